Source: an optimization exercise on an open RTL-to-GDS flow (aim: small area). Production flows keep margins and buffers that such runs may drop. In this exercise RTL edits were held to simulation tests only and were not proved equivalent to the original. Runs are listed by start time; runs that overlapped did not see each other's results, and the first one shown may already differ from the original design. Not every run is shown, and edits may drop behaviour that the tests do not exercise. Power is estimated from default activity; no workload was simulated.

File: flow/run.sh
#!/bin/bash
# synth_recipe.tcl (not shown) runs the flow's synth.tcl, then flattens the netlist and writes it again
# the make line also repeats each setting of config.mk as NAME=value (left out here)
make -C /OpenROAD-flow-scripts/flow DESIGN_CONFIG=/design/flow/config.mk WORK_HOME=/design/flow/orfs CLKGATE_MAP_FILE= SYNTH_SCRIPT=/design/flow/synth_recipe.tcl finish
File: flow/config.mk
export PLATFORM = sky130hd
export DESIGN_NAME = fmap_core
export DESIGN_NICKNAME = fmap_core
export VERILOG_FILES = /design/flow/design.v
export SDC_FILE = /design/flow/constraint.sdc
export NUM_CORES = 4
export LEC_CHECK = 0
export CAP_MARGIN = 20
export CORE_MARGIN = 2
export CORE_UTILIZATION = 40
export SLEW_MARGIN = 20
File: flow/constraint.sdc
create_clock -name core_clock -period 8.0 [get_ports {i_clk}]
set_input_delay 1.6000 -clock core_clock [delete_from_list [all_inputs] [get_ports {i_clk}]]
set_output_delay 1.6000 -clock core_clock [all_outputs]
set_load 0.01 [all_outputs]
File: flow/design.v
package fmap_pkg;
	localparam int MAP_DIM    = 8;      
	localparam int PIX_AW     = 6;      
	localparam int NUM_CH     = 32;
	localparam int LOAD_BYTES = 2048;   
	localparam int PIX_W      = 8;
	localparam int SUM_W   = 13;   
	localparam int ACC_W   = 17;   
	localparam int ORG_MAX = MAP_DIM - 2;
	typedef enum logic [3:0] {
		OP_LOAD_MAP    = 4'd0,
		OP_SHIFT_RIGHT = 4'd1,
		OP_SHIFT_LEFT  = 4'd2,
		OP_SHIFT_UP    = 4'd3,
		OP_SHIFT_DOWN  = 4'd4,
		OP_SCALE_DOWN  = 4'd5,
		OP_SCALE_UP    = 4'd6,
		OP_CONV_SHOW   = 4'd7
	} op_mode_e;
	typedef enum logic [2:0] {
		WIN_NONE,
		WIN_RIGHT,
		WIN_LEFT,
		WIN_UP,
		WIN_DOWN,
		WIN_HALF,
		WIN_DOUBLE,
		WIN_DEPTH_MAX
	} win_cmd_e;
	typedef enum logic [1:0] {DEPTH_8, DEPTH_16, DEPTH_32} depth_e;
endpackage
`timescale 1ns/1ps
import fmap_pkg::*;
module op_sequencer (
	input  logic     i_clk,
	input  logic     i_rst_n,
	input  logic     i_op_valid,
	input  logic [3:0] i_op_mode,
	output logic     o_op_ready,
	output logic     o_in_ready,
	output logic     o_load_en,
	input  logic     i_load_done,
	output logic [2:0] o_win_cmd,
	output logic     o_conv_start,
	input  logic     i_conv_done
);
	typedef enum logic [2:0] {S_IDLE, S_FETCH, S_EXEC, S_LOAD, S_CONV} seq_state_e;
	seq_state_e state;
	seq_state_e state_nx;
	always_comb begin
		state_nx     = state;
		o_win_cmd    = WIN_NONE;
		o_conv_start = 1'b0;
		case (state)
			S_IDLE:  state_nx = S_FETCH;
			S_FETCH: state_nx = S_EXEC;
			S_EXEC: begin
				if (i_op_valid) begin
					state_nx = S_FETCH;   
					case (i_op_mode)
						OP_LOAD_MAP: begin
							o_win_cmd = WIN_DEPTH_MAX;   
							state_nx  = S_LOAD;
						end
						OP_SHIFT_RIGHT: o_win_cmd = WIN_RIGHT;
						OP_SHIFT_LEFT:  o_win_cmd = WIN_LEFT;
						OP_SHIFT_UP:    o_win_cmd = WIN_UP;
						OP_SHIFT_DOWN:  o_win_cmd = WIN_DOWN;
						OP_SCALE_DOWN:  o_win_cmd = WIN_HALF;
						OP_SCALE_UP:    o_win_cmd = WIN_DOUBLE;
						OP_CONV_SHOW: begin
							o_conv_start = 1'b1;
							state_nx     = S_CONV;
						end
						default: ;
					endcase
				end
			end
			S_LOAD: if (i_load_done) state_nx = S_FETCH;
			S_CONV: if (i_conv_done) state_nx = S_FETCH;
			default: state_nx = S_IDLE;
		endcase
	end
	always_ff @(posedge i_clk or negedge i_rst_n) begin
		if (!i_rst_n) begin
			state <= S_IDLE;
		end else begin
			state <= state_nx;
		end
	end
	assign o_op_ready = (state == S_EXEC);   
	assign o_load_en  = (state == S_LOAD);
	assign o_in_ready = o_load_en;
endmodule
`timescale 1ns/1ps
import fmap_pkg::*;
module channel_sum_store (
	input  logic             i_clk,
	input  logic             i_rst_n,
	input  logic             i_load_en,
	input  logic             i_in_valid,
	input  logic [PIX_W-1:0] i_in_data,
	output logic             o_load_done,
	input  logic             i_rd_en,
	input  logic [PIX_AW-1:0] i_rd_addr,
	input  logic [1:0]           i_rd_bank,
	output logic [SUM_W-1:0] o_rd_data
);
	logic [$clog2(LOAD_BYTES)-1:0] byte_cnt;
	logic [$clog2(NUM_CH)-1:0]     chan;
	logic [PIX_AW-1:0]             pix;
	logic                          accept;
	logic [SUM_W-1:0]              new_sum;
	logic [SUM_W-1:0] bank_8  [2**PIX_AW];
	logic [SUM_W-1:0] bank_16 [2**PIX_AW];
	logic [SUM_W-1:0] bank_32 [2**PIX_AW];
	assign {chan, pix} = byte_cnt;   
	assign accept      = i_load_en && i_in_valid;
	assign o_load_done = accept && (byte_cnt == LOAD_BYTES - 1);
	assign new_sum = (chan == '0) ? SUM_W'(i_in_data) : bank_32[pix] + SUM_W'(i_in_data);
	always_ff @(posedge i_clk or negedge i_rst_n) begin
		if (!i_rst_n)
			byte_cnt <= '0;
		else if (accept)
			byte_cnt <= byte_cnt + 1'b1;   
	end
	always_ff @(posedge i_clk) begin
		if (accept) begin
			bank_32[pix] <= new_sum;
			if (chan < NUM_CH / 2)
				bank_16[pix] <= new_sum;
			if (chan < NUM_CH / 4)
				bank_8[pix] <= new_sum;
		end
	end
	always_ff @(posedge i_clk) begin
		if (i_rd_en) begin
			case (i_rd_bank)
				DEPTH_8:  o_rd_data <= bank_8[i_rd_addr];
				DEPTH_16: o_rd_data <= bank_16[i_rd_addr];
				default:  o_rd_data <= bank_32[i_rd_addr];
			endcase
		end
	end
endmodule
`timescale 1ns/1ps
import fmap_pkg::*;
module window_state (
	input  logic       i_clk,
	input  logic       i_rst_n,
	input  logic [2:0]   i_win_cmd,
	output logic [2:0] o_org_row,
	output logic [2:0] o_org_col,
	output logic [1:0]     o_depth
);
	always_ff @(posedge i_clk or negedge i_rst_n) begin
		if (!i_rst_n) begin
			o_org_row <= 3'd0;
			o_org_col <= 3'd0;
			o_depth   <= DEPTH_32;
		end else begin
			case (i_win_cmd)
				WIN_RIGHT: begin
					if (o_org_col < ORG_MAX)
						o_org_col <= o_org_col + 3'd1;
				end
				WIN_LEFT: begin
					if (o_org_col != 3'd0)
						o_org_col <= o_org_col - 3'd1;
				end
				WIN_UP: begin
					if (o_org_row != 3'd0)
						o_org_row <= o_org_row - 3'd1;
				end
				WIN_DOWN: begin
					if (o_org_row < ORG_MAX)
						o_org_row <= o_org_row + 3'd1;
				end
				WIN_HALF: begin
					if (o_depth == DEPTH_32)
						o_depth <= DEPTH_16;
					else if (o_depth == DEPTH_16)
						o_depth <= DEPTH_8;   
				end
				WIN_DOUBLE: begin
					if (o_depth == DEPTH_8)
						o_depth <= DEPTH_16;
					else if (o_depth == DEPTH_16)
						o_depth <= DEPTH_32;
				end
				WIN_DEPTH_MAX: o_depth <= DEPTH_32;
				default: ;
			endcase
		end
	end
endmodule
`timescale 1ns/1ps
import fmap_pkg::*;
module conv_engine (
	input  logic             i_clk,
	input  logic             i_rst_n,
	input  logic             i_conv_start,
	input  logic [2:0]       i_org_row,
	input  logic [2:0]       i_org_col,
	input  logic [1:0]           i_depth,
	output logic             o_rd_en,
	output logic [PIX_AW-1:0] o_rd_addr,
	output logic [1:0]           o_rd_bank,
	input  logic [SUM_W-1:0] i_rd_data,
	output logic             o_out_valid,
	output logic [SUM_W-1:0] o_out_data,
	output logic             o_conv_done
);
	typedef enum logic [1:0] {C_IDLE, C_GATHER, C_DRAIN, C_OUT} conv_state_e;
	conv_state_e      state;
	logic [3:0]       step;       
	logic [3:0]       step_d;     
	logic             data_vld;
	logic             data_hit;   
	logic [1:0]       out_idx;
	logic [3:0]       cell_row;
	logic [3:0]       cell_col;
	logic [SUM_W-1:0] px_val;
	logic [2:0]       wgt [4];
	logic [ACC_W-1:0] acc [4];    
	logic [ACC_W-1:0] acc_sel;
	function automatic [1:0] tap(input logic [1:0] pos, input logic [1:0] ctr);
		if (pos == ctr)
			tap = 2'd2;
		else if (pos + 2'd1 == ctr || pos == ctr + 2'd1)
			tap = 2'd1;
		else
			tap = 2'd0;
	endfunction
	assign cell_row = {1'b0, i_org_row} + {2'b00, step[3:2]} - 4'd1;
	assign cell_col = {1'b0, i_org_col} + {2'b00, step[1:0]} - 4'd1;
	assign o_rd_en   = (state == C_GATHER) && !cell_row[3] && !cell_col[3];
	assign o_rd_addr = {cell_row[2:0], cell_col[2:0]};
	assign o_rd_bank = i_depth;
	always_ff @(posedge i_clk or negedge i_rst_n) begin
		if (!i_rst_n) begin
			state    <= C_IDLE;
			step     <= 4'd0;
			step_d   <= 4'd0;
			data_vld <= 1'b0;
			data_hit <= 1'b0;
			out_idx  <= 2'd0;
		end else begin
			step_d   <= step;
			data_vld <= (state == C_GATHER);
			data_hit <= o_rd_en;
			case (state)
				C_IDLE: begin
					if (i_conv_start) begin
						state <= C_GATHER;
						step  <= 4'd0;
					end
				end
				C_GATHER: begin
					step <= step + 4'd1;
					if (step == 4'd15)
						state <= C_DRAIN;   
				end
				C_DRAIN: begin
					state   <= C_OUT;
					out_idx <= 2'd0;
				end
				C_OUT: begin
					out_idx <= out_idx + 2'd1;
					if (out_idx == 2'd3)
						state <= C_IDLE;
				end
				default: state <= C_IDLE;
			endcase
		end
	end
	assign px_val = data_hit ? i_rd_data : '0;
	always_comb begin
		for (int k = 0; k < 4; k++) begin
			wgt[k] = {1'b0, tap(step_d[3:2], 2'(k >> 1) + 2'd1)}
				* {1'b0, tap(step_d[1:0], 2'(k & 1) + 2'd1)};   
		end
	end
	always_ff @(posedge i_clk) begin
		for (int k = 0; k < 4; k++) begin
			if (state == C_IDLE && i_conv_start)
				acc[k] <= '0;
			else if (data_vld)
				acc[k] <= acc[k] + ACC_W'(px_val) * ACC_W'(wgt[k]);
		end
	end
	assign acc_sel     = acc[out_idx];
	assign o_out_data  = acc_sel[ACC_W-1:4] + SUM_W'(acc_sel[3]);
	assign o_out_valid = (state == C_OUT);
	assign o_conv_done = o_out_valid && (out_idx == 2'd3);
endmodule
`timescale 1ns/1ps
import fmap_pkg::*;
module fmap_core (
	input  logic             i_clk,
	input  logic             i_rst_n,
	input  logic             i_op_valid,
	input  logic [3:0]       i_op_mode,
	output logic             o_op_ready,
	input  logic             i_in_valid,
	input  logic [PIX_W-1:0] i_in_data,
	output logic             o_in_ready,
	output logic             o_out_valid,
	output logic [SUM_W-1:0] o_out_data
);
	logic [2:0] win_cmd;
	logic       load_en;
	logic       load_done;
	logic       conv_start;
	logic       conv_done;
	logic [2:0] org_row;
	logic [2:0] org_col;
	logic [1:0] depth;
	logic              rd_en;
	logic [PIX_AW-1:0] rd_addr;
	logic [1:0]        rd_bank;
	logic [SUM_W-1:0]  rd_data;
	op_sequencer u_op_sequencer (
		.i_clk        (i_clk),
		.i_rst_n      (i_rst_n),
		.i_op_valid   (i_op_valid),
		.i_op_mode    (i_op_mode),
		.o_op_ready   (o_op_ready),
		.o_in_ready   (o_in_ready),
		.o_load_en    (load_en),
		.i_load_done  (load_done),
		.o_win_cmd    (win_cmd),
		.o_conv_start (conv_start),
		.i_conv_done  (conv_done)
	);
	channel_sum_store u_channel_sum_store (
		.i_clk       (i_clk),
		.i_rst_n     (i_rst_n),
		.i_load_en   (load_en),
		.i_in_valid  (i_in_valid),
		.i_in_data   (i_in_data),
		.o_load_done (load_done),
		.i_rd_en     (rd_en),
		.i_rd_addr   (rd_addr),
		.i_rd_bank   (rd_bank),
		.o_rd_data   (rd_data)
	);
	window_state u_window_state (
		.i_clk     (i_clk),
		.i_rst_n   (i_rst_n),
		.i_win_cmd (win_cmd),
		.o_org_row (org_row),
		.o_org_col (org_col),
		.o_depth   (depth)
	);
	conv_engine u_conv_engine (
		.i_clk        (i_clk),
		.i_rst_n      (i_rst_n),
		.i_conv_start (conv_start),
		.i_org_row    (org_row),
		.i_org_col    (org_col),
		.i_depth      (depth),
		.o_rd_en      (rd_en),
		.o_rd_addr    (rd_addr),
		.o_rd_bank    (rd_bank),
		.i_rd_data    (rd_data),
		.o_out_valid  (o_out_valid),
		.o_out_data   (o_out_data),
		.o_conv_done  (conv_done)
	);
endmodule
==> impl_metrics.ini, run 1 <==
[critical_path]
required_ns = 6.40
arrival_ns = 4.68
rr_startpoint = u_channel_sum_store.byte_cnt[2]
cp-end-kind = output pin
slowest_stage = ha_1
cp_top_family = adder cells
worstSetupStartpointType = flip-flop
critPathBufInv = 2
critPathMaxFanout = 17
path_common_cell = ha_1
crit_type = reg -> out
path_cells = inv_1 -> ha_1 -> mux2i_1 -> ha_1 -> ha_1 -> nand3_1 -> nand3b_1 -> nor2_1 -> nand3_1 -> xnor2_1 -> clkdlybuf4s50_1
startpoint = u_conv_engine.out_idx[0]
cp_slowest_stage_delay_ns = 0.88

[sta]
setup_viol = 0
finalCritPeriodShare = 0.786
slew_viol_final = 0
fin_setup_tns_ns = 0
fin_skew_ns = 0.0698
rsz0062_at_grt = false
max_freq_ghz = 0.159
min_period_ns = 6.28
holdWs_ns = 0.493
tightest_slew_ns = 1.17
maxSlewHeadroom = 0.215
hold_viol = 0

[power]
p_total_mw = 57.1
leakage_nw = 41.3
p_per_area_nw_per_um2 = 440
max-vdd-ir-drop_v = 0.000715

[clock_network]
clock_sinks = 2613
insertion_delay_ns = 0.88
cts.path.max_buffers = 4
ctsResizeCount = 0
clockRootBuffer = clkbuf_16
htree_levels = 5
numCtsBuffers = 279
cts_tree = done
post-cts-setup-buffer-count = 0
hold_buffers = 0
clk_pin_slew_ns = 0.06

[synth]
synth_fp_nets = 6427
yosys_warnings = 6
async_flop_share = 0.0138
synth_xor_area_frac = 0.0101
synth_seq_area_share = 0.681
synth.area.mux_share = 0.167
synth_cell_types = 83
ys_ff_latch = 2613
syn_area_per_cell_sq_um = 18.4
synth_ff_type = edfxtp_1
synthAdderAreaFrac = 0.0271
synthSimpleGateAreaFrac = 0.0399
synth_compound_area_frac = 0.0538
syn_area_sq_um = 114000
synthCells = 6198
synth_comb_area_leader = multiplexers
synth-edff-count = 2509

[drt]
vias = 64500
dr.first_iter.drc_count = 8538
drc = 0
drt_pass1_iterations = 9
via_per_inst = 6.24
wl_per_cell_um = 31.6
ant_nets = 0
wirelength_mm = 326

[floorplanning]
initial_core_util = 0.403
core_sq_um = 283000
dieArea_sq_um = 289000
die_w_um = 538
io_pins = 32
row_count = 195
fp.dieH_um = 538

[hold_path]
hp-class = reg -> reg
min_from = u_conv_engine.acc[1][2]

[place]
portBuffers = 31
hpwlAfterDp_mm = 198
gp_congestion = 0.870
placed_cell_area_sq_um = 121000

[grt]
grt_overflow = 0
grt_pass1_wl_mm = 466
grt_pass1_vias = 63400
grt_use_total = 0.223
grt_max_degree = 193
grt_antenna_before_repair = 20

[layout]
final_area_sq_um = 130000
area_delta_synth_final_pct = 13.8
final_common_cell = edfxtp_1
final_nets = 6595
layout-drive-gt1-share = 0.258
layout_common_cells = edfxtp_1 (2509), mux4_2 (795), a22oi_1 (301), clkbuf_16 (285), buf_4 (235)

[flow_run]
drv_cap = 0

[outcome]
status = no timing/DRC/antenna violations
[power breakdown]
part	switching (mW)	internal [mW]	total, mW
combinational	16.6	11.8	28.4
clock	5.39	7.26	12.6
sequential	0.460	15.5	16.0
total	22.5	34.6	57.1
[flip-flops by register name, indices dropped and copies added, names as in the netlist]
signal / count
u_conv_engine.step: 4
u_conv_engine.out_idx: 2
u_channel_sum_store.bank_32: 832
u_conv_engine.step_d: 4
u_window_state.o_depth: 2
u_window_state.o_org_col: 3
u_channel_sum_store.byte_cnt: 11
u_conv_engine.data_vld: 1
u_conv_engine.data_hit: 1
u_channel_sum_store.bank_8: 832
u_window_state.o_org_row: 3
u_conv_engine.state: 2
u_conv_engine.acc: 68
u_channel_sum_store.o_rd_data: 13
u_op_sequencer.state: 3
u_channel_sum_store.bank_16: 832
[cells by family (layout without fill, tap and decap cells)]
group | count (synthesis) | in the layout
compound gates | 841 | 841
xor+xnor | 131 | 131
fa+ha+maj | 213 | 213
buf+inv | 569 | 950
flops | 2613 | 2613
mux | 906 | 906
other cells | 0 | 10
simple gates | 925 | 925
[path summary, 6_finish.rpt]
path	end	slack, ns	depth (start not counted)
max	o_out_data[12]	1.72	11
min	u_conv_engine.acc[1][2]	0.49	2
max reg2reg	u_channel_sum_store.bank_16[44][12]	1.73	15
min reg2reg	u_conv_engine.acc[1][2]	0.49	2
max in group asynchronous	u_channel_sum_store.byte_cnt[1]	6.65	2
min in group asynchronous	u_channel_sum_store.byte_cnt[9]	0.84	2
[cell usage after synthesis, types with 28 or more instances]
cell,n,area [sq um]
dfrtp_1,35,876
mux2_2,28,315
a21oi_1,111,556
xor2_1,34,298
buf_2,128,641
a21o_1,31,233
ha_1,156,1950
xnor2_1,97,850
mux4_2,795,17900
fa_1,57,1140
buf_1,54,203
nor2_1,236,886
a31oi_1,56,350
a22o_1,49,429
inv_1,155,582
a22oi_1,301,2260
mux2i_1,82,821
a221oi_1,43,377
dfxtp_1,68,1360
o21ai_0,50,250
nand3_1,53,265
clkbuf_1,215,807
nor2b_1,38,238
nor3_1,165,826
nand2_1,231,867
nand4_1,31,194
edfxtp_1,2509,75300
[final cells by class]
type                            count  area (sq um)
Fill cell                       23500        153000
Clock buffer                      337          7340
Multi-Input combinational cell   3016         35200
Clock inverter                    157          1480
Inverter                          155           582
Antenna cell                       10          25.0
Sequential cell                  2613         77600
Tap cell                         3743          4680
Timing Repair Buffer              301          2770
[tightest hold or removal path, delay by kind of cell, from the launching register on]
| kind | cells | cell delay [ns] |
|---|---|---|
| flip-flops | 1 | 0.31 |
| AND/OR/NAND/NOR | 1 | 0.08 |
| AO/OA/AOI/OAI | 1 | 0.05 |
[metrics by stage]
stage | std cells | setup WS, ns | utilization
floorplan | 6198 | 0.589 | -
global placement | 9827 | 1.95 | 0.427
detailed placement | 9827 | 1.95 | 0.427
CTS | 10300 | 1.59 | 0.459
global route | 10300 | 1.41 | 0.459
finish | 10300 | 1.72 | 0.459
[metal layers]
layer / global-route usage / vias to the layer above / share of wire
li1: - / 26100 / -
met1: 0.317 / 34200 / 0.41
met2: 0.341 / 3587 / 0.46
met3: 0.0486 / 641 / 0.098
met4: 0.0769 / 10 / 0.036
met5: 0 / - / 0.00021
==> inputs of run 2 (changes only) <==
==> flow/design.v (replaced) <==
package fmap_pkg;
	localparam int MAP_DIM    = 8;      
	localparam int PIX_AW     = 6;      
	localparam int NUM_CH     = 32;
	localparam int LOAD_BYTES = 2048;   
	localparam int PIX_W      = 8;
	localparam int SUM_W   = 13;   
	localparam int ACC_W   = 17;   
	localparam int ORG_MAX = MAP_DIM - 2;
	typedef enum logic [3:0] {
		OP_LOAD_MAP    = 4'd0,
		OP_SHIFT_RIGHT = 4'd1,
		OP_SHIFT_LEFT  = 4'd2,
		OP_SHIFT_UP    = 4'd3,
		OP_SHIFT_DOWN  = 4'd4,
		OP_SCALE_DOWN  = 4'd5,
		OP_SCALE_UP    = 4'd6,
		OP_CONV_SHOW   = 4'd7
	} op_mode_e;
	typedef enum logic [2:0] {
		WIN_NONE,
		WIN_RIGHT,
		WIN_LEFT,
		WIN_UP,
		WIN_DOWN,
		WIN_HALF,
		WIN_DOUBLE,
		WIN_DEPTH_MAX
	} win_cmd_e;
	typedef enum logic [1:0] {DEPTH_8, DEPTH_16, DEPTH_32} depth_e;
endpackage
`timescale 1ns/1ps
module fmap_core (
	input  logic        i_clk,
	input  logic        i_rst_n,
	input  logic        i_op_valid,
	input  logic [3:0]  i_op_mode,
	output logic        o_op_ready,
	input  logic        i_in_valid,
	input  logic [7:0]  i_in_data,
	output logic        o_in_ready,
	output logic        o_out_valid,
	output logic [12:0] o_out_data
);
	localparam int WW = 34;   
	localparam logic [2:0] S_IDLE = 3'd0, S_FETCH = 3'd1, S_EXEC = 3'd2,
	                       S_LOAD = 3'd3, S_CONV = 3'd4;
	logic [2:0]  state;
	logic [4:0]  t;           
	logic        op_take;
	logic        load_last;
	logic [10:0] prod_cnt;    
	logic        accept;
	assign o_op_ready  = (state == S_EXEC);
	assign o_in_ready  = (state == S_LOAD);
	assign op_take     = o_op_ready && i_op_valid;
	assign accept      = o_in_ready && i_in_valid;
	assign load_last   = accept && (prod_cnt == 11'd2047);
	assign o_out_valid = (state == S_CONV) && (t >= 5'd17);
	always_ff @(posedge i_clk or negedge i_rst_n) begin
		if (!i_rst_n) begin
			state <= S_IDLE;
			t     <= 5'd0;
		end else begin
			t <= t + 5'd1;
			case (state)
				S_IDLE:  state <= S_FETCH;
				S_FETCH: state <= S_EXEC;
				S_EXEC: begin
					t <= 5'd0;
					if (i_op_valid) begin
						if (i_op_mode == 4'd0)      state <= S_LOAD;
						else if (i_op_mode == 4'd7) state <= S_CONV;
						else                        state <= S_FETCH;
					end
				end
				S_LOAD:  if (load_last) state <= S_FETCH;
				S_CONV:  if (t == 5'd20) state <= S_FETCH;
				default: state <= S_IDLE;
			endcase
		end
	end
	logic [2:0] row, col;
	logic [1:0] depth;   
	always_ff @(posedge i_clk or negedge i_rst_n) begin
		if (!i_rst_n) begin
			row   <= 3'd0;
			col   <= 3'd0;
			depth <= 2'd2;
		end else if (op_take) begin
			case (i_op_mode)
				4'd0: depth <= 2'd2;
				4'd1: if (col != 3'd6) col <= col + 3'd1;
				4'd2: if (col != 3'd0) col <= col - 3'd1;
				4'd3: if (row != 3'd0) row <= row - 3'd1;
				4'd4: if (row != 3'd6) row <= row + 3'd1;
				4'd5: if (depth != 2'd0) depth <= depth - 2'd1;
				4'd6: if (depth != 2'd2) depth <= depth + 2'd1;
				default: ;
			endcase
		end
	end
	logic [3:0]  ph;
	logic [10:0] cons_cnt;    
	logic [7:0]  x_byte;      
	logic        x_vld;
	logic [3:0]  x_wait;      
	logic [7:0]  dl [15];     
	logic        pend;
	logic        cons;
	logic [7:0]  cons_byte;
	assign x_wait    = prod_cnt[3:0] - 4'd1 - ph;
	assign pend      = (cons_cnt != prod_cnt);
	assign cons      = pend && (ph == cons_cnt[3:0]);
	assign cons_byte = (x_vld && x_wait == 4'd0) ? x_byte : dl[0];
	always_ff @(posedge i_clk or negedge i_rst_n) begin
		if (!i_rst_n) begin
			ph       <= 4'd0;
			prod_cnt <= 11'd0;
			cons_cnt <= 11'd0;
		end else begin
			ph <= ph + 4'd1;
			if (accept) prod_cnt <= prod_cnt + 11'd1;
			if (cons)   cons_cnt <= cons_cnt + 11'd1;
		end
	end
	always_ff @(posedge i_clk) begin
		x_byte <= i_in_data;
		x_vld  <= accept;
		for (int j = 0; j < 14; j++)
			dl[j] <= (x_vld && x_wait == 4'(j + 1)) ? x_byte : dl[j + 1];
		dl[14] <= x_byte;
	end
	logic [4:0]    cons_ch;
	logic [1:0]    cons_q;
	logic          f_a, f_b, f_c, fresh;
	logic [WW-1:0] head [4];
	logic [WW-1:0] tail [4];
	logic [WW-1:0] cons_word;
	logic [11:0]   cons_old;
	logic [11:0]   cons_sum;
	assign cons_ch = cons_cnt[10:6];
	assign cons_q  = cons_cnt[5:4];
	assign f_a     = (cons_ch[4:3] == 2'd0);
	assign f_b     = (cons_ch[4:3] == 2'd1);
	assign f_c     = cons_ch[4];
	assign fresh   = (cons_ch[2:0] == 3'd0) && !(cons_ch[4] && cons_ch[3]);
	assign cons_word = head[cons_q];
	assign cons_old  = fresh ? 12'd0 :
	                   f_a   ? {1'b0, cons_word[10:0]} :
	                   f_b   ? {1'b0, cons_word[21:11]} :
	                           cons_word[33:22];
	assign cons_sum  = cons_old + {4'd0, cons_byte};
	for (genvar q = 0; q < 4; q++) begin : g_ring
		logic [16*WW-1:0] ring;   
		logic             hit;
		assign head[q] = ring[WW-1:0];
		assign hit     = cons && (cons_q == 2'(q));
		assign tail[q][10:0]  = (hit && f_a) ? cons_sum[10:0] : ring[10:0];
		assign tail[q][21:11] = (hit && f_b) ? cons_sum[10:0] : ring[21:11];
		assign tail[q][33:22] = (hit && f_c) ? cons_sum       : ring[33:22];
		always_ff @(posedge i_clk)
			ring <= {tail[q], ring[16*WW-1:WW]};
	end
	logic        case0;       
	logic [3:0]  y1, y2;
	logic [12:0] s_a, s_b;
	function automatic [12:0] chan_sum(input logic [WW-1:0] w, input logic [1:0] d);
		chan_sum = {2'd0, w[10:0]}
		         + ((d != 2'd0) ? {2'd0, w[21:11]} : 13'd0)
		         + ((d == 2'd2) ? {1'b0, w[33:22]} : 13'd0);
	endfunction
	assign case0 = (row[0] != ph[3]);
	assign y1    = case0 ? {1'b0, row} - 4'd1 : {1'b0, row};
	assign y2    = y1 + 4'd2;
	logic [12:0] s_a_nx, s_b_nx;
	assign s_a_nx = y1[3] ? 13'd0 : chan_sum(tail[y1[2:1]], depth);
	assign s_b_nx = y2[3] ? 13'd0 : chan_sum(tail[y2[2:1]], depth);
	always_ff @(posedge i_clk) begin
		s_a <= s_a_nx;
		s_b <= s_b_nx;
	end
	logic [3:0]  ph_d;
	logic        case0_d;
	logic [3:0]  dx;          
	logic        act;
	logic [14:0] p_ab, v_t, v_b;
	logic [16:0] acc [4];     
	logic [1:0]  w_l, w_r;    
	assign ph_d    = ph - 4'd1;
	assign case0_d = (row[0] != ph_d[3]);
	assign dx      = {1'b0, ph_d[2:0]} - {1'b0, col} + 4'd1;
	assign act     = (state == S_CONV) && (t != 5'd0) && (t <= 5'd16) && !dx[3] && (dx[2] == 1'b0);
	assign p_ab = {2'd0, s_a} + {2'd0, s_b};
	assign v_t  = case0_d ? p_ab : {1'b0, s_a, 1'b0};
	assign v_b  = case0_d ? {1'b0, s_b, 1'b0} : p_ab;
	always_comb begin
		w_l = 2'd0;
		w_r = 2'd0;
		if (act) begin
			case (dx[1:0])
				2'd0: begin w_l = 2'd1; w_r = 2'd0; end
				2'd1: begin w_l = 2'd2; w_r = 2'd1; end
				2'd2: begin w_l = 2'd1; w_r = 2'd2; end
				default: begin w_l = 2'd0; w_r = 2'd1; end
			endcase
		end
	end
	function automatic [16:0] wterm(input logic [14:0] v, input logic [1:0] w);
		case (w)
			2'd1:    wterm = {2'd0, v};
			2'd2:    wterm = {1'b0, v, 1'b0};
			default: wterm = 17'd0;
		endcase
	endfunction
	always_ff @(posedge i_clk) begin
		if (state == S_CONV && t == 5'd0) begin
			for (int k = 0; k < 4; k++) acc[k] <= 17'd8;
		end else begin
			acc[0] <= acc[0] + wterm(v_t, w_l);
			acc[1] <= acc[1] + wterm(v_t, w_r);
			acc[2] <= acc[2] + wterm(v_b, w_l);
			acc[3] <= acc[3] + wterm(v_b, w_r);
		end
	end
	logic [1:0] out_idx;
	assign out_idx    = t[1:0] - 2'd1;
	assign o_out_data = acc[out_idx][16:4];
endmodule
==> run 2 against run 1 <==
  * Still clean
  * Non-clock buffer count decreased by 202
  * Critical path depth rose by 13
  * Combinational power is 88% lower
  * Sequential share of layout area grew 5.9 points
  * Cell area shrank 42%
  * Die area decreased by 43%
  * First-iteration DRC count shrank 78%
  * Area after synthesis decreased by 44%
  * Setup slack worse by 1.1 ns
  * Critical endpoint is now s_b[11]
==> impl_metrics.ini, run 2 <==
[synth]
yosysTopAreaCell = dfxtp_1
ys_ff_latch = 2441
synthSimpleGateAreaFrac = 0.0459
syn_area_sq_um = 64100
syn_area_per_cell_sq_um = 14.1
synth_comb_area_leader = multiplexers
synthAdderAreaFrac = 0.0354
synth-edff-count = 0
yosys_warnings = 5
synth_fp_nets = 4710
synth.area.mux_share = 0.0641
synth_seq_area_share = 0.765
synth_xor_area_frac = 0.0186
synth_compound_area_frac = 0.0502
synth.area.top_cells = dfxtp_1 (75%), mux2_2 (3.0%), ha_1 (2.5%)
yosysMostFrequentCell = dfxtp_1
synthCells = 4533
synth_ff_type = dfxtp_1
async_flop_share = 0.0172
yosysTopAreaCellShare = 0.749
netlist_top_cells_count = dfxtp_1 (2399), nor2_1 (217), inv_1 (206)
synth_cell_types = 82

[sta]
fin_setup_tns_ns = 0
fin_ws_ns = 0.640
setup_viol = 0
hold_viol = 0
min_period_ns = 7.36
slew_viol_final = 0
rsz0062_at_grt = false
fin_skew_ns = 0.0679
holdWs_ns = 0.273
max_freq_ghz = 0.136
tightest_slew_ns = 1.00
finalCritPeriodShare = 0.920
maxSlewHeadroom = 0.327

[critical_path]
worstSetupStartpointType = flip-flop
critPathMaxFanout = 13
ff2ff_setup_slack_ns = 0.64
critPathBufInv = 3
slowest_stage = fa_1
r2r_end = s_b[11]
rr_startpoint = ph[0]
worst_r2r_path_depth = 24
arrival_ns = 8.02
cp_top_family = adder cells
path_common_cell = fa_1
crit_type = reg -> reg
required_ns = 8.66
cp-end-kind = flip-flop
cp_slowest_stage_delay_ns = 1.03
path_cells = inv_1 -> ha_1 -> fa_1 -> or3b_2 -> nor2_1 -> mux2_2 -> ha_1 -> fa_1 -> mux2i_1 -> mux4_2 -> or2_2 -> fa_1 -> inv_1 -> ha_1 -> inv_1 -> fa_1 -> nor2b_1 -> o21ai_0 -> a21boi_0 -> o21ai_0 -> a21oi_1 -> o211ai_1 -> a21boi_0 -> nor3b_1

[grt]
grt_overflow = 0
grt_pass1_wl_mm = 180
grt_pass1_vias = 30700
grt_antenna_before_repair = 8
grt_max_degree = 61
grt_use_total = 0.145

[hold_path]
hp-class = reg -> reg
hold_depth = 0
whs_endpoint = g_ring[0].ring[34]
min_from = g_ring[0].ring[68]

[power]
max-vdd-ir-drop_v = 0.000197
p_total_mw = 27.1
leakage_nw = 31.4
p_per_area_nw_per_um2 = 363

[layout]
top_register = g_ring.ring
final_common_cell = dfxtp_1
largest_reg_flops = 2176
final_area_sq_um = 74700
reg_top3 = g_ring.ring (2176), dl (120), acc (68)
fillers = 13600
layout_common_cells = dfxtp_1 (2399), clkbuf_16 (219), nor2_1 (215), inv_1 (206), nand2_1 (176)
area_delta_synth_final_pct = 16.5
layout-drive-gt1-share = 0.137
final_nets = 4897

[drt]
wl_per_cell_um = 17.0
via_per_inst = 4.51
wirelength_mm = 119
dr.first_iter.drc_count = 1872
ant_nets = 0
drc = 0
vias = 31500
drt_pass1_iterations = 9

[clock_network]
htree_levels = 4
cts.path.max_buffers = 3
insertion_delay_ns = 0.84
numCtsBuffers = 214
clock_sinks = 2441
clockRootBuffer = clkbuf_16
hold_buffers = 0
clk_pin_slew_ns = 0.06
post-cts-setup-buffer-count = 0
ctsResizeCount = 0
cts_tree = done

[place]
portBuffers = 31
gp_congestion = 0.860
hpwlAfterDp_mm = 80.3
placed_cell_area_sq_um = 67100
pre_cts_ws_ns = 0.659

[floorplanning]
core_sq_um = 159000
row_count = 146
dieArea_sq_um = 164000
die_w_um = 404
fp.dieH_um = 404
initial_core_util = 0.404
io_pins = 32

[flow_run]
drv_cap = 0

[outcome]
status = no timing/DRC/antenna violations
run 2: cell types whose count changed after synthesis, sizes merged, moves of 51 or more:
| cell | before | now |
|---|---|---|
| buf | 199 | 42 |
| a22oi | 301 | 18 |
| edfxtp | 2509 | 0 |
| mux2 | 29 | 170 |
| mux2i | 82 | 136 |
| nor3 | 165 | 44 |
| inv | 155 | 206 |
| clkbuf | 215 | 86 |
| mux4 | 795 | 37 |
| dfxtp | 68 | 2399 |
| nand2 | 231 | 176 |
run 2: power breakdown:
part           total [mW]  switching (mW)  leakage (nW)  internal [mW]
Sequential           13.1           0.313          20.0           12.8
Clock                10.6            4.38          3.71           6.26
Combinational        3.35            2.10          7.71           1.25
run 2: cell families after synthesis:
| family | after synthesis |
|---|---|
| multiplexers | 343 |
| adder cells (fa/ha/maj) | 161 |
| AND/OR/NAND/NOR | 631 |
| flip-flops | 2441 |
| buffers and inverters | 335 |
| XOR/XNOR | 135 |
| AO/OA/AOI/OAI | 487 |
run 2: worst register-to-register path, delay by kind of cell, from the launching register on:
| family | cells | cell delay, ns |
|---|---|---|
| mux | 3 | 1.16 |
| flops | 1 | 0.43 |
| simple gates | 5 | 1.29 |
| compound gates | 6 | 1.06 |
| buf+inv | 3 | 0.27 |
| fa+ha+maj | 7 | 3.01 |
run 2: worst max-delay path by stage:
| stage | startpoint | cells past startpoint | slack, ns | endpoint |
|---|---|---|---|---|
| 3_5_place_dp | ph[0] | 24 | 0.66 | s_b[11] |
| 2_1_floorplan | ph[0] | 25 | 1.29 | s_a[11] |
| 5_1_grt | ph[0] | 24 | 0.14 | s_b[11] |
| 6_report | ph[0] | 24 | 0.64 | s_b[11] |
| 3_3_place_gp | ph[0] | 24 | 0.78 | s_b[11] |
| 4_1_cts | ph[0] | 24 | 0.60 | s_b[11] |
run 2: cell type report:
class	instances	area (sq um)	area share
clock inverters	98	1380	0.0185
well taps	2072	2590	0.0347
diodes	2	5.00	0.0000670
inverters	207	777	0.0104
multi-input cells	1757	13800	0.185
clock buffers	306	6240	0.0835
flip-flops and latches	2441	49100	0.657
repair buffers	99	818	0.0110
run 2: metrics by stage:
stage,util,cells
after CTS,0.471,6980
after floorplan,-,4533
after global placement,0.422,6575
final,0.471,6982
after detailed placement,0.423,6576
after global routing,0.471,6980
run 2: layer usage:
layer	GRT usage	vias up	wire [um]
met1	0.202	15000	58100
met4	0.0589	0	3810
met5	0	-	0
li1	-	15500	-
met2	0.218	734	51000
met3	0.0314	228	5680
==> inputs of run 3 (changes only) <==
--- a/flow/design.v
+++ b/flow/design.v
@@ -44,4 +44,28 @@
 );
 	localparam int WW = 34;   
+	function automatic [16:0] radd(input logic [16:0] a, input logic [16:0] b);
+		logic c;
+		c = 1'b0;
+		for (int i = 0; i < 17; i++) begin
+			radd[i] = a[i] ^ b[i] ^ c;
+			c       = (a[i] & b[i]) | (a[i] & c) | (b[i] & c);
+		end
+	endfunction
+	function automatic [10:0] rinc(input logic [10:0] a, input logic ci);
+		logic c;
+		c = ci;
+		for (int i = 0; i < 11; i++) begin
+			rinc[i] = a[i] ^ c;
+			c       = a[i] & c;
+		end
+	endfunction
+	function automatic [16:0] radd3(input logic [16:0] a, input logic [16:0] b, input logic [16:0] c);
+		logic [16:0] s, k;
+		for (int i = 0; i < 17; i++) begin
+			s[i] = a[i] ^ b[i] ^ c[i];
+			k[i] = (a[i] & b[i]) | (a[i] & c[i]) | (b[i] & c[i]);
+		end
+		radd3 = radd(s, {k[15:0], 1'b0});
+	endfunction
 	localparam logic [2:0] S_IDLE = 3'd0, S_FETCH = 3'd1, S_EXEC = 3'd2,
 	                       S_LOAD = 3'd3, S_CONV = 3'd4;
@@ -63,5 +87,5 @@
 			t     <= 5'd0;
 		end else begin
-			t <= t + 5'd1;
+			t <= 5'(rinc({6'd0, t}, 1'b1));
 			case (state)
 				S_IDLE:  state <= S_FETCH;
@@ -103,15 +127,13 @@
 	logic [3:0]  ph;
 	logic [10:0] cons_cnt;    
-	logic [7:0]  x_byte;      
-	logic        x_vld;
-	logic [3:0]  x_wait;      
+	logic [3:0]  in_wait;     
+	logic        in_now;      
 	logic [7:0]  dl [15];     
-	logic        pend;
 	logic        cons;
 	logic [7:0]  cons_byte;
-	assign x_wait    = prod_cnt[3:0] - 4'd1 - ph;
-	assign pend      = (cons_cnt != prod_cnt);
-	assign cons      = pend && (ph == cons_cnt[3:0]);
-	assign cons_byte = (x_vld && x_wait == 4'd0) ? x_byte : dl[0];
+	assign in_wait   = prod_cnt[3:0] - ph;
+	assign in_now    = accept && (in_wait == 4'd0);
+	assign cons      = in_now || ((cons_cnt != prod_cnt) && (ph == cons_cnt[3:0]));
+	assign cons_byte = in_now ? i_in_data : dl[0];
 	always_ff @(posedge i_clk or negedge i_rst_n) begin
 		if (!i_rst_n) begin
@@ -120,15 +142,13 @@
 			cons_cnt <= 11'd0;
 		end else begin
-			ph <= ph + 4'd1;
-			if (accept) prod_cnt <= prod_cnt + 11'd1;
-			if (cons)   cons_cnt <= cons_cnt + 11'd1;
-		end
-	end
-	always_ff @(posedge i_clk) begin
-		x_byte <= i_in_data;
-		x_vld  <= accept;
+			ph       <= 4'(rinc({7'd0, ph}, 1'b1));
+			prod_cnt <= rinc(prod_cnt, accept);
+			cons_cnt <= rinc(cons_cnt, cons);
+		end
+	end
+	always_ff @(posedge i_clk) begin
 		for (int j = 0; j < 14; j++)
-			dl[j] <= (x_vld && x_wait == 4'(j + 1)) ? x_byte : dl[j + 1];
-		dl[14] <= x_byte;
+			dl[j] <= (accept && in_wait == 4'(j + 1)) ? i_in_data : dl[j + 1];
+		dl[14] <= i_in_data;
 	end
 	logic [4:0]    cons_ch;
@@ -137,4 +157,5 @@
 	logic [WW-1:0] head [4];
 	logic [WW-1:0] tail [4];
+	logic [WW-1:0] last [4];   
 	logic [WW-1:0] cons_word;
 	logic [11:0]   cons_old;
@@ -151,9 +172,10 @@
 	                   f_b   ? {1'b0, cons_word[21:11]} :
 	                           cons_word[33:22];
-	assign cons_sum  = cons_old + {4'd0, cons_byte};
+	assign cons_sum  = 12'(radd({5'd0, cons_old}, {9'd0, cons_byte}));
 	for (genvar q = 0; q < 4; q++) begin : g_ring
 		logic [16*WW-1:0] ring;   
 		logic             hit;
 		assign head[q] = ring[WW-1:0];
+		assign last[q] = ring[16*WW-1:15*WW];
 		assign hit     = cons && (cons_q == 2'(q));
 		assign tail[q][10:0]  = (hit && f_a) ? cons_sum[10:0] : ring[10:0];
@@ -164,47 +186,60 @@
 	end
 	logic        case0;       
-	logic [3:0]  y1, y2;
-	logic [12:0] s_a, s_b;
+	logic [3:0]  y1;          
+	logic [12:0] s_e, s_o;
 	function automatic [12:0] chan_sum(input logic [WW-1:0] w, input logic [1:0] d);
-		chan_sum = {2'd0, w[10:0]}
-		         + ((d != 2'd0) ? {2'd0, w[21:11]} : 13'd0)
-		         + ((d == 2'd2) ? {1'b0, w[33:22]} : 13'd0);
-	endfunction
-	assign case0 = (row[0] != ph[3]);
+		chan_sum = 13'(radd3({6'd0, w[10:0]},
+		                     (d != 2'd0) ? {6'd0, w[21:11]} : 17'd0,
+		                     (d == 2'd2) ? {5'd0, w[33:22]} : 17'd0));
+	endfunction
+	logic [3:0]  ph1;
+	assign ph1   = ph - 4'd1;
+	assign case0 = (row[0] != ph1[3]);
 	assign y1    = case0 ? {1'b0, row} - 4'd1 : {1'b0, row};
-	assign y2    = y1 + 4'd2;
-	logic [12:0] s_a_nx, s_b_nx;
-	assign s_a_nx = y1[3] ? 13'd0 : chan_sum(tail[y1[2:1]], depth);
-	assign s_b_nx = y2[3] ? 13'd0 : chan_sum(tail[y2[2:1]], depth);
-	always_ff @(posedge i_clk) begin
-		s_a <= s_a_nx;
-		s_b <= s_b_nx;
-	end
-	logic [3:0]  ph_d;
+	logic        e_r2, e_zero, o_r3, o_zero;
+	logic [12:0] s_e_nx, s_o_nx;
+	assign e_r2   = !y1[3] && (y1[2] ^ y1[1]);   
+	assign e_zero = (y1 == 4'd6);
+	assign o_r3   = !y1[3] && y1[2];              
+	assign o_zero = y1[3];                        
+	assign s_e_nx = e_zero ? 13'd0 : chan_sum(e_r2 ? last[2] : last[0], depth);
+	assign s_o_nx = o_zero ? 13'd0 : chan_sum(o_r3 ? last[3] : last[1], depth);
+	always_ff @(posedge i_clk) begin
+		s_e <= s_e_nx;
+		s_o <= s_o_nx;
+	end
 	logic        case0_d;
+	logic        m_e;         
+	logic [1:0]  w_l, w_r;    
+	logic [12:0] s_m;
 	logic [3:0]  dx;          
 	logic        act;
-	logic [14:0] p_ab, v_t, v_b;
+	logic [1:0]  w_l_nx, w_r_nx;
+	logic [14:0] p_eo, v_t, v_b;
 	logic [16:0] acc [4];     
-	logic [1:0]  w_l, w_r;    
-	assign ph_d    = ph - 4'd1;
-	assign case0_d = (row[0] != ph_d[3]);
-	assign dx      = {1'b0, ph_d[2:0]} - {1'b0, col} + 4'd1;
-	assign act     = (state == S_CONV) && (t != 5'd0) && (t <= 5'd16) && !dx[3] && (dx[2] == 1'b0);
-	assign p_ab = {2'd0, s_a} + {2'd0, s_b};
-	assign v_t  = case0_d ? p_ab : {1'b0, s_a, 1'b0};
-	assign v_b  = case0_d ? {1'b0, s_b, 1'b0} : p_ab;
+	assign dx  = {1'b0, ph1[2:0]} - {1'b0, col} + 4'd1;
+	assign act = (state == S_CONV) && !t[4] && !dx[3] && !dx[2];
 	always_comb begin
-		w_l = 2'd0;
-		w_r = 2'd0;
+		w_l_nx = 2'd0;
+		w_r_nx = 2'd0;
 		if (act) begin
 			case (dx[1:0])
-				2'd0: begin w_l = 2'd1; w_r = 2'd0; end
-				2'd1: begin w_l = 2'd2; w_r = 2'd1; end
-				2'd2: begin w_l = 2'd1; w_r = 2'd2; end
-				default: begin w_l = 2'd0; w_r = 2'd1; end
+				2'd0: begin w_l_nx = 2'd1; w_r_nx = 2'd0; end
+				2'd1: begin w_l_nx = 2'd2; w_r_nx = 2'd1; end
+				2'd2: begin w_l_nx = 2'd1; w_r_nx = 2'd2; end
+				default: begin w_l_nx = 2'd0; w_r_nx = 2'd1; end
 			endcase
 		end
 	end
+	always_ff @(posedge i_clk) begin
+		case0_d <= case0;
+		m_e     <= case0 ^ !y1[1];
+		w_l     <= w_l_nx;
+		w_r     <= w_r_nx;
+	end
+	assign s_m  = m_e ? s_e : s_o;
+	assign p_eo = 15'(radd({4'd0, s_e}, {4'd0, s_o}));
+	assign v_t  = case0_d ? p_eo : {1'b0, s_m, 1'b0};
+	assign v_b  = case0_d ? {1'b0, s_m, 1'b0} : p_eo;
 	function automatic [16:0] wterm(input logic [14:0] v, input logic [1:0] w);
 		case (w)
@@ -218,8 +253,8 @@
 			for (int k = 0; k < 4; k++) acc[k] <= 17'd8;
 		end else begin
-			acc[0] <= acc[0] + wterm(v_t, w_l);
-			acc[1] <= acc[1] + wterm(v_t, w_r);
-			acc[2] <= acc[2] + wterm(v_b, w_l);
-			acc[3] <= acc[3] + wterm(v_b, w_r);
+			acc[0] <= radd(acc[0], wterm(v_t, w_l));
+			acc[1] <= radd(acc[1], wterm(v_t, w_r));
+			acc[2] <= radd(acc[2], wterm(v_b, w_l));
+			acc[3] <= radd(acc[3], wterm(v_b, w_r));
 		end
 	end
--- a/flow/config.mk
+++ b/flow/config.mk
@@ -8,4 +8,7 @@
 export CAP_MARGIN = 20
 export CORE_MARGIN = 2
-export CORE_UTILIZATION = 40
+export CORE_UTILIZATION = 60
+export CTS_BUF_LIST = sky130_fd_sc_hd__clkbuf_8
+export CTS_CLUSTER_DIAMETER = 50
+export CTS_CLUSTER_SIZE = 16
 export SLEW_MARGIN = 20
==> run 3 against run 2 <==
  * Core utilization grew 19 points
  * First-iteration DRC count shrank 20%
  * Critical path depth decreased by 4
  * Global-route usage increased by 6.5 points
  * Cell area fell by 10%
  * Hold slack improved by 0.038 ns
  * Non-clock buffer count up 15
  * Fmax is 5.3% lower
  * Die area decreased by 36%
  * Area after synthesis fell by 4.2%
  * Sequential power about the same
  * Still clean
  * Combinational power is 34% lower
==> impl_metrics.ini, run 3 <==
[synth]
yosysTopAreaCellShare = 0.781
synth_cell_types = 68
synth-edff-count = 0
async_flop_share = 0.0172
yosysTopAreaCell = dfxtp_1
syn_area_per_cell_sq_um = 15.9
netlist_top_cells_count = dfxtp_1 (2396), mux2_2 (256), fa_1 (121)
syn_area_sq_um = 61400
yosys_warnings = 6
synthCells = 3851
yosysMostFrequentCell = dfxtp_1
synth.area.top_cells = dfxtp_1 (78%), mux2_2 (4.7%), fa_1 (3.9%)
synth_fp_nets = 4048
synth_seq_area_share = 0.798
synth_ff_type = dfxtp_1
ys_ff_latch = 2438

[sta]
setup_viol = 0
slew_viol_final = 0
hold_viol = 0
tightest_slew_ns = 1.12
max_freq_ghz = 0.129
fin_ws_ns = 0.230
finalCritPeriodShare = 0.971
fin_skew_ns = 0.0398
min_period_ns = 7.77
maxSlewHeadroom = 0.249
rsz0062_at_grt = true

[power]
leakage_nw = 27.5
p_per_area_nw_per_um2 = 318
max-vdd-ir-drop_v = 0.000215
p_total_mw = 21.3

[floorplanning]
core_sq_um = 102000
fp.dieH_um = 324
dieArea_sq_um = 105000
io_pins = 32
initial_core_util = 0.605
row_count = 117
die_w_um = 324

[layout]
reg_top3 = g_ring.ring (2176), dl (120), acc (68)
final_nets = 4233
area_delta_synth_final_pct = 9.10
final_cell_count_no_fill = 5468
fillers = 7392
layout_common_cells = dfxtp_1 (2396), mux2_2 (255), clkbuf_8 (191), inv_1 (123), nand2_1 (117)
seq_area_sq_um = 49000
final_util = 0.660
top_register = g_ring.ring
multi_input_area_sq_um = 11600
final_common_cell = dfxtp_1
layout-drive-gt1-share = 0.171
largest_reg_flops = 2176

[clock_network]
hold_buffers = 0
clock_sinks = 2438
insertion_delay_ns = 0.88
clockRootBuffer = clkbuf_8
cts.path.max_buffers = 3
clk_pin_slew_ns = 0.09
htree_levels = 4
numCtsBuffers = 183
cts_tree = done

[place]
portBuffers = 31
place_inst = 5212
gp_congestion = 0.832
hpwlAfterDp_mm = 70.8
pre_cts_ws_ns = -0.0993

[drt]
drt_pass1_iterations = 8
ant_nets = 0
drc = 0
via_per_inst = 4.86
wl_per_cell_um = 19.6
dr.first_iter.drc_count = 1503
wirelength_mm = 107
vias = 26600

[grt]
grt_pass1_wl_mm = 163
grt_antenna_before_repair = 10
grt_use_total = 0.210
grt_overflow = 0
grt_pass1_vias = 27400
grt_max_degree = 65

[flow_run]
drv_cap = 0

[outcome]
status = no timing/DRC/antenna violations

[critical_path]
worstSetupStartpointType = flip-flop
arrival_ns = 8.54
crit_type = reg -> reg
required_ns = 8.77
cp-end-kind = flip-flop
critPathMaxFanout = 6

[hold_path]
hp-class = reg -> reg
[run 3: changes by cell type after synthesis, moves of 67 or more]
cell and change:
ha_1 -67, mux2_2 +87, and2_1 +81, inv_1 -90
nor2_1 -166, fa_1 +87, mux2i_1 -72, a21oi_1 -105
[run 3: worst max-delay path, stage by stage (launching register included)]
cell and delay, ns:
dfrtp_2 0.45, inv_1 0.23, ha_1 0.35, xnor2_2 0.19
and2_1 0.22, o31a_2 0.37, buf_4 0.17, mux2i_1 0.13
fa_1 0.41, ha_1 0.25, fa_1 0.48, fa_1 0.46
fa_1 0.47, fa_1 0.46, fa_1 0.46, fa_1 0.52
fa_1 0.47, fa_1 0.46, fa_1 0.49, fa_1 0.47
and2_1 0.15
[run 3: per-stage QoR]
step	TNS [ns]	cell area, sq um	hold slack (ns)
after floorplan	0	61400	0.310
after global placement	-0.257	63500	0.310
after detailed placement	-0.797	63500	0.312
after CTS	0	66800	0.298
after global routing	-0.0672	67000	0.312
final	0	67000	0.311
[run 3: timing repair]
item,CTS,global route
setup endpoints to repair,10,14
hold endpoints to repair,0,0
resized for setup,10,35
gates cloned,0,1
setup buffers,0,6
[run 3: layer usage]
layer	wire length, um	GRT usage	vias to the layer above
met5	0	0	-
met4	3090	0.0728	0
met3	4040	0.0369	191
met2	48500	0.327	499
met1	51700	0.298	13100
li1	-	-	12800
[run 3: path summary, 6_finish.rpt]
kind	cells after the start	slack (ns)	start	endpoint
min reg2reg	0	0.31	g_ring[2].ring[378]	g_ring[2].ring[344]
max	20	0.23	row[1]	s_e[11]
min	0	0.31	g_ring[2].ring[378]	g_ring[2].ring[344]
max in group asynchronous	1	6.43	i_rst_n	cons_cnt[5]
min in group asynchronous	1	0.89	i_rst_n	t[4]
max reg2reg	20	0.23	row[1]	s_e[11]
[run 3: power by group]
group / leakage [nW] / switching, mW / internal, mW
combinational: 5.85 / 1.29 / 0.917
clock: 1.69 / 3.64 / 2.55
sequential: 20.0 / 0.248 / 12.7
total: 27.5 / 5.17 / 16.1
[run 3: kinds of logic after synthesis]
family                   share of synthesized area
buffers and inverters                       0.0164
AO/OA/AOI/OAI                               0.0240
flip-flops                                   0.798
adder cells (fa/ha/maj)                     0.0517
multiplexers                                0.0739
AND/OR/NAND/NOR                             0.0300
XOR/XNOR                                   0.00595
[run 3: cell type report]
cell class,instances,area share
flip-flops and latches,2438,0.732
multi-input cells,1182,0.173
clock buffers,191,0.0392
well taps,1368,0.0255
repair buffers,114,0.0139
clock inverters,55,0.00999
inverters,117,0.00661
diodes,3,0.000112
==> inputs of run 4 (changes only) <==
--- a/flow/design.v
+++ b/flow/design.v
@@ -52,4 +52,16 @@
 		end
 	endfunction
+	function automatic [17:0] raddc(input logic [16:0] a, input logic [16:0] b, input logic ci, input int n);
+		logic c;
+		c = ci;
+		raddc = '0;
+		for (int i = 0; i < 17; i++) begin
+			if (i < n) begin
+				raddc[i] = a[i] ^ b[i] ^ c;
+				c        = (a[i] & b[i]) | (a[i] & c) | (b[i] & c);
+			end
+		end
+		raddc[17] = c;
+	endfunction
 	function automatic [10:0] rinc(input logic [10:0] a, input logic ci);
 		logic c;
@@ -186,6 +198,6 @@
 	end
 	logic        case0;       
-	logic [3:0]  y1;          
-	logic [12:0] s_e, s_o;
+	logic [13:0] p_eo;
+	logic [12:0] s_m;
 	function automatic [12:0] chan_sum(input logic [WW-1:0] w, input logic [1:0] d);
 		chan_sum = 13'(radd3({6'd0, w[10:0]},
@@ -196,26 +208,31 @@
 	assign ph1   = ph - 4'd1;
 	assign case0 = (row[0] != ph1[3]);
-	assign y1    = case0 ? {1'b0, row} - 4'd1 : {1'b0, row};
-	logic        e_r2, e_zero, o_r3, o_zero;
+	logic        case0_n;
+	logic [3:0]  y1_n;
+	logic        e_r2, e_zero, o_r3, o_zero, m_e;
 	logic [12:0] s_e_nx, s_o_nx;
-	assign e_r2   = !y1[3] && (y1[2] ^ y1[1]);   
-	assign e_zero = (y1 == 4'd6);
-	assign o_r3   = !y1[3] && y1[2];              
-	assign o_zero = y1[3];                        
+	assign case0_n = (row[0] != ph[3]);
+	assign y1_n    = case0_n ? {1'b0, row} - 4'd1 : {1'b0, row};
+	always_ff @(posedge i_clk) begin
+		e_r2   <= !y1_n[3] && (y1_n[2] ^ y1_n[1]);   
+		e_zero <= (y1_n == 4'd6);
+		o_r3   <= !y1_n[3] && y1_n[2];                
+		o_zero <= y1_n[3];                            
+		m_e    <= case0_n ^ !y1_n[1];
+	end
 	assign s_e_nx = e_zero ? 13'd0 : chan_sum(e_r2 ? last[2] : last[0], depth);
 	assign s_o_nx = o_zero ? 13'd0 : chan_sum(o_r3 ? last[3] : last[1], depth);
 	always_ff @(posedge i_clk) begin
-		s_e <= s_e_nx;
-		s_o <= s_o_nx;
+		p_eo <= 14'(radd({4'd0, s_e_nx}, {4'd0, s_o_nx}));
+		s_m  <= m_e ? s_e_nx : s_o_nx;   
 	end
 	logic        case0_d;
-	logic        m_e;         
 	logic [1:0]  w_l, w_r;    
-	logic [12:0] s_m;
 	logic [3:0]  dx;          
 	logic        act;
 	logic [1:0]  w_l_nx, w_r_nx;
-	logic [14:0] p_eo, v_t, v_b;
-	logic [16:0] acc [4];     
+	logic [14:0] v_t, v_b;
+	logic [16:0] acc [4];
+	logic [3:0]  acc_c;
 	assign dx  = {1'b0, ph1[2:0]} - {1'b0, col} + 4'd1;
 	assign act = (state == S_CONV) && !t[4] && !dx[3] && !dx[2];
@@ -234,12 +251,9 @@
 	always_ff @(posedge i_clk) begin
 		case0_d <= case0;
-		m_e     <= case0 ^ !y1[1];
 		w_l     <= w_l_nx;
 		w_r     <= w_r_nx;
 	end
-	assign s_m  = m_e ? s_e : s_o;
-	assign p_eo = 15'(radd({4'd0, s_e}, {4'd0, s_o}));
-	assign v_t  = case0_d ? p_eo : {1'b0, s_m, 1'b0};
-	assign v_b  = case0_d ? {1'b0, s_m, 1'b0} : p_eo;
+	assign v_t  = case0_d ? {1'b0, p_eo} : {1'b0, s_m, 1'b0};
+	assign v_b  = case0_d ? {1'b0, s_m, 1'b0} : {1'b0, p_eo};
 	function automatic [16:0] wterm(input logic [14:0] v, input logic [1:0] w);
 		case (w)
@@ -249,16 +263,29 @@
 		endcase
 	endfunction
-	always_ff @(posedge i_clk) begin
-		if (state == S_CONV && t == 5'd0) begin
-			for (int k = 0; k < 4; k++) acc[k] <= 17'd8;
-		end else begin
-			acc[0] <= radd(acc[0], wterm(v_t, w_l));
-			acc[1] <= radd(acc[1], wterm(v_t, w_r));
-			acc[2] <= radd(acc[2], wterm(v_b, w_l));
-			acc[3] <= radd(acc[3], wterm(v_b, w_r));
-		end
-	end
-	logic [1:0] out_idx;
+	logic [16:0] term [4];
+	assign term[0] = wterm(v_t, w_l);
+	assign term[1] = wterm(v_t, w_r);
+	assign term[2] = wterm(v_b, w_l);
+	assign term[3] = wterm(v_b, w_r);
+	for (genvar k = 0; k < 4; k++) begin : g_acc
+		logic [17:0] lo, hi;
+		assign lo = raddc({8'd0, acc[k][8:0]}, {8'd0, term[k][8:0]}, 1'b0, 9);
+		assign hi = raddc({9'd0, acc[k][16:9]}, {9'd0, term[k][16:9]}, acc_c[k], 8);
+		always_ff @(posedge i_clk) begin
+			if (state == S_CONV && t == 5'd0) begin
+				acc[k]   <= 17'd8;
+				acc_c[k] <= 1'b0;
+			end else begin
+				acc[k]   <= {hi[7:0], lo[8:0]};
+				acc_c[k] <= lo[17];
+			end
+		end
+	end
+	logic [1:0]  out_idx;
+	logic [16:0] acc_o;
+	logic        acc_oc;
 	assign out_idx    = t[1:0] - 2'd1;
-	assign o_out_data = acc[out_idx][16:4];
+	assign acc_o      = acc[out_idx];
+	assign acc_oc     = acc_c[out_idx];
+	assign o_out_data = {8'(rinc({3'd0, acc_o[16:9]}, acc_oc)), acc_o[8:4]};
 endmodule
==> run 4 against run 3 <==
  * Cell area fell by 1.1%
  * Final cell count decreased by 2.7%
  * Core utilization hardly changed
  * Register-to-register slack gained 0.16 ns
  * Critical endpoint is now p_eo[12]
==> impl_metrics.ini, run 4 <==
[layout]
layout-drive-gt1-share = 0.162
top_register = g_ring.ring
layout_common_cells = dfxtp_1 (2402), mux2_2 (298), clkbuf_8 (192), fa_1 (121), nor2_1 (95)
seq_area_sq_um = 49200
final_common_cell = dfxtp_1
fillers = 7072
largest_reg_flops = 2176
reg_top3 = g_ring.ring (2176), dl (120), acc (68)
area_delta_synth_final_pct = 8.60
final_nets = 4087
multi_input_area_sq_um = 11200

[power]
max-vdd-ir-drop_v = 0.000209
p_total_mw = 20.3
p_per_area_nw_per_um2 = 307
leakage_nw = 27.2

[synth]
yosysMostFrequentCell = dfxtp_1
yosysTopAreaCell = dfxtp_1
yosysTopAreaCellShare = 0.789
synth_ff_type = dfxtp_1
async_flop_share = 0.0172
synth_fp_nets = 3925
syn_area_sq_um = 61000
synth-edff-count = 0
yosys_warnings = 7
syn_area_per_cell_sq_um = 16.4
netlist_top_cells_count = dfxtp_1 (2405), mux2_2 (298), fa_1 (121)
synth_seq_area_share = 0.806
synth.area.top_cells = dfxtp_1 (79%), mux2_2 (5.5%), fa_1 (4.0%)
synthCells = 3721
ys_ff_latch = 2447
synth_cell_types = 61

[drt]
wirelength_mm = 103
drt_pass1_iterations = 8
via_per_inst = 4.86
met3_wirelength_mm = 4.05
drc = 0
wl_met1_mm = 50.8
top_layer = met4
ant_nets = 0
wl_met2_mm = 45.0
vias = 25800
dr.first_iter.drc_count = 1505
wl_per_cell_um = 19.4

[hold_path]
whs_endpoint = g_ring[1].ring[102]
hp-class = reg -> reg
hold_depth = 0
min_from = g_ring[1].ring[136]

[place]
portBuffers = 31
gp_congestion = 0.851
hpwlAfterDp_mm = 67.7

[outcome]
status = no timing/DRC/antenna violations

[floorplanning]
die_w_um = 323
initial_core_util = 0.608
row_count = 116
core_sq_um = 100000
io_pins = 32
fp.dieH_um = 323
dieArea_sq_um = 104000

[critical_path]
rr_startpoint = e_r2
required_ns = 8.83
r2r_end = p_eo[12]
cp-end-kind = flip-flop
worstSetupStartpointType = flip-flop
ff2ff_setup_slack_ns = 0.39
critPathMaxFanout = 10
worst_r2r_path_depth = 19
arrival_ns = 8.44
startpoint = e_r2
crit_type = reg -> reg

[grt]
grt_pass1_vias = 26900
grt_antenna_before_repair = 10
grt_max_degree = 61
grt_pass1_wl_mm = 159
grt_overflow = 0
grt_use_total = 0.204

[sta]
tightest_slew_ns = 1.07
rsz0062_at_grt = false
maxSlewHeadroom = 0.283
holdWs_ns = 0.300
slew_viol_final = 0
fin_skew_ns = 0.0444
hold_viol = 0
max_freq_ghz = 0.131
min_period_ns = 7.61
setup_viol = 0
finalCritPeriodShare = 0.952

[flow_run]
drv_cap = 0

[clock_network]
htree_levels = 4
cts.path.max_buffers = 3
hold_buffers = 0
clk_pin_slew_ns = 0.10
numCtsBuffers = 186
clock_sinks = 2447
insertion_delay_ns = 0.89
ctsResizeCount = 0
clockRootBuffer = clkbuf_8
post-cts-setup-buffer-count = 0
cts_tree = done
[run 4: changes by cell type after synthesis, moves of 11 or more]
cell / previous run / this run
nand2_1: 117 / 24
mux2_2: 256 / 298
nor2b_1: 11 / 28
o21ai_0: 59 / 15
buf_6: 14 / 3
mux2i_1: 64 / 86
a21o_1: 20 / 0
mux4_2: 22 / 8
inv_1: 116 / 53
nor2_1: 51 / 95
and2_1: 89 / 63
[run 4: layout make-up]
type,instances,area share
Timing Repair Buffer,79,0.0101
Clock inverter,58,0.00878
Inverter,56,0.00317
Tap cell,1357,0.0256
Sequential cell,2447,0.742
Antenna cell,16,0.000604
Multi-Input combinational cell,1113,0.169
Clock buffer,192,0.0399
[run 4: report_power, final]
group | switching, mW | internal [mW] | leakage (nW) | total [mW]
clock | 3.63 | 2.44 | 1.67 | 6.07
sequential | 0.236 | 12.5 | 20.0 | 12.7
combinational | 0.862 | 0.665 | 5.56 | 1.53
[run 4: worst max-delay path by stage]
stage | to | slack [ns] | cells after the start
after CTS | p_eo[12] | 0.33 | 19
after global routing | p_eo[12] | 0.07 | 19
after floorplan | p_eo[12] | 0.35 | 21
after global placement | g_ring[1].ring[531] | -0.14 | 18
final | p_eo[12] | 0.39 | 19
after detailed placement | g_ring[1].ring[531] | -0.20 | 18
[run 4: critical path, cell delays in order, from the launching register on]
cell and delay (ns):
dfxtp_2 0.52, mux2i_1 0.37, nor2_1 0.11, fa_1 0.55, ha_1 0.22, nor2b_1 0.16
fa_1 0.45, fa_1 0.47, fa_1 0.46, fa_1 0.46, fa_1 0.46, fa_1 0.47
fa_1 0.46, fa_1 0.47, fa_1 0.46, fa_1 0.47, fa_1 0.43, inv_1 0.10
fa_1 0.39, inv_1 0.06
[run 4: cell families after synthesis]
logic type	share of synthesized area
xor+xnor	0.00560
mux	0.0775
simple gates	0.0238
compound gates	0.0225
buf+inv	0.0109
fa+ha+maj	0.0534
flops	0.806
[run 4: stage by stage]
stage	cell area [sq um]	worst slack (ns)	utilization	setup TNS [ns]	cells
global placement	63000	-0.135	0.627	-1.43	5052
CTS	66200	0.333	0.659	0	5302
global route	66200	0.0685	0.660	0	5308
finish	66300	0.387	0.660	0	5318
detailed placement	63000	-0.203	0.627	-2.42	5052
floorplan	61000	0.349	-	0	3721
[run 4: layer usage]
metal / up-vias / track usage
met2: 492 / 0.309
met3: 229 / 0.0356
met1: 12700 / 0.295
met5: - / 0
li1: 12400 / -
met4: 0 / 0.0826
==> inputs of run 5 (changes only) <==
==> flow/flow/run.sh (new file) <==
#!/bin/bash
# The standard layout (standard.sh: ORFS synthesis to final layout, unchanged),
# with one change to clock tree synthesis: sink clusters of at most 10
# flip-flops driven by clkbuf_4, and no dummy loads added to balance the tree.
set -euo pipefail
export CTS_ARGS="-sink_clustering_enable -repair_clock_nets -dont_use_dummy_load -sink_clustering_size 10 -sink_clustering_max_diameter 40 -buf_list sky130_fd_sc_hd__clkbuf_4"
bash standard.sh > standard.log 2>&1
==> flow/standard.sh (new file) <==
#!/bin/bash
# synth_recipe.tcl (not shown) runs the flow's synth.tcl, then flattens the netlist and writes it again
# the make line also repeats each setting of config.mk as NAME=value (left out here)
make -C /OpenROAD-flow-scripts/flow DESIGN_CONFIG=/design/flow/config.mk WORK_HOME=/design/flow/orfs CLKGATE_MAP_FILE= SYNTH_SCRIPT=/design/flow/synth_recipe.tcl "${@:-finish}"
--- a/flow/config.mk
+++ b/flow/config.mk
@@ -9,6 +9,3 @@
 export CORE_MARGIN = 2
 export CORE_UTILIZATION = 60
-export CTS_BUF_LIST = sky130_fd_sc_hd__clkbuf_8
-export CTS_CLUSTER_DIAMETER = 50
-export CTS_CLUSTER_SIZE = 16
 export SLEW_MARGIN = 20
removed: flow/run.sh
==> run 5 against run 4 <==
  * Flip-flop and latch count is the same
  * Core utilization down 0.90 points
  * Clock power is 14% lower
  * Combinational power hardly changed
  * First-iteration DRC count decreased by 5.0%
  * Largest power group unchanged
  * Cell area decreased by 1.4%
  * Non-clock buffer count stayed put
  * Wire length about the same
  * Count of clock-buffer cells in the layout is 117 higher
  * Still clean on timing, DRC and antenna
  * Highest routed layer unchanged
  * Via count increased by 2.0%
  * Register-to-register slack gained 0.10 ns
  * Critical path depth stayed put
==> impl_metrics.ini, run 5 <==
[critical_path]
critPathBufInv = 2
worstSetupStartpointType = flip-flop
path_cells = nor2_1 -> nor2_1 -> fa_1 -> ha_1 -> nor2b_1 -> fa_1 -> fa_1 -> fa_1 -> fa_1 -> fa_1 -> fa_1 -> fa_1 -> fa_1 -> fa_1 -> fa_1 -> fa_1 -> inv_1 -> fa_1 -> inv_1
crit_type = reg -> reg
critPathMaxFanout = 11
path_common_cell = fa_1
cp-end-kind = flip-flop
required_ns = 9.17
cp_slowest_stage_delay_ns = 0.48
cp_top_family = adder cells
arrival_ns = 8.68
slowest_stage = fa_1

[place]
hpwlAfterDp_mm = 67.7
gp_congestion = 0.851
portBuffers = 31

[synth]
yosysTopAreaCell = dfxtp_1
async_flop_share = 0.0172
synth_ff_type = dfxtp_1
syn_area_per_cell_sq_um = 16.4
synth_fp_nets = 3925
synth.area.top_cells = dfxtp_1 (79%), mux2_2 (5.5%), fa_1 (4.0%)
yosysTopAreaCellShare = 0.789
synthAdderAreaFrac = 0.0534
synth_comb_area_leader = multiplexers
synthCells = 3721
synth-edff-count = 0
yosysMostFrequentCell = dfxtp_1
synth.area.mux_share = 0.0775
synth_cell_types = 61
synth_seq_area_share = 0.806
yosys_warnings = 7
synthSimpleGateAreaFrac = 0.0238
syn_area_sq_um = 61000
netlist_top_cells_count = dfxtp_1 (2405), mux2_2 (298), fa_1 (121)
synth_xor_area_frac = 0.00560
synth_compound_area_frac = 0.0225
ys_ff_latch = 2447

[drt]
drc = 0
wirelength_mm = 103
vias = 26400
ant_nets = 0
dr.first_iter.drc_count = 1430
met3_wirelength_mm = 4.36
wl_per_cell_um = 19.2
wl_met2_mm = 44.9
via_per_inst = 4.90
wl_met1_mm = 50.1
top_layer = met4
drt_pass1_iterations = 8

[sta]
min_period_ns = 7.51
max_freq_ghz = 0.133
slew_viol_final = 0
tightest_slew_ns = 1.06
holdWs_ns = 0.256
hold_viol = 0
rsz0062_at_grt = false
finalCritPeriodShare = 0.939
fin_skew_ns = 0.133
maxSlewHeadroom = 0.292
setup_viol = 0

[floorplanning]
row_count = 116
initial_core_util = 0.608
fp.dieH_um = 323
io_pins = 32
dieArea_sq_um = 104000
core_sq_um = 100000
die_w_um = 323

[clock_network]
post-cts-setup-buffer-count = 0
numCtsBuffers = 309
hold_buffers = 0
clock_sinks = 2447
cts.path.max_buffers = 4
ctsResizeCount = 0
cts_tree = done
clockRootBuffer = clkbuf_4
htree_levels = 5
insertion_delay_ns = 1.23
clk_pin_slew_ns = 0.10

[layout]
final_util = 0.651
area_delta_synth_final_pct = 7.11
reg_top3 = g_ring.ring (2176), dl (120), acc (68)
final_common_cell = dfxtp_1
layout-drive-gt1-share = 0.177
largest_reg_flops = 2176
top_register = g_ring.ring
layout_common_cells = dfxtp_1 (2402), clkbuf_4 (309), mux2_2 (298), fa_1 (121), nor2_1 (95)
final_nets = 4210

[power]
leakage_nw = 26.9
max-vdd-ir-drop_v = 0.000196
p_per_area_nw_per_um2 = 298

[flow_run]
drv_cap = 0

[hold_path]
hp-class = reg -> reg

[grt]
grt_overflow = 0
grt_pass1_wl_mm = 160
grt_antenna_before_repair = 11
grt_max_degree = 61
grt_use_total = 0.206
grt_pass1_vias = 27900

[outcome]
status = no timing/DRC/antenna violations
## run 5: cell types whose count changed in the layout (fill, tap and decap cells not counted), sizes merged
cell      before  now
clkbuf       192  309
inv           76   54
clkinv        21    2
clkinvlp      11    0
bufinv         6    0
diode         16   15
## run 5: cell type report
type | instances | area, sq um
Tap cell | 1357 | 1700
Multi-Input combinational cell | 1113 | 11200
Sequential cell | 2447 | 49200
Fill cell | 7213 | 35100
Antenna cell | 15 | 37.5
Inverter | 56 | 210
Timing Repair Buffer | 79 | 668
Clock buffer | 309 | 2320
## run 5: worst paths after layout
kind	startpoint	to	slack [ns]	depth (start not counted)
worst max-delay path	depth[1]	p_eo[12]	0.49	19
worst min-delay path	g_ring[3].ring[34]	g_ring[3].ring[0]	0.26	0
worst max register to register	depth[1]	p_eo[12]	0.49	19
worst min register to register	g_ring[3].ring[34]	g_ring[3].ring[0]	0.26	0
max in group asynchronous	i_rst_n	state[0]	7.08	1
min in group asynchronous	i_rst_n	prod_cnt[8]	0.44	1
## run 5: through the flow
stage,instance area [sq um],cells,setup TNS (ns),power (mW),setup WS (ns)
global route,65300,5368,0,20.4,0.198
finish,65400,5376,0,19.5,0.490
CTS,65300,5361,0,19.7,0.427
floorplan,61000,3721,0,13.9,0.349
detailed placement,63000,5052,-2.42,14.5,-0.203
global placement,63000,5052,-1.43,14.5,-0.135
## run 5: worst reg2reg max path, delay by kind of cell (launching register included)
kind	cells	cell delay, ns
fa+ha+maj	14	6.19
buf+inv	2	0.16
flops	1	0.42
simple gates	3	0.75
## run 5: kinds of logic (layout without fill, tap and decap cells)
family	Yosys count	count (layout)
simple gates	280	280
fa+ha+maj	188	188
buf+inv	161	444
compound gates	191	191
other cells	0	15
xor+xnor	39	39
mux	415	415
flops	2447	2447
## run 5: where the power goes
part           internal, mW  switching, mW
clock                  1.79           3.42
sequential             12.5          0.234
combinational         0.665          0.859
total                  15.0           4.52
## run 5: per-layer routing
layer / track usage / vias to the layer above
met1: 0.289 / 12800
met5: 0 / -
met3: 0.0403 / 273
met2: 0.310 / 592
li1: - / 12700
met4: 0.0954 / 0
==> inputs of run 6 (changes only) <==
--- a/flow/design.v
+++ b/flow/design.v
@@ -85,12 +85,15 @@
 	logic [4:0]  t;           
 	logic        op_take;
+	logic        conv_take;
 	logic        load_last;
-	logic [10:0] prod_cnt;    
+	logic [3:0]  prod_cnt;
+	logic [10:0] cons_cnt;    
 	logic        accept;
 	assign o_op_ready  = (state == S_EXEC);
 	assign o_in_ready  = (state == S_LOAD);
 	assign op_take     = o_op_ready && i_op_valid;
+	assign conv_take   = op_take && (i_op_mode == 4'd7);
 	assign accept      = o_in_ready && i_in_valid;
-	assign load_last   = accept && (prod_cnt == 11'd2047);
+	assign load_last   = accept && (prod_cnt == 4'd15) && (cons_cnt[10:4] == 7'd127);
 	assign o_out_valid = (state == S_CONV) && (t >= 5'd17);
 	always_ff @(posedge i_clk or negedge i_rst_n) begin
@@ -138,5 +141,4 @@
 	end
 	logic [3:0]  ph;
-	logic [10:0] cons_cnt;    
 	logic [3:0]  in_wait;     
 	logic        in_now;      
@@ -144,16 +146,16 @@
 	logic        cons;
 	logic [7:0]  cons_byte;
-	assign in_wait   = prod_cnt[3:0] - ph;
+	assign in_wait   = prod_cnt - ph;
 	assign in_now    = accept && (in_wait == 4'd0);
-	assign cons      = in_now || ((cons_cnt != prod_cnt) && (ph == cons_cnt[3:0]));
+	assign cons      = in_now || ((cons_cnt[3:0] != prod_cnt) && (ph == cons_cnt[3:0]));
 	assign cons_byte = in_now ? i_in_data : dl[0];
 	always_ff @(posedge i_clk or negedge i_rst_n) begin
 		if (!i_rst_n) begin
 			ph       <= 4'd0;
-			prod_cnt <= 11'd0;
+			prod_cnt <= 4'd0;
 			cons_cnt <= 11'd0;
 		end else begin
 			ph       <= 4'(rinc({7'd0, ph}, 1'b1));
-			prod_cnt <= rinc(prod_cnt, accept);
+			prod_cnt <= 4'(rinc({7'd0, prod_cnt}, accept));
 			cons_cnt <= rinc(cons_cnt, cons);
 		end
@@ -170,5 +172,4 @@
 	logic [WW-1:0] tail [4];
 	logic [WW-1:0] last [4];   
-	logic [WW-1:0] cons_word;
 	logic [11:0]   cons_old;
 	logic [11:0]   cons_sum;
@@ -179,9 +180,12 @@
 	assign f_c     = cons_ch[4];
 	assign fresh   = (cons_ch[2:0] == 3'd0) && !(cons_ch[4] && cons_ch[3]);
-	assign cons_word = head[cons_q];
-	assign cons_old  = fresh ? 12'd0 :
-	                   f_a   ? {1'b0, cons_word[10:0]} :
-	                   f_b   ? {1'b0, cons_word[21:11]} :
-	                           cons_word[33:22];
+	always_comb begin
+		cons_old = 12'd0;
+		for (int q = 0; q < 4; q++) begin
+			if (cons_q == 2'(q) && f_a && !fresh) cons_old = cons_old | {1'b0, head[q][10:0]};
+			if (cons_q == 2'(q) && f_b && !fresh) cons_old = cons_old | {1'b0, head[q][21:11]};
+			if (cons_q == 2'(q) && f_c && !fresh) cons_old = cons_old | head[q][33:22];
+		end
+	end
 	assign cons_sum  = 12'(radd({5'd0, cons_old}, {9'd0, cons_byte}));
 	for (genvar q = 0; q < 4; q++) begin : g_ring
@@ -200,8 +204,16 @@
 	logic [13:0] p_eo;
 	logic [12:0] s_m;
-	function automatic [12:0] chan_sum(input logic [WW-1:0] w, input logic [1:0] d);
-		chan_sum = 13'(radd3({6'd0, w[10:0]},
-		                     (d != 2'd0) ? {6'd0, w[21:11]} : 17'd0,
-		                     (d == 2'd2) ? {5'd0, w[33:22]} : 17'd0));
+	function automatic [12:0] chan_sum(input logic [WW-1:0] w);
+		chan_sum = 13'(radd3({6'd0, w[10:0]}, {6'd0, w[21:11]}, {5'd0, w[33:22]}));
+	endfunction
+	function automatic [WW-1:0] pick(input logic [WW-1:0] w0, input logic [WW-1:0] w1,
+	                                 input logic s0, input logic s1, input logic [1:0] d);
+		logic g16, g32;
+		g16  = (d != 2'd0);
+		g32  = (d == 2'd2);
+		pick = '0;
+		pick[10:0]  = (w0[10:0] & {11{s0}}) | (w1[10:0] & {11{s1}});
+		pick[21:11] = (w0[21:11] & {11{s0 & g16}}) | (w1[21:11] & {11{s1 & g16}});
+		pick[33:22] = (w0[33:22] & {12{s0 & g32}}) | (w1[33:22] & {12{s1 & g32}});
 	endfunction
 	logic [3:0]  ph1;
@@ -221,6 +233,6 @@
 		m_e    <= case0_n ^ !y1_n[1];
 	end
-	assign s_e_nx = e_zero ? 13'd0 : chan_sum(e_r2 ? last[2] : last[0], depth);
-	assign s_o_nx = o_zero ? 13'd0 : chan_sum(o_r3 ? last[3] : last[1], depth);
+	assign s_e_nx = chan_sum(pick(last[0], last[2], !e_r2 && !e_zero, e_r2 && !e_zero, depth));
+	assign s_o_nx = chan_sum(pick(last[1], last[3], !o_r3 && !o_zero, o_r3 && !o_zero, depth));
 	always_ff @(posedge i_clk) begin
 		p_eo <= 14'(radd({4'd0, s_e_nx}, {4'd0, s_o_nx}));
@@ -236,5 +248,5 @@
 	logic [3:0]  acc_c;
 	assign dx  = {1'b0, ph1[2:0]} - {1'b0, col} + 4'd1;
-	assign act = (state == S_CONV) && !t[4] && !dx[3] && !dx[2];
+	assign act = (conv_take || (state == S_CONV && t <= 5'd14)) && !dx[3] && !dx[2];
 	always_comb begin
 		w_l_nx = 2'd0;
@@ -273,5 +285,5 @@
 		assign hi = raddc({9'd0, acc[k][16:9]}, {9'd0, term[k][16:9]}, acc_c[k], 8);
 		always_ff @(posedge i_clk) begin
-			if (state == S_CONV && t == 5'd0) begin
+			if (conv_take) begin
 				acc[k]   <= 17'd8;
 				acc_c[k] <= 1'b0;
@@ -283,9 +295,5 @@
 	end
 	logic [1:0]  out_idx;
-	logic [16:0] acc_o;
-	logic        acc_oc;
 	assign out_idx    = t[1:0] - 2'd1;
-	assign acc_o      = acc[out_idx];
-	assign acc_oc     = acc_c[out_idx];
-	assign o_out_data = {8'(rinc({3'd0, acc_o[16:9]}, acc_oc)), acc_o[8:4]};
+	assign o_out_data = acc[out_idx][16:4];
 endmodule
==> flow/flow/run.sh (replaced) <==
#!/bin/bash
# The standard layout (standard.sh: ORFS synthesis to final layout, unchanged),
# with two changes:
# - clock tree synthesis uses sink clusters of at most 11 flip-flops within
#   38 um, driven by clkbuf_4, and adds no dummy loads to balance the tree;
# - the buffer given to every input and output port is buf_1.
set -euo pipefail
export CTS_ARGS="-sink_clustering_enable -repair_clock_nets -dont_use_dummy_load -sink_clustering_size 11 -sink_clustering_max_diameter 38 -buf_list sky130_fd_sc_hd__clkbuf_4"
export BUFFER_PORTS_ARGS="-inputs -outputs -buffer_cell sky130_fd_sc_hd__buf_1"
bash standard.sh > standard.log 2>&1
--- a/flow/config.mk
+++ b/flow/config.mk
@@ -8,4 +8,5 @@
 export CAP_MARGIN = 20
 export CORE_MARGIN = 2
-export CORE_UTILIZATION = 60
+export CORE_UTILIZATION = 70
+export PLACE_DENSITY = 0.8
 export SLEW_MARGIN = 20
==> run 6 against run 5 <==
  * First-iteration DRC count rose by 23%
  * Count of clock-buffer cells in the layout fell by 24
  * Critical endpoint unchanged
  * Non-clock buffer count rose by 7
==> impl_metrics.ini, run 6 <==
[outcome]
status = no timing/DRC/antenna violations

[layout]
final_nets = 4242
layout-drive-gt1-share = 0.133
layout_common_cells = dfxtp_1 (2405), clkbuf_4 (285), inv_1 (183), mux2i_1 (169), mux2_2 (140)
reg_top3 = g_ring.ring (2176), dl (120), acc (68)
area_delta_synth_final_pct = 6.25
largest_reg_flops = 2176
final_common_cell = dfxtp_1
final_util = 0.752
top_register = g_ring.ring

[place]
pre_cts_ws_ns = -0.0157
gp_congestion = 0.876
hpwlAfterDp_mm = 71.0
portBuffers = 31

[synth]
synth-edff-count = 0
ys_ff_latch = 2440
async_flop_share = 0.0143
synthCells = 3783
synth.area.top_cells = dfxtp_1 (80%), fa_1 (4.0%), mux2i_1 (2.8%)
synth_ff_type = dfxtp_1
synth_fp_nets = 3973
syn_area_per_cell_sq_um = 16.0
yosysTopAreaCell = dfxtp_1
synth_seq_area_share = 0.811
netlist_top_cells_count = dfxtp_1 (2405), inv_1 (183), mux2i_1 (169)
yosysMostFrequentCell = dfxtp_1
yosys_warnings = 7
synth_cell_types = 64
syn_area_sq_um = 60400
yosysTopAreaCellShare = 0.796

[sta]
hold_viol = 0
tightest_slew_ns = 1.08
finalCritPeriodShare = 0.977
max_freq_ghz = 0.128
fin_skew_ns = 0.105
fin_setup_tns_ns = 0
slew_viol_final = 0
maxSlewHeadroom = 0.278
min_period_ns = 7.82
fin_ws_ns = 0.184
setup_viol = 0

[critical_path]
cp_top_family = adder cells
path_common_cell = fa_1
cp_slowest_stage_delay_ns = 0.63
cp-end-kind = flip-flop
r2r_end = p_eo[12]
ff2ff_setup_slack_ns = 0.18
slowest_stage = dfstp_2
rr_startpoint = depth[1]
worst_r2r_path_depth = 18
critPathMaxFanout = 5
path_cells = nand2b_4 -> nor3_4 -> a22oi_1 -> fa_1 -> inv_1 -> ha_1 -> fa_1 -> fa_1 -> fa_1 -> fa_1 -> fa_1 -> fa_1 -> fa_1 -> fa_1 -> fa_1 -> fa_1 -> fa_1 -> fa_1
crit_type = reg -> reg
arrival_ns = 8.94
worstSetupStartpointType = flip-flop
required_ns = 9.12
critPathBufInv = 1

[clock_network]
clockRootBuffer = clkbuf_4
htree_levels = 5
clock_sinks = 2440
numCtsBuffers = 285
insertion_delay_ns = 1.17
clk_pin_slew_ns = 0.11
cts.path.max_buffers = 4
hold_buffers = 0
cts_tree = done

[drt]
wirelength_mm = 101
drc = 0
dr.first_iter.drc_count = 1757
wl_met1_mm = 47.6
top_layer = met5
drt_pass1_iterations = 6
vias = 26700
wl_met2_mm = 45.5
via_per_inst = 5.12
met3_wirelength_mm = 5.33
ant_nets = 0
wl_per_cell_um = 19.4

[floorplanning]
initial_core_util = 0.708
dieArea_sq_um = 88700
io_pins = 32
fp.dieH_um = 298
die_w_um = 298
row_count = 107
core_sq_um = 85400

[hold_path]
hp-class = reg -> reg
min_from = g_ring[1].ring[449]
hold_depth = 0
whs_endpoint = g_ring[1].ring[415]

[grt]
grt_use_total = 0.231
grt_pass1_vias = 27100
grt_pass1_wl_mm = 153
grt_overflow = 0
grt_max_degree = 63
grt_antenna_before_repair = 23

[power]
p_per_area_nw_per_um2 = 352
leakage_nw = 26.8
max-vdd-ir-drop_v = 0.000452

[flow_run]
drv_cap = 0
## run 6: cell types whose count changed in the layout (fill, tap and decap cells not counted), moves of 30 or more
| cell | change |
|---|---|
| buf_1 | +30 |
| inv_1 | +130 |
| nor2_1 | -39 |
| clkdlybuf4s50_1 | -30 |
| mux2i_1 | +83 |
| mux2_2 | -158 |
| a22oi_1 | +51 |
## run 6: stage by stage
step	cell area (sq um)	cells	hold WS, ns	power [mW]
after floorplan	60400	3783	0.310	15.8
after global placement	62000	4906	0.309	17.6
after detailed placement	62000	4906	0.312	17.8
after CTS	64100	5191	0.234	22.7
after global routing	64200	5199	0.241	23.6
final	64200	5213	0.231	22.6
## run 6: area by class of cell
class / instances / area (sq um)
antenna: 19 / 47.5
clock buffer: 285 / 2140
fill: 5001 / 21200
inverter: 184 / 691
multi-input combinational: 1055 / 10400
sequential: 2440 / 49000
tap: 1144 / 1430
timing repair buffer: 86 / 531
## run 6: repair_timing
item | 4_1_cts | 5_1_grt
resized for setup | 1 | 12
pin swaps | 0 | 1
setup buffers | 0 | 3
endpoints found under the setup margin | 1 | 2
## run 6: per-layer routing
| layer | global-route usage | vias to the layer above |
|---|---|---|
| met5 | 0 | - |
| met4 | 0.0946 | 2 |
| met3 | 0.0437 | 209 |
| met2 | 0.351 | 782 |
| met1 | 0.331 | 12900 |
| li1 | - | 12800 |
## run 6: report_power, final
group / switching [mW] / total [mW] / internal, mW / leakage [nW]
Clock: 3.34 / 4.99 / 1.65 / 1.31
Combinational: 2.68 / 4.56 / 1.88 / 5.52
Sequential: 0.371 / 13.1 / 12.7 / 20.0
Total: 6.39 / 22.6 / 16.2 / 26.8
## run 6: worst max-delay path by stage
stage | startpoint | endpoint | slack [ns] | depth (start not counted)
floorplan | depth[1] | p_eo[12] | 0.28 | 19
global placement | depth[1] | p_eo[12] | 0.08 | 18
detailed placement | depth[1] | p_eo[12] | -0.02 | 18
CTS | depth[1] | p_eo[12] | 0.02 | 18
global route | depth[1] | p_eo[12] | -0.003 | 18
finish | depth[1] | p_eo[12] | 0.18 | 18
## run 6: cells by family (layout without fill, tap and decap cells)
family | Yosys count | after routing | share of synthesized area
other | 0 | 19 | 0
AND/OR/NAND/NOR | 270 | 270 | 0.0237
adder cells (fa/ha/maj) | 174 | 174 | 0.0510
buffers and inverters | 288 | 555 | 0.0189
flip-flops | 2440 | 2440 | 0.811
AO/OA/AOI/OAI | 236 | 236 | 0.0299
XOR/XNOR | 31 | 31 | 0.00462
multiplexers | 344 | 344 | 0.0610
==> inputs of run 7 (changes only) <==
--- a/flow/design.v
+++ b/flow/design.v
@@ -180,12 +180,10 @@
 	assign f_c     = cons_ch[4];
 	assign fresh   = (cons_ch[2:0] == 3'd0) && !(cons_ch[4] && cons_ch[3]);
-	always_comb begin
-		cons_old = 12'd0;
-		for (int q = 0; q < 4; q++) begin
-			if (cons_q == 2'(q) && f_a && !fresh) cons_old = cons_old | {1'b0, head[q][10:0]};
-			if (cons_q == 2'(q) && f_b && !fresh) cons_old = cons_old | {1'b0, head[q][21:11]};
-			if (cons_q == 2'(q) && f_c && !fresh) cons_old = cons_old | head[q][33:22];
-		end
-	end
+	logic [WW-1:0] cons_word;
+	assign cons_word = head[cons_q];
+	assign cons_old  = fresh ? 12'd0 :
+	                   f_a   ? {1'b0, cons_word[10:0]} :
+	                   f_b   ? {1'b0, cons_word[21:11]} :
+	                           cons_word[33:22];
 	assign cons_sum  = 12'(radd({5'd0, cons_old}, {9'd0, cons_byte}));
 	for (genvar q = 0; q < 4; q++) begin : g_ring
==> run 7 against run 6 <==
  * Still clean on timing, DRC and antenna
  * Clock power barely moved
  * Sequential share of layout area is 0.27 points higher
  * Final cell count fell by 2.8%
  * Highest routed layer unchanged
==> impl_metrics.ini, run 7 <==
[outcome]
status = no timing/DRC/antenna violations

[grt]
grt_use_total = 0.231
grt_pass1_wl_mm = 153
grt_antenna_before_repair = 19
grt_overflow = 0
grt_max_degree = 63
grt_pass1_vias = 27000

[sta]
slew_viol_final = 0
finalCritPeriodShare = 0.963
hold_viol = 0
maxSlewHeadroom = 0.252
rsz0062_at_grt = false
max_freq_ghz = 0.130
min_period_ns = 7.70
setup_viol = 0
fin_ws_ns = 0.297
fin_skew_ns = 0.0821
holdWs_ns = 0.280
fin_setup_tns_ns = 0
tightest_slew_ns = 1.12

[drt]
dr.first_iter.drc_count = 1602
drc = 0
wl_per_cell_um = 19.8
via_per_inst = 5.15
ant_nets = 0
vias = 26100
wirelength_mm = 100
drt_pass1_iterations = 7

[synth]
synth-edff-count = 0
ys_ff_latch = 2440
yosys_warnings = 7
synth_ff_type = dfxtp_1
yosysMostFrequentCell = dfxtp_1
synth_seq_area_share = 0.813
synthCells = 3652
synth_fp_nets = 3842
async_flop_share = 0.0143
syn_area_per_cell_sq_um = 16.5
yosysTopAreaCell = dfxtp_1
yosysTopAreaCellShare = 0.799
syn_area_sq_um = 60300
synth_cell_types = 57
netlist_top_cells_count = dfxtp_1 (2405), mux2_2 (245), fa_1 (121)
synth.area.top_cells = dfxtp_1 (80%), mux2_2 (4.6%), fa_1 (4.0%)

[hold_path]
hp-class = reg -> reg

[layout]
top_register = g_ring.ring
final_common_cell = dfxtp_1
final_nets = 4096
layout_common_cells = dfxtp_1 (2404), clkbuf_4 (282), mux2_2 (245), fa_1 (120), mux2i_1 (86)
final_util = 0.750
layout-drive-gt1-share = 0.165
area_delta_synth_final_pct = 6.15
reg_top3 = g_ring.ring (2176), dl (120), acc (68)
fillers = 4963
largest_reg_flops = 2176

[clock_network]
clk_pin_slew_ns = 0.10
hold_buffers = 0
clockRootBuffer = clkbuf_4
clock_sinks = 2440
cts_tree = done
numCtsBuffers = 282
cts.path.max_buffers = 4
insertion_delay_ns = 1.18
htree_levels = 5

[critical_path]
worstSetupStartpointType = flip-flop
cp-end-kind = flip-flop
crit_type = reg -> reg
required_ns = 9.10
critPathMaxFanout = 4
arrival_ns = 8.80

[flow_run]
drv_cap = 0

[floorplanning]
die_w_um = 297
dieArea_sq_um = 88500
row_count = 107
io_pins = 32
initial_core_util = 0.707
fp.dieH_um = 297
core_sq_um = 85300

[place]
pre_cts_ws_ns = 0.104
portBuffers = 31
gp_congestion = 0.860
hpwlAfterDp_mm = 69.6

[power]
p_per_area_nw_per_um2 = 310
max-vdd-ir-drop_v = 0.000263
leakage_nw = 25.9
==> run 7: cell count changes after synthesis, sizes merged, moves of 10 or more <==
cell	change
mux4	+21
mux2i	-83
a22oi	-19
o21ai	+12
a222oi	-10
a211oi	+12
nor2	-12
inv	-105
mux2	+93
==> run 7: layout make-up <==
| cell class | count | area (sq um) | area share |
|---|---|---|---|
| Antenna cell | 18 | 45.0 | 0.000704 |
| Clock buffer | 282 | 2120 | 0.0331 |
| Inverter | 79 | 297 | 0.00463 |
| Multi-Input combinational cell | 1031 | 10700 | 0.167 |
| Sequential cell | 2440 | 49000 | 0.766 |
| Tap cell | 1144 | 1430 | 0.0224 |
| Timing Repair Buffer | 72 | 425 | 0.00665 |
==> run 7: cell families after synthesis <==
| family | count (synthesis) | share of synthesized area |
|---|---|---|
| AO/OA/AOI/OAI | 195 | 0.0236 |
| multiplexers | 375 | 0.0724 |
| XOR/XNOR | 34 | 0.00506 |
| AND/OR/NAND/NOR | 253 | 0.0230 |
| flip-flops | 2440 | 0.813 |
| buffers and inverters | 181 | 0.0117 |
| adder cells (fa/ha/maj) | 174 | 0.0512 |
==> run 7: layer usage <==
metal	global-route usage	vias up	part of all wire	routed length (um)
met1	0.329	12700	0.47	47000
met3	0.0486	210	0.056	5610
met2	0.351	752	0.45	44700
li1	-	12400	-	-
met5	0	-	0.000080	8
met4	0.0895	2	0.027	2730
==> run 7: per-stage QoR <==
stage               instance area [sq um]  std cells  power (mW)
global route                        64000       5054        20.7
CTS                                 63900       5048        19.9
detailed placement                  61800       4766        15.1
floorplan                           60300       3652        14.4
finish                              64000       5066        19.8
global placement                    61800       4766        15.0
==> run 7: timing repair <==
action	4_1_cts	5_1_grt
setup buffers	0	0
gates resized for setup	0	10
endpoints found under the setup margin	0	2
==> run 7: worst max-delay path: stages (launching register included) <==
cell and delay (ns):
dfrtp_1 0.44, nor2_4 0.21, nor3_2 0.08, buf_4 0.15, a22o_1 0.24, fa_1 0.54, ha_1 0.16, inv_1 0.05
fa_1 0.44, fa_1 0.47, fa_1 0.48, fa_1 0.48, fa_1 0.57, inv_1 0.06, fa_1 0.43, fa_1 0.47
fa_1 0.46, fa_1 0.46, fa_1 0.47, fa_1 0.47, fa_1 0.54
==> run 7: final timing paths <==
| kind | start | endpoint | slack, ns | cells past startpoint |
|---|---|---|---|---|
| worst max-delay path | depth[0] | p_eo[12] | 0.30 | 20 |
| worst min-delay path | g_ring[0].ring[311] | g_ring[0].ring[277] | 0.28 | 0 |
| worst max register to register | depth[0] | p_eo[12] | 0.30 | 20 |
| worst min register to register | g_ring[0].ring[311] | g_ring[0].ring[277] | 0.28 | 0 |
| max in group asynchronous | i_rst_n | cons_cnt[4] | 6.79 | 1 |
| min in group asynchronous | i_rst_n | ph[2] | 0.56 | 1 |
==> run 7: power breakdown <==
| part | internal (mW) | switching [mW] |
|---|---|---|
| combinational | 0.793 | 1.08 |
| clock | 1.64 | 3.35 |
| sequential | 12.6 | 0.324 |

==> static timing again, ports no longer ideal <==
The results above use ideal ports. As a check the final layouts listed here were re-extracted and re-timed, cells and wires unchanged. Step 1: set_driving_cell puts a clkbuf_16 on i_clk and a buf_2 on each other input, an assumption about the parent block. Step 2 times the ports against the registers' clock, not the clock port: input delays grow and output delays shrink by t, the midpoint of the rising clock arrivals with the driver on. a / b / c = ideal ports / drivers / drivers and shift; a / b = the first two.
run	t, ns	setup slack, ns	worst setup path after step 2	latest minus earliest clock arrival (ns)	worst slew at a driven data input, ns
run 1	0.940	1.715 / 1.619 / 1.727	register to register	0.069 / 0.070	0.04
run 2	0.885	0.640 / 0.640 / 0.640	register to register	0.068 / 0.068	0.05
run 3	0.927	0.230 / 0.230 / -0.017	input to register	0.040 / 0.040	0.08
run 4	0.944	0.387 / 0.387 / -0.189	input to register	0.045 / 0.045	0.04
run 5	1.221	0.490 / 0.490 / -0.133	input to register	0.147 / 0.146	0.03
run 6	1.183	0.184 / 0.184 / 0.184	register to register	0.129 / 0.129	0.04
run 7	1.197	0.297 / 0.297 / 0.297	register to register	0.102 / 0.102	0.03
With both steps, setup timing fails in run 3, run 4 and run 5, where it was met with ideal ports. For run 5, which loses most, drivers alone change the setup slack by 0.000 ns; drivers and shift together by -0.623 ns.
